From an optimization exercise on the open Yosys and OpenROAD flow, aimed at small area; shortcuts taken in it are not production practice. Only simulation tests tie the RTL to the original design; equivalence was not proved. Order is by start time. A run may have started before the one above it ended, and the first run may already hold edits. Some runs may be left out. An edit can pass the tests and still lose a function that they never use. The flow treats the clock pin as an ideal source, which a real chip does not have.

### flow/constraint.sdc
create_clock -name core_clock -period 8.0 [get_ports {clk}]
set_input_delay 1.6000 -clock core_clock [delete_from_list [all_inputs] [get_ports {clk}]]
set_output_delay 1.6000 -clock core_clock [all_outputs]
set_load 0.01 [all_outputs]
### flow/config.mk
export PLATFORM = sky130hd
export DESIGN_NAME = cpu_top
export DESIGN_NICKNAME = cpu_top
export VERILOG_FILES = /design/flow/design.v
export SDC_FILE = /design/flow/constraint.sdc
export NUM_CORES = 4
export LEC_CHECK = 0
export CAP_MARGIN = 20
export CORE_MARGIN = 2
export CORE_UTILIZATION = 40
export SLEW_MARGIN = 20
### flow/run.sh
#!/bin/bash
# synth_recipe.tcl (not shown) runs the flow's synth.tcl, then flattens the netlist and writes it again
# the make line also repeats each setting of config.mk as NAME=value (left out here)
make -C /OpenROAD-flow-scripts/flow DESIGN_CONFIG=/design/flow/config.mk WORK_HOME=/design/flow/orfs CLKGATE_MAP_FILE= SYNTH_SCRIPT=/design/flow/synth_recipe.tcl finish
### flow/design.v
package cpu_pkg;
    typedef logic [16-1:0] word_t;
    typedef struct packed {
        logic [5:0] opcode;
        logic [2:0] rx;
        logic [2:0] ry;
        logic [3:0] unused;
    } instr_t;
    typedef enum logic [2:0] {
        BUS_NONE, BUS_REG, BUS_TEMP, BUS_SUM, BUS_RX, BUS_RY, BUS_MEM, BUS_PC
    } bus_src_e;
    typedef enum logic [3:0] {
        DST_NONE, DST_A, DST_B, DST_REG, DST_TEMP, DST_MAR,
        DST_PC, DST_SEL, DST_IR, DST_SUM, DST_MEM
    } reg_dst_e;
    typedef enum logic [3:0] {
        ALU_NOP, ALU_NOT, ALU_INC, ALU_DEC, ALU_ADD, ALU_SUB, ALU_AND, ALU_OR, ALU_XOR
    } alu_op_e;
    typedef enum logic [2:0] {
        FLOW_NONE, FLOW_COUNT, FLOW_DONE, FLOW_HALT, FLOW_FLAG
    } flow_e;
    typedef struct packed {
        logic [8-1:0] next_addr;
        flow_e                   flow;
        alu_op_e                 alu_op;
        reg_dst_e                reg_dst;
        bus_src_e                bus_src;
    } ctrl_word_t;
    typedef struct packed {
        word_t addr;
        logic  we;
        word_t wdata;
    } mem_req_t;
    function automatic [21:0] cw(input logic [8-1:0] nxt, input flow_e fl,
                                      input alu_op_e op, input reg_dst_e dst,
                                      input bus_src_e src);
        cw = {nxt, fl, op, dst, src};
    endfunction
    function automatic [8-1:0] op_addr(input logic [5:0] opcode);
        op_addr = {{(8-6){1'b0}}, opcode};
    endfunction
endpackage
`timescale 1ns/100ps
module alu
(
    input  cpu_pkg::word_t   a,
    input  cpu_pkg::word_t   b,
    input  cpu_pkg::alu_op_e op,
    output cpu_pkg::word_t   result
);
    always_comb begin
        case (op)
            cpu_pkg::ALU_NOT: result = ~a;
            cpu_pkg::ALU_INC: result = a + cpu_pkg::word_t'(1);
            cpu_pkg::ALU_DEC: result = a - cpu_pkg::word_t'(1);
            cpu_pkg::ALU_ADD: result = a + b;
            cpu_pkg::ALU_SUB: result = a - b;
            cpu_pkg::ALU_AND: result = a & b;
            cpu_pkg::ALU_OR:  result = a | b;
            cpu_pkg::ALU_XOR: result = a ^ b;
            default: result = a;
        endcase
    end
endmodule
`timescale 1ns/100ps
module microcode_rom
(
    input  logic [8-1:0] uaddr,
    output cpu_pkg::ctrl_word_t              uword
);
    localparam logic [8-1:0] ALU_BASE = 8'd64;
    localparam logic [8-1:0] ALU_END  = 8'd136;
    localparam logic [8-1:0] JMP_BODY = 8'd207;
    localparam logic [8-1:0] MOV_BODY = 8'd208;
    localparam logic [8-1:0] LD_BODY  = 8'd212;
    localparam logic [8-1:0] LDI_BODY = 8'd225;
    localparam logic [8-1:0] ST_BODY  = 8'd234;
    localparam cpu_pkg::ctrl_word_t DONE_WORD = cpu_pkg::cw(8'd255, cpu_pkg::FLOW_DONE, cpu_pkg::ALU_NOP, cpu_pkg::DST_NONE, cpu_pkg::BUS_NONE);
    logic [8-1:0] alu_off;
    function automatic [21:0] alu_entry(input logic [3:0] slot);
        alu_entry = cpu_pkg::cw(ALU_BASE + {1'b0, slot, 3'b000}, cpu_pkg::FLOW_NONE, cpu_pkg::ALU_NOP, cpu_pkg::DST_SEL, cpu_pkg::BUS_RX);
    endfunction
    function automatic [21:0] alu_step(input logic [3:0] slot, input logic [2:0] step);
        logic [8-1:0] base;
        logic                    unary;
        cpu_pkg::alu_op_e                 op;
        cpu_pkg::ctrl_word_t              w;
        base  = ALU_BASE + {1'b0, slot, 3'b000};
        unary = (slot < 4'd3);
        case (slot)
            4'd0:    op = cpu_pkg::ALU_NOT;
            4'd1:    op = cpu_pkg::ALU_INC;
            4'd2:    op = cpu_pkg::ALU_DEC;
            4'd3:    op = cpu_pkg::ALU_AND;
            4'd4:    op = cpu_pkg::ALU_OR;
            4'd5:    op = cpu_pkg::ALU_XOR;
            4'd6:    op = cpu_pkg::ALU_ADD;
            default: op = cpu_pkg::ALU_SUB;
        endcase
        case (step)
            3'd0: w = cpu_pkg::cw(unary ? base + 8'd3 : base + 8'd1, cpu_pkg::FLOW_NONE, cpu_pkg::ALU_NOP, cpu_pkg::DST_A, cpu_pkg::BUS_REG);
            3'd1: w = cpu_pkg::cw(base + 8'd2, cpu_pkg::FLOW_NONE, cpu_pkg::ALU_NOP, cpu_pkg::DST_SEL, cpu_pkg::BUS_RY);
            3'd2: w = cpu_pkg::cw(base + 8'd3, cpu_pkg::FLOW_NONE, cpu_pkg::ALU_NOP, cpu_pkg::DST_B, cpu_pkg::BUS_REG);
            3'd3: w = cpu_pkg::cw(slot == 4'd8 ? 8'd255 : (unary ? base + 8'd5 : base + 8'd4),
                         cpu_pkg::FLOW_FLAG, op, cpu_pkg::DST_SUM, cpu_pkg::BUS_NONE);
            3'd4: w = cpu_pkg::cw(base + 8'd5, cpu_pkg::FLOW_NONE, cpu_pkg::ALU_NOP, cpu_pkg::DST_SEL, cpu_pkg::BUS_RX);
            3'd5: w = cpu_pkg::cw(8'd255, cpu_pkg::FLOW_NONE, cpu_pkg::ALU_NOP, cpu_pkg::DST_REG, cpu_pkg::BUS_SUM);
            default: w = DONE_WORD;
        endcase
        alu_step = w;
    endfunction
    assign alu_off = uaddr - ALU_BASE;
    always_comb begin
        case (uaddr)
            cpu_pkg::op_addr(6'd0): uword = cpu_pkg::cw(8'd255, cpu_pkg::FLOW_HALT, cpu_pkg::ALU_NOP, cpu_pkg::DST_NONE, cpu_pkg::BUS_NONE);
            cpu_pkg::op_addr(6'd4):  uword = alu_entry(4'd0);
            cpu_pkg::op_addr(6'd5):  uword = alu_entry(4'd1);
            cpu_pkg::op_addr(6'd6):  uword = alu_entry(4'd2);
            cpu_pkg::op_addr(6'd7):  uword = alu_entry(4'd3);
            cpu_pkg::op_addr(6'd8):   uword = alu_entry(4'd4);
            cpu_pkg::op_addr(6'd9):  uword = alu_entry(4'd5);
            cpu_pkg::op_addr(6'd10):  uword = alu_entry(4'd6);
            cpu_pkg::op_addr(6'd12):  uword = alu_entry(4'd7);
            cpu_pkg::op_addr(6'd16):  uword = alu_entry(4'd8);
            cpu_pkg::op_addr(6'd23), cpu_pkg::op_addr(6'd24), cpu_pkg::op_addr(6'd25):
                uword = cpu_pkg::cw(JMP_BODY, cpu_pkg::FLOW_NONE, cpu_pkg::ALU_NOP, cpu_pkg::DST_MAR, cpu_pkg::BUS_PC);
            JMP_BODY:      uword = cpu_pkg::cw(8'd255, cpu_pkg::FLOW_NONE, cpu_pkg::ALU_NOP, cpu_pkg::DST_PC, cpu_pkg::BUS_MEM);
            cpu_pkg::op_addr(6'd32): uword = cpu_pkg::cw(MOV_BODY, cpu_pkg::FLOW_NONE, cpu_pkg::ALU_NOP, cpu_pkg::DST_SEL, cpu_pkg::BUS_RY);
            MOV_BODY:         uword = cpu_pkg::cw(MOV_BODY + 8'd1, cpu_pkg::FLOW_NONE, cpu_pkg::ALU_NOP, cpu_pkg::DST_TEMP, cpu_pkg::BUS_REG);
            MOV_BODY + 8'd1:  uword = cpu_pkg::cw(MOV_BODY + 8'd2, cpu_pkg::FLOW_NONE, cpu_pkg::ALU_NOP, cpu_pkg::DST_SEL, cpu_pkg::BUS_RX);
            MOV_BODY + 8'd2:  uword = cpu_pkg::cw(8'd255, cpu_pkg::FLOW_NONE, cpu_pkg::ALU_NOP, cpu_pkg::DST_REG, cpu_pkg::BUS_TEMP);
            cpu_pkg::op_addr(6'd33):  uword = cpu_pkg::cw(LD_BODY, cpu_pkg::FLOW_NONE, cpu_pkg::ALU_NOP, cpu_pkg::DST_SEL, cpu_pkg::BUS_RY);
            LD_BODY:          uword = cpu_pkg::cw(LD_BODY + 8'd1, cpu_pkg::FLOW_NONE, cpu_pkg::ALU_NOP, cpu_pkg::DST_MAR, cpu_pkg::BUS_REG);
            LD_BODY + 8'd1:   uword = cpu_pkg::cw(LD_BODY + 8'd2, cpu_pkg::FLOW_NONE, cpu_pkg::ALU_NOP, cpu_pkg::DST_SEL, cpu_pkg::BUS_RX);
            LD_BODY + 8'd2:   uword = cpu_pkg::cw(8'd255, cpu_pkg::FLOW_NONE, cpu_pkg::ALU_NOP, cpu_pkg::DST_REG, cpu_pkg::BUS_MEM);
            cpu_pkg::op_addr(6'd35): uword = cpu_pkg::cw(LDI_BODY, cpu_pkg::FLOW_NONE, cpu_pkg::ALU_NOP, cpu_pkg::DST_MAR, cpu_pkg::BUS_PC);
            LDI_BODY:         uword = cpu_pkg::cw(LDI_BODY + 8'd1, cpu_pkg::FLOW_COUNT, cpu_pkg::ALU_NOP, cpu_pkg::DST_TEMP, cpu_pkg::BUS_MEM);
            LDI_BODY + 8'd1:  uword = cpu_pkg::cw(LDI_BODY + 8'd2, cpu_pkg::FLOW_NONE, cpu_pkg::ALU_NOP, cpu_pkg::DST_SEL, cpu_pkg::BUS_RX);
            LDI_BODY + 8'd2:  uword = cpu_pkg::cw(8'd255, cpu_pkg::FLOW_NONE, cpu_pkg::ALU_NOP, cpu_pkg::DST_REG, cpu_pkg::BUS_TEMP);
            cpu_pkg::op_addr(6'd37):  uword = cpu_pkg::cw(ST_BODY, cpu_pkg::FLOW_NONE, cpu_pkg::ALU_NOP, cpu_pkg::DST_SEL, cpu_pkg::BUS_RX);
            ST_BODY:          uword = cpu_pkg::cw(ST_BODY + 8'd1, cpu_pkg::FLOW_NONE, cpu_pkg::ALU_NOP, cpu_pkg::DST_MAR, cpu_pkg::BUS_REG);
            ST_BODY + 8'd1:   uword = cpu_pkg::cw(ST_BODY + 8'd2, cpu_pkg::FLOW_NONE, cpu_pkg::ALU_NOP, cpu_pkg::DST_SEL, cpu_pkg::BUS_RY);
            ST_BODY + 8'd2:   uword = cpu_pkg::cw(8'd255, cpu_pkg::FLOW_NONE, cpu_pkg::ALU_NOP, cpu_pkg::DST_MEM, cpu_pkg::BUS_REG);
            8'd254:       uword = cpu_pkg::cw(8'd255, cpu_pkg::FLOW_COUNT, cpu_pkg::ALU_NOP, cpu_pkg::DST_NONE, cpu_pkg::BUS_NONE);
            default: begin
                if (uaddr >= ALU_BASE && uaddr < ALU_END)
                    uword = alu_step(alu_off[6:3], alu_off[2:0]);
                else
                    uword = DONE_WORD;
            end
        endcase
    end
endmodule
`timescale 1ns/100ps
module control_sequencer
(
    input  logic       clk,
    input  logic       reset,
    input  cpu_pkg::instr_t     ir,
    input  logic       z_flag,
    output cpu_pkg::ctrl_word_t ctrl,
    output logic       halted
);
    typedef enum logic [2:0] {FETCH, FETCH1, EXECUTE, MICRO, HALT} state_e;
    state_e                  state;
    logic [8-1:0] micro_pc;
    logic [8-1:0] entry;
    logic                    skip;
    cpu_pkg::ctrl_word_t              uword;
    microcode_rom u_rom (
        .uaddr (micro_pc),
        .uword (uword)
    );
    assign skip  = (ir.opcode == 6'd24 && !z_flag) || (ir.opcode == 6'd25 && z_flag);
    assign entry = skip ? 8'd254 : cpu_pkg::op_addr(ir.opcode);
    always_ff @(posedge clk or posedge reset) begin
        if (reset) begin
            state    <= FETCH;
            micro_pc <= '0;
        end else begin
            case (state)
                FETCH:   state <= FETCH1;
                FETCH1:  state <= EXECUTE;
                EXECUTE: begin
                    micro_pc <= entry;
                    state    <= MICRO;
                end
                MICRO: begin
                    if (uword.flow == cpu_pkg::FLOW_HALT)
                        state <= HALT;
                    else if (uword.flow == cpu_pkg::FLOW_DONE || uword.next_addr == 8'd255)
                        state <= FETCH;
                    else
                        micro_pc <= uword.next_addr;
                end
                default: state <= HALT;
            endcase
        end
    end
    always_comb begin
        case (state)
            FETCH:   ctrl = cpu_pkg::cw(8'd255, cpu_pkg::FLOW_NONE, cpu_pkg::ALU_NOP, cpu_pkg::DST_MAR, cpu_pkg::BUS_PC);
            FETCH1:  ctrl = cpu_pkg::cw(8'd255, cpu_pkg::FLOW_COUNT, cpu_pkg::ALU_NOP, cpu_pkg::DST_IR, cpu_pkg::BUS_MEM);
            MICRO:   ctrl = uword;
            default: ctrl = cpu_pkg::cw(8'd255, cpu_pkg::FLOW_NONE, cpu_pkg::ALU_NOP, cpu_pkg::DST_NONE, cpu_pkg::BUS_NONE);
        endcase
    end
    assign halted = (state == HALT);
endmodule
`timescale 1ns/100ps
module datapath
(
    input  logic       clk,
    input  logic       reset,
    input  cpu_pkg::ctrl_word_t ctrl,
    input  cpu_pkg::word_t      mem_rdata,
    output cpu_pkg::word_t      bus,
    output cpu_pkg::instr_t     ir,
    output logic       z_flag
);
    localparam int SEL_W = $clog2(8);
    cpu_pkg::word_t            regs [8];
    logic [SEL_W-1:0] sel;
    cpu_pkg::word_t            a;
    cpu_pkg::word_t            b;
    cpu_pkg::word_t            temp;
    cpu_pkg::word_t            sum;
    cpu_pkg::word_t            pc;
    cpu_pkg::word_t            alu_result;
    alu u_alu (
        .a      (a),
        .b      (b),
        .op     (ctrl.alu_op),
        .result (alu_result)
    );
    always_comb begin
        case (ctrl.bus_src)
            cpu_pkg::BUS_REG:  bus = regs[sel];
            cpu_pkg::BUS_TEMP: bus = temp;
            cpu_pkg::BUS_SUM:  bus = sum;
            cpu_pkg::BUS_RX:   bus = cpu_pkg::word_t'(ir.rx);
            cpu_pkg::BUS_RY:   bus = cpu_pkg::word_t'(ir.ry);
            cpu_pkg::BUS_MEM:  bus = mem_rdata;
            cpu_pkg::BUS_PC:   bus = pc;
            default:  bus = '0;
        endcase
    end
    always_ff @(posedge clk or posedge reset) begin
        if (reset) begin
            for (int i = 0; i < 8; i++) begin
                regs[i] <= '0;
            end
            sel    <= '0;
            pc     <= 16'h0000;
            ir     <= '0;
            z_flag <= 1'b0;
        end else begin
            case (ctrl.reg_dst)
                cpu_pkg::DST_REG: regs[sel] <= bus;
                cpu_pkg::DST_SEL: sel <= bus[SEL_W-1:0];
                cpu_pkg::DST_IR:  ir <= cpu_pkg::instr_t'(bus);
                default: ;
            endcase
            if (ctrl.reg_dst == cpu_pkg::DST_PC)
                pc <= bus;
            else if (ctrl.flow == cpu_pkg::FLOW_COUNT)
                pc <= pc + cpu_pkg::word_t'(1);
            if (ctrl.flow == cpu_pkg::FLOW_FLAG)
                z_flag <= (alu_result == '0);
        end
    end
    always_ff @(posedge clk) begin
        case (ctrl.reg_dst)
            cpu_pkg::DST_A:    a <= bus;
            cpu_pkg::DST_B:    b <= bus;
            cpu_pkg::DST_TEMP: temp <= bus;
            cpu_pkg::DST_SUM:  sum <= alu_result;
            default:  ;
        endcase
    end
endmodule
`timescale 1ns/100ps
module mem_port
(
    input  logic       clk,
    input  logic       reset,
    input  cpu_pkg::ctrl_word_t ctrl,
    input  cpu_pkg::word_t      bus,
    output cpu_pkg::mem_req_t   mem_req
);
    cpu_pkg::word_t mar;
    cpu_pkg::word_t wdata;
    logic  we;
    always_ff @(posedge clk or posedge reset) begin
        if (reset) begin
            mar <= '0;
            we  <= 1'b0;
        end else begin
            if (ctrl.reg_dst == cpu_pkg::DST_MAR)
                mar <= bus;
            we <= (ctrl.reg_dst == cpu_pkg::DST_MEM);
        end
    end
    always_ff @(posedge clk) begin
        if (ctrl.reg_dst == cpu_pkg::DST_MEM)
            wdata <= bus;
    end
    assign mem_req = {mar, we, wdata};
endmodule
`timescale 1ns/100ps
module cpu_top
(
    input  logic        clk,
    input  logic        reset,
    input  logic [15:0] mem_rdata,
    output logic [15:0] mem_addr,
    output logic        mem_we,
    output logic [15:0] mem_wdata,
    output logic        halted
);
    cpu_pkg::mem_req_t   mem_req;
    cpu_pkg::ctrl_word_t ctrl;
    cpu_pkg::instr_t     ir;
    logic       z_flag;
    cpu_pkg::word_t      bus;
    control_sequencer u_seq (
        .clk    (clk),
        .reset  (reset),
        .ir     (ir),
        .z_flag (z_flag),
        .ctrl   (ctrl),
        .halted (halted)
    );
    datapath u_dp (
        .clk       (clk),
        .reset     (reset),
        .ctrl      (ctrl),
        .mem_rdata (mem_rdata),
        .bus       (bus),
        .ir        (ir),
        .z_flag    (z_flag)
    );
    mem_port u_mem (
        .clk     (clk),
        .reset   (reset),
        .ctrl    (ctrl),
        .bus     (bus),
        .mem_req (mem_req)
    );
    assign mem_addr  = mem_req.addr;
    assign mem_we    = mem_req.we;
    assign mem_wdata = mem_req.wdata;
endmodule
==> impl_metrics.yaml, run 1 <==
status:
  outcome: "finished clean"
critical_path:
  max_stage_delay_ns: 1.02
  worst-path-buf-inv: 0
  arrival_ns: 6.13
  critPathMaxFanout: 33
  cp_cell_sequence: "nand2_1, nor3_1, nand2_1, or3_1, o21ai_0, a21oi_1, ha_1, nor2b_1, o31a_1, o211ai_1, xnor2_1, a211o_1, nand4b_1, nor4_1, nand4b_1, nand2_1"
  critPathKind: "register to register"
  slowest_stage: "dfrtp_1"
  crit_required_ns: 8.48
  critPathTopFamily: "simple AND/OR/NAND/NOR gates"
  worstSetupStartpointType: "register"
  cp_common_cell: "nand2_1"
  cp-end-kind: "register"
routing:
  dr.pass1.iters: 5
  wirelength_mm: 47.7
  vias: 12319
  wl_per_cell_microns: 23.5
  drt_iter0_drc: 1178
  drc: 0
  viasPerCell: 6.06
  drtAntennaViolNets: 0
timing:
  min_period_ns: 5.66
  period_share_pct: 70.7
  tightest_slew_ns: 1.08
  rsz0062_at_grt: "false"
  finalClockSkew_ns: 0.0232
  final_max_slew_viol_count: 0
  slew_headroom_pct: 27.4
  max_freq_mhz: 177
  setup_viol: 0
  timing.setup.tns_ns: 0
  hold_viol: 0
yosys:
  synth_fp_nets: 1556
  synth_cells: 1487
  yosysWarnings: 6
  ys_ff_latch: 268
  synth_edf_count: 80
  synth_area_per_cell_sq_um: 10.5
  synth_top_area_cell: "dfrtp_1"
  synth.top_cell.area_share_pct: 30.1
  yosys.cell_types.count: 87
  synth_area_leaders: "dfrtp_1 30%, edfxtp_1 15%, mux2_2 12%, ha_1 4.0%, o21ai_0 2.5%"
  syn-cell-area_sq_um: 15600
  ys_seq_area_share_pct: 45.4
  ys_async_sr_fraction_pct: 70.1
  synth_ff_type: "dfrtp_1"
clock_tree:
  cts_buffer_depth: 3
  clk_latency_ns: 0.55
  cts-buffers-inserted: 28
  clock_sinks: 268
  cts_tree: "built"
  holdBufCountCts: 0
  clock-root-buffer: "clkbuf_16"
  clk_pin_slew_ns: 0.07
  htreeDepth: 1
  cts_resized: 0
  cts_setup_buffers: 0
job:
  max_cap_viol_count: 0
grt:
  overflow: 0
  grt_antenna_before_repair: 0
  grt_use_met2_pct: 37.0
  use_met3_pct: 2.43
  busiest_layer: "met2"
  grt_pass1_wl_mm: 73.6
  use_met1_pct: 32.5
  grt_max_degree: 126
  grt_pass1_vias: 12100
  grt_usage_pct: 23.2
final_layout:
  fillers: 3625
  drive_above_1_share_pct: 18.0
  areaGrowthSynthToFinish_pct: 12.2
  final_nets: 1561
hold_path:
  hold_class: "register to register"
floorplan:
  die_area_sq_um: 40700
  initial_core_util_pct: 40.5
  die_w_microns: 202
  die_h_microns: 202
  io_pins: 52
  core-area_sq_um: 38600
  core.rowCount: 72
place:
  io_buffers: 51
  gp_congestion: 0.907
  hpwl_mm: 33.1
==> worst paths after layout <==
path | startpoint | end | slack [ns] | cells after the start
max reg2reg | u_seq.micro_pc[1]$_DFFE_PP0P_ | u_dp.z_flag$_DFFE_PP0N_ | 2.34 | 16
max in group asynchronous | reset | u_dp.regs[0][12]$_DFFE_PP0P_ | 5.01 | 3
min reg2reg | u_dp.regs[2][15]$_DFFE_PP0P_ | u_dp.regs[2][15]$_DFFE_PP0P_ | 0.50 | 1
min in group asynchronous | reset | u_dp.regs[7][2]$_DFFE_PP0P_ | 1.62 | 2
min | u_dp.regs[2][15]$_DFFE_PP0P_ | u_dp.regs[2][15]$_DFFE_PP0P_ | 0.50 | 1
max | u_seq.micro_pc[1]$_DFFE_PP0P_ | u_dp.z_flag$_DFFE_PP0N_ | 2.34 | 16
==> final cells by class <==
class                   instances  area [sq um]  share of cell area [%]
multi-input cells            1054          7850                    44.8
clock inverters                14           194                    1.11
repair buffers                 79           721                    4.11
flip-flops and latches        268          7110                    40.5
inverters                      61           236                    1.35
well taps                     518           648                    3.70
diodes                          1          2.50                  0.0143
clock buffers                  38           778                    4.44
==> metal layers <==
layer / vias to the layer above / wire length (microns) / share of wire, %
met1: 6151 / 21200 / 44
li1: 5628 / - / -
met3: 95 / 2600 / 5.5
met2: 445 / 22100 / 46
met4: 0 / 1820 / 3.8
met5: - / 0 / 0
==> Yosys cell counts, types with 7 or more instances <==
library cell and n:
o32ai_1 11, nand2_1 101, and2_1 10, ha_1 50, or2_2 9, mux2_2 165
o211ai_1 21, buf_1 9, a221oi_1 14, nor3_1 31, inv_1 60, edfxtp_1 80
nor2_1 86, nor2b_1 11, buf_2 43, xnor2_1 9, dfrtp_1 188, nand4_1 16
o21ai_0 78, or3_1 11, o22ai_1 21, a221o_1 17, o311ai_0 7, a21boi_0 7
clkbuf_1 47, a21oi_1 67, a22oi_1 11, o21a_1 18, o221ai_1 9, a22o_1 10
nor4_1 13, nand3_1 42, and3_1 11, a211o_1 11, nand2b_1 16, a31oi_1 12
a211oi_1 11, or4_1 7, mux2i_1 22
==> worst reg2reg max path, cell delays in order, from the launching register on <==
cell      delay (ns)
dfrtp_1         1.02
nand2_1         0.36
nor3_1          0.52
nand2_1         0.45
or3_1           0.64
o21ai_0         0.23
a21oi_1         0.09
ha_1            0.37
nor2b_1         0.16
o31a_1          0.30
o211ai_1        0.28
xnor2_1         0.12
a211o_1         0.31
nand4b_1        0.17
nor4_1          0.35
nand4b_1        0.13
nand2_1         0.09
==> kinds of logic (layout without fill, tap and decap cells) <==
group / Yosys count / in the layout / synth area share (%)
muxes: 198 / 198 / 14.4
DFF: 268 / 268 / 45.4
AOI/OAI and AO/OA: 382 / 382 / 17.0
adders and majority gates: 51 / 51 / 4.13
and+or+nand+nor: 410 / 410 / 13.9
buffers and inverters: 165 / 192 / 4.42
xor gates and xnor gates: 13 / 13 / 0.728
other: 0 / 1 / 0
==> sequential cells by signal, indices dropped and copies added (netlist names) <==
signal,cells
u_mem.we,1
u_dp.a,16
u_dp.b,16
u_dp.sel,3
u_dp.regs,128
u_seq.state,3
u_dp.sum,16
u_mem.mar,16
u_dp.temp,16
u_mem.wdata,16
u_dp.ir,12
u_seq.micro_pc,8
u_dp.pc,16
u_dp.z_flag,1
==> cell usage in the layout (no fill, tap or decap), types with 12 or more instances in the layout <==
cell / Yosys / routed
mux2_2: 165 / 165
edfxtp_1: 80 / 80
dfrtp_1: 188 / 188
nand4_1: 16 / 16
a221oi_1: 14 / 14
a221o_1: 17 / 17
ha_1: 50 / 50
nand2b_1: 16 / 16
nor2_1: 86 / 85
o211ai_1: 21 / 21
nand2_1: 101 / 101
inv_1: 60 / 59
nand3_1: 42 / 42
a31oi_1: 12 / 12
nor4_1: 13 / 13
buf_4: 5 / 28
clkbuf_16: 0 / 28
o21ai_0: 78 / 78
o22ai_1: 21 / 21
o21a_1: 18 / 18
mux2i_1: 22 / 22
a21oi_1: 67 / 67
clkdlybuf4s50_1: 0 / 51
nor3_1: 31 / 30
==> through the flow <==
step | utilization, % | setup slack (ns) | std cells | instance area (sq um) | hold slack, ns
final | 45.4 | 2.34 | 2033 | 17500 | 0.495
after global routing | 45.4 | 1.92 | 2032 | 17500 | 0.515
after CTS | 45.4 | 2.52 | 2032 | 17500 | 0.495
after detailed placement | 42.9 | 2.58 | 1980 | 16600 | 0.480
after global placement | 42.9 | 2.66 | 1980 | 16600 | 0.471
after floorplan | - | 1.29 | 1487 | 15600 | 0.459
Power of run 1 is not shown: the default activity estimate is doubtful for this run.
==> run 2: changes to the inputs <==
==> flow/design.v (replaced) <==
`timescale 1ns/100ps
module cpu_top
(
    input  logic        clk,
    input  logic        reset,
    input  logic [15:0] mem_rdata,
    output logic [15:0] mem_addr,
    output logic        mem_we,
    output logic [15:0] mem_wdata,
    output logic        halted
);
    localparam logic [2:0] S_INIT = 3'd0, S_EXEC = 3'd1, S_JMP2 = 3'd2,
                           S_LOAD2 = 3'd3, S_ST2 = 3'd4, S_HALT = 3'd5;
    logic [3:0]  ph;
    logic [2:0]  st;
    logic [2:0]  st_nx;
    logic [15:0] r0, r1, r2, r3, r4, r5, r6, r7;
    logic [15:0] pc;
    logic [15:0] mar;
    logic [11:0] ir;
    logic        z, c, pcc;
    wire ph0   = (ph == 4'd0);
    wire ph1   = (ph == 4'd1);
    wire fetch = (st == S_EXEC) && ph0;
    wire [11:0] ins = fetch ? mem_rdata[15:4] : ir;
    wire [5:0]  op  = ins[11:6];
    wire [2:0]  rx  = ins[5:3];
    wire [2:0]  ry  = ins[2:0];
    wire [7:0] heads = {r7[0], r6[0], r5[0], r4[0], r3[0], r2[0], r1[0], r0[0]};
    wire a = heads[rx];
    wire b = heads[ry];
    wire is_halt = (op == 6'd0);
    wire is_not  = (op == 6'd4);
    wire is_inc  = (op == 6'd5);
    wire is_dec  = (op == 6'd6);
    wire is_and  = (op == 6'd7);
    wire is_or   = (op == 6'd8);
    wire is_xor  = (op == 6'd9);
    wire is_add  = (op == 6'd10);
    wire is_sub  = (op == 6'd12);
    wire is_cmp  = (op == 6'd16);
    wire is_jmp  = (op == 6'd23);
    wire is_jz   = (op == 6'd24);
    wire is_jnz  = (op == 6'd25);
    wire is_mov  = (op == 6'd32);
    wire is_ld   = (op == 6'd33);
    wire is_ldi  = (op == 6'd35);
    wire is_st   = (op == 6'd37);
    wire alu_wr = is_not | is_inc | is_dec | is_and | is_or | is_xor | is_add | is_sub;
    wire flag   = alu_wr | is_cmp;
    wire taken  = is_jmp | (is_jz & z) | (is_jnz & ~z);
    wire skip2  = (is_jz & ~z) | (is_jnz & z);
    wire bb   = is_inc ? 1'b0 : is_dec ? 1'b1 : (is_sub | is_cmp) ? ~b : b;
    wire cin  = ph0 ? (is_inc | is_sub | is_cmp) : c;
    wire sum  = a ^ bb ^ cin;
    wire cout = (a & bb) | (a & cin) | (bb & cin);
    wire res  = is_not ? ~a : is_and ? (a & b) : is_or ? (a | b) : is_xor ? (a ^ b) :
                is_mov ? b : sum;
    wire two     = (st == S_EXEC) & skip2;
    wire pc_cin  = ph0 ? ~two : (pcc | (ph1 & two));
    wire pc_new  = pc[0] ^ pc_cin;
    wire d = ph0 ? mem_rdata[0] : mar[0];
    logic       pc_in, mar_in, mar_pload, wd, wen, wall;
    logic [2:0] widx;
    logic       z_nx;
    always_comb begin
        pc_in     = pc[0];
        mar_in    = mar[0];
        mar_pload = 1'b0;
        wd        = 1'b0;
        wen       = 1'b0;
        wall      = 1'b0;
        widx      = rx;
        z_nx      = z;
        st_nx     = st;
        case (st)
            S_INIT: begin
                pc_in  = 1'b0;
                mar_in = 1'b0;
                wall   = 1'b1;
                z_nx   = 1'b0;
                st_nx  = S_EXEC;
            end
            S_EXEC: begin
                if (is_st) begin
                    pc_in  = b;
                    mar_in = a;
                    wen    = 1'b1;
                    widx   = ry;
                    wd     = pc_new;
                end else if (is_ld) begin
                    mar_in = b;
                end else begin
                    pc_in  = pc_new;
                    mar_in = pc_new;
                    if (alu_wr | is_mov) begin
                        wen = 1'b1;
                        wd  = res;
                    end
                    if (flag)
                        z_nx = (ph0 | z) & ~res;
                end
                if (is_halt)
                    st_nx = S_HALT;
                else if (is_st)
                    st_nx = S_ST2;
                else if (is_ld | is_ldi)
                    st_nx = S_LOAD2;
                else if (taken)
                    st_nx = S_JMP2;
                else
                    st_nx = S_EXEC;
            end
            S_JMP2: begin
                mar_pload = ph0;
                pc_in     = d;
                mar_in    = d;
                st_nx     = S_EXEC;
            end
            S_LOAD2: begin
                mar_pload = ph0;
                pc_in     = pc_new;
                mar_in    = pc_new;
                wen       = 1'b1;
                wd        = d;
                st_nx     = S_EXEC;
            end
            S_ST2: begin
                pc_in  = b;
                mar_in = b;
                wen    = 1'b1;
                widx   = ry;
                wd     = pc[0];
                st_nx  = S_EXEC;
            end
            default: begin
                st_nx = S_HALT;
            end
        endcase
    end
    wire [7:0] we = {8{wall}} | ({8{wen}} & (8'd1 << widx));
    always_ff @(posedge clk or posedge reset) begin
        if (reset) begin
            ph <= 4'd0;
            st <= S_INIT;
        end else begin
            ph <= ph + 4'd1;
            if (ph == 4'd15)
                st <= st_nx;
        end
    end
    always_ff @(posedge clk) begin
        r0  <= {we[0] ? wd : r0[0], r0[15:1]};
        r1  <= {we[1] ? wd : r1[0], r1[15:1]};
        r2  <= {we[2] ? wd : r2[0], r2[15:1]};
        r3  <= {we[3] ? wd : r3[0], r3[15:1]};
        r4  <= {we[4] ? wd : r4[0], r4[15:1]};
        r5  <= {we[5] ? wd : r5[0], r5[15:1]};
        r6  <= {we[6] ? wd : r6[0], r6[15:1]};
        r7  <= {we[7] ? wd : r7[0], r7[15:1]};
        pc  <= {pc_in, pc[15:1]};
        mar <= {mar_in, mar_pload ? mem_rdata[15:1] : mar[15:1]};
        if (fetch)
            ir <= mem_rdata[15:4];
        z   <= z_nx;
        c   <= cout;
        pcc <= pc[0] & pc_cin;
    end
    assign mem_addr  = mar;
    assign mem_wdata = pc;
    assign mem_we    = (st == S_ST2) && ph0;
    assign halted    = (st == S_HALT);
endmodule
==> run 2 against run 1 <==
  * Maximum frequency rose by 6.2%
  * Non-clock buffer count fell by 26
  * Cell count fell by 64%
  * Critical path type unchanged
  * Largest cell class is now sequential cells
==> impl_metrics.yaml, run 2 <==
status:
  outcome: "finished clean"
critical_path:
  critPathMaxFanout: 23
  crit_required_ns: 8.37
  cp_cell_sequence: "nor3b_2, buf_4, nand2_1, a221oi_1, nand2_1, a21oi_1, xnor2_1, o21ai_0, o2bb2ai_1, fa_1, o211a_1, o31ai_1, o311ai_2, o31ai_4, mux2_2"
  cp_common_cell: "nand2_1"
  rr_startpoint: "st[2]$_DFFE_PP0N_"
  worst-path-buf-inv: 1
  critPathKind: "register to register"
  worstSetupStartpointType: "register"
  critPathTopFamily: "compound AO/OA/AOI/OAI gates"
  max_stage_delay_ns: 0.70
  arrival_ns: 5.70
  startpoint: "st[2]$_DFFE_PP0N_"
  slowest_stage: "a221oi_1"
  cp-end-kind: "register"
place:
  hpwl_mm: 8.33
  gp_congestion: 0.907
  post-place-ws_ns: 2.25
  placed_cell_area_sq_um: 6520
  io_buffers: 51
yosys:
  ys_seq_area_share_pct: 62.9
  synth_cells: 487
  syn-cell-area_sq_um: 5860
  synth.top_cell.area_share_pct: 59.4
  synth_area_leaders: "dfxtp_1 59%, mux2_2 5.6%, dfrtp_1 3.0%, mux2i_1 1.7%, a21oi_1 1.6%"
  synth_common_cells: "174 x dfxtp_1, 29 x mux2_2"
  synth_area_per_cell_sq_um: 12.0
  synth_top_area_cell: "dfxtp_1"
  ys_async_sr_fraction_pct: 3.85
  ys_ff_latch: 182
  synth_ff_type: "dfxtp_1"
  yosys.cell_types.count: 77
  synth.most_common_cell: "dfxtp_1"
  synth_edf_count: 1
  yosysWarnings: 1
  synth_fp_nets: 512
routing:
  drc: 0
  vias: 3891
  wirelength_mm: 12.3
  dr.pass1.iters: 5
  drt_iter0_drc: 223
  wl_per_cell_microns: 16.7
  viasPerCell: 5.28
  drtAntennaViolNets: 0
timing:
  max_freq_mhz: 188
  setup_viol: 0
  final_max_slew_viol_count: 0
  setup_ws_ns: 2.67
  min_period_ns: 5.33
  timing.setup.tns_ns: 0
  tightest_slew_ns: 0.962
  period_share_pct: 66.6
  slew_headroom_pct: 35.7
  finalClockSkew_ns: 0.00852
  hold_viol: 0
  rsz0062_at_grt: "false"
hold_path:
  hold_class: "register to register"
  worstHoldStart: "r2[13]$_DFF_P_"
clock_tree:
  clock-root-buffer: "clkbuf_16"
  holdBufCountCts: 0
  cts_tree: "built"
  cts_buffer_depth: 2
  cts-buffers-inserted: 17
  cts_resized: 0
  htreeDepth: 4
  clk_pin_slew_ns: 0.07
  clk_latency_ns: 0.43
  clock_sinks: 182
  cts_setup_buffers: 0
final_layout:
  final_cell_mix: "174 x dfxtp_1, 51 x clkdlybuf4s50_1, 29 x mux2_2"
  final_nets: 565
  final_area_sq_um: 7110
  fillers: 1332
  antennaDiodeCount: 0
  final_common_cell: "dfxtp_1"
  drive_above_1_share_pct: 15.4
  areaGrowthSynthToFinish_pct: 21.3
grt:
  use_met1_pct: 20.6
  use_met3_pct: 4.11
  busiest_layer: "met2"
  grt_max_degree: 24
  grt_antenna_before_repair: 0
  grt_pass1_wl_mm: 19.7
  overflow: 0
  grt_pass1_vias: 3877
  grt_use_met2_pct: 24.8
  grt_usage_pct: 16.0
floorplan:
  initial_core_util_pct: 40.6
  core.rowCount: 44
  core-area_sq_um: 14400
  die_h_microns: 125
  die_w_microns: 125
  die_area_sq_um: 15600
  io_pins: 52
job:
  max_cap_viol_count: 0
-- run 2: cell types whose count changed in the layout (fill, tap and decap cells not counted), moves of 27 or more --
cell / delta
dfrtp_1: -181
ha_1: -44
dfxtp_1: +174
mux2_2: -136
nand3_1: -31
o21ai_0: -64
nor3_1: -27
a21oi_1: -48
nor2_1: -66
inv_1: -40
nand2_1: -82
edfxtp_1: -79
-- run 2: metal layers --
| layer | wire length [microns] | vias up | share of wire (%) |
|---|---|---|---|
| li1 | - | 1870 | - |
| met1 | 5710 | 1892 | 46 |
| met2 | 5710 | 109 | 46 |
| met5 | 0 | - | 0 |
| met4 | 320 | 0 | 2.6 |
| met3 | 598 | 20 | 4.8 |
-- run 2: final timing paths --
| check | end | slack, ns | cells past startpoint |
|---|---|---|---|
| min in group asynchronous | ph[0]$_DFF_PP0_ | 1.42 | 2 |
| worst min register to register | r2[12]$_DFF_P_ | 0.33 | 0 |
| max in group asynchronous | ph[3]$_DFF_PP0_ | 6.37 | 2 |
| worst max-delay path | r2[15]$_DFF_P_ | 2.67 | 15 |
| worst max register to register | r2[15]$_DFF_P_ | 2.67 | 15 |
| worst min-delay path | r2[12]$_DFF_P_ | 0.33 | 0 |
-- run 2: cell type report --
class / count / area (sq um) / area share, %
clock inverter: 14 / 158 / 2.22
multi-input combinational: 265 / 1990 / 28.0
tap: 184 / 230 / 3.24
sequential: 182 / 3690 / 51.9
timing repair buffer: 53 / 526 / 7.39
clock buffer: 18 / 439 / 6.18
inverter: 21 / 78.8 / 1.11
-- run 2: cells by family (layout without fill, tap and decap cells) --
group	count (synthesis)	after routing	share of synthesized area (%)
xor+xnor	3	3	0.448
simple gates	103	103	10.2
flops	182	182	62.9
buf+inv	40	106	3.07
fa+ha+maj	7	7	1.62
compound gates	113	113	14.5
mux	39	39	7.28
-- run 2: stage by stage --
| stage | hold WS, ns | cells | util [%] |
|---|---|---|---|
| final | 0.326 | 737 | 49.3 |
| after global routing | 0.331 | 737 | 49.3 |
| after CTS | 0.328 | 737 | 49.3 |
| after detailed placement | 0.312 | 705 | 45.2 |
| after global placement | 0.311 | 705 | 45.2 |
| after floorplan | 0.310 | 487 | - |
Power of run 2 is not shown: the default activity estimate is doubtful for this run.
==> run 3: changes to the inputs <==
==> flow/flow/run.sh (new file) <==
#!/bin/bash
# The standard layout (bash standard.sh), with smaller port buffers and a clock
# tree built without dummy loads. Each tool's output is in the ORFS logs under
# orfs/logs; make's own output goes to standard.log here.
set -euo pipefail
export BUFFER_PORTS_ARGS="-buffer_cell sky130_fd_sc_hd__buf_1"
export CTS_ARGS="-sink_clustering_enable -repair_clock_nets -dont_use_dummy_load -buf_list {sky130_fd_sc_hd__clkbuf_4 sky130_fd_sc_hd__clkbuf_8}"
bash standard.sh > standard.log 2>&1
==> flow/standard.sh (new file) <==
#!/bin/bash
# synth_recipe.tcl (not shown) runs the flow's synth.tcl, then flattens the netlist and writes it again
# the make line also repeats each setting of config.mk as NAME=value (left out here)
make -C /OpenROAD-flow-scripts/flow DESIGN_CONFIG=/design/flow/config.mk WORK_HOME=/design/flow/orfs CLKGATE_MAP_FILE= SYNTH_SCRIPT=/design/flow/synth_recipe.tcl "${@:-finish}"
--- a/flow/config.mk
+++ b/flow/config.mk
@@ -6,4 +6,5 @@
 export NUM_CORES = 4
 export LEC_CHECK = 0
+export ABC_AREA = 1
 export CAP_MARGIN = 20
 export CORE_MARGIN = 2
removed: flow/run.sh
==> run 3 against run 2 <==
  * Still clean
  * Register-to-register slack improved by 1.6 ns
  * Area after synthesis decreased by 6.9%
  * Critical path type is now primary input to register
  * Routed wire length decreased by 22%
==> impl_metrics.yaml, run 3 <==
yosys:
  muxShareOfSynthArea_pct: 1.42
  synth_comb_area_leader: "simple AND/OR/NAND/NOR gates"
  ys_ff_latch: 182
  synthAdderAreaFrac_pct: 1.74
  yosys.area_share.xor_xnor_pct: 0.481
  syn-cell-area_sq_um: 5460
  ys_async_sr_fraction_pct: 3.85
  synth_top_area_cell: "dfxtp_1"
  synth.top_cell.area_share_pct: 63.8
  synth_fp_nets: 531
  synth_area_per_cell_sq_um: 10.8
  yosysWarnings: 1
  synth_cells: 506
  synth.most_common_cell: "dfxtp_1"
  synth-compound-area-share_pct: 7.17
  synth_area_leaders: "dfxtp_1 64%, nand2_1 7.7%, nand3_1 3.6%, dfrtp_1 3.2%, inv_1 2.3%"
  ys_seq_area_share_pct: 67.6
  synth_ff_type: "dfxtp_1"
  synth_common_cells: "174 x dfxtp_1, 112 x nand2_1, 39 x nand3_1"
  synth_edf_count: 1
  yosys.cell_types.count: 44
  synth_simple_gate_area_share_pct: 18.2
routing:
  drt_iter0_drc: 199
  vias: 3438
  met2WireLength_mm: 4.51
  m1WireLength_mm: 4.53
  drc: 0
  viasPerCell: 4.61
  drtAntennaViolNets: 0
  routed.top_layer: "met4"
  wl_met3_microns: 432
  wl_per_cell_microns: 12.9
  dr.pass1.iters: 4
  wirelength_mm: 9.62
timing:
  setup_ws_ns: 4.22
  rsz0062_at_grt: "false"
  min_period_ns: 3.78
  tightest_slew_ns: 0.731
  final_max_slew_viol_count: 0
  slew_headroom_pct: 51.1
  finalClockSkew_ns: 0.0315
  timing.setup.tns_ns: 0
  hold_viol: 0
  max_freq_mhz: 265
  period_share_pct: 47.2
  setup_viol: 0
critical_path:
  slowest_stage: "fa_1"
  critPathKind: "primary input to register"
  max_stage_delay_ns: 0.43
  arrival_ns: 4.14
  r2r_cells: 22
  cp-end-kind: "register"
  critPathTopFamily: "simple AND/OR/NAND/NOR gates"
  critPathMaxFanout: 8
  worst-path-buf-inv: 3
  cp.depth: 21
  crit_required_ns: 8.37
  worstSetupStartpointType: "primary input"
  cp_common_cell: "nand2_1"
  cp_cell_sequence: "buf_1, inv_1, nand3_1, nand2_1, nand2_1, nand3_1, nand3b_1, nand2_1, inv_2, xor2_1, o21ai_1, fa_1, a21oi_1, nand2_1, nand2_1, nand2_1, nand2_1, nand3_1, nand2_2, nand2_1, nand2_1"
clock_tree:
  cts_tree: "built"
  cts-buffers-inserted: 17
  cts_setup_buffers: 0
  clk_latency_ns: 0.44
  holdBufCountCts: 0
  htreeDepth: 4
  clock-root-buffer: "clkbuf_8"
  cts_buffer_depth: 2
  clk_pin_slew_ns: 0.08
  clock_sinks: 182
  cts_resized: 0
floorplan:
  core.rowCount: 42
  die_area_sq_um: 14600
  core-area_sq_um: 13300
  io_pins: 52
  die_w_microns: 121
  initial_core_util_pct: 41.1
  die_h_microns: 121
grt:
  overflow: 0
  grt_antenna_before_repair: 0
  grt_max_degree: 25
  grt_pass1_vias: 3364
  grt_pass1_wl_mm: 16.0
  grt_usage_pct: 14.3
place:
  hpwl_mm: 6.89
  gp_congestion: 0.878
  io_buffers: 51
  post-place-ws_ns: 3.80
job:
  max_cap_viol_count: 0
final_layout:
  final_util_pct: 45.7
  drive_above_1_share_pct: 12.5
  antennaDiodeCount: 0
  final_common_cell: "dfxtp_1"
  final_nets: 596
  areaGrowthSynthToFinish_pct: 11.2
  final_cell_mix: "174 x dfxtp_1, 112 x nand2_1, 51 x buf_1"
hold_path:
  hold_depth: 0
  hold_class: "register to register"
status:
  outcome: "finished clean"
==> run 3: cell count changes after synthesis, sizes merged, moves of 7 or more <==
| cell | previous run | this run |
|---|---|---|
| mux2 | 29 | 6 |
| a21oi | 19 | 7 |
| nand2b | 10 | 0 |
| mux2i | 10 | 1 |
| buf | 11 | 2 |
| inv | 21 | 40 |
| nand2 | 19 | 127 |
| o21ai | 22 | 31 |
| nor2 | 21 | 31 |
| nand3 | 11 | 42 |
| a221oi | 7 | 0 |
==> run 3: worst paths after layout <==
kind | startpoint | endpoint | slack [ns]
min reg2reg | r3[10]$_DFF_P_ | r3[9]$_DFF_P_ | 0.30
max in group asynchronous | reset | st[2]$_DFFE_PP0N_ | 6.73
min | r3[10]$_DFF_P_ | r3[9]$_DFF_P_ | 0.30
min in group asynchronous | reset | ph[1]$_DFF_PP0_ | 1.06
max reg2reg | ph[0]$_DFF_PP0_ | r5[15]$_DFF_P_ | 4.31
max | mem_rdata[4] | r5[15]$_DFF_P_ | 4.22
==> run 3: per-stage QoR <==
step / area, sq um / hold WS [ns] / instances
after CTS: 6070 / 0.299 / 745
after floorplan: 5460 / 0.310 / 506
after global placement: 5840 / 0.311 / 728
after detailed placement: 5840 / 0.312 / 728
after global routing: 6070 / 0.295 / 745
final: 6070 / 0.295 / 745
==> run 3: routing by layer <==
| layer | global-route usage [%] | vias up |
|---|---|---|
| li1 | - | 1747 |
| met1 | 17.7 | 1600 |
| met2 | 22.4 | 75 |
| met3 | 5.52 | 16 |
| met4 | 5.38 | 0 |
| met5 | 0 | - |
==> run 3: final cells by class <==
type / instances / area (sq um)
fill: 1283 / 7220
inverter: 41 / 155
multi-input combinational: 278 / 1580
timing repair buffer: 51 / 191
tap: 176 / 220
clock buffer: 17 / 234
sequential: 182 / 3690
==> run 3: cells by family after synthesis <==
family | count (synthesis)
AOI/OAI and AO/OA | 55
xor gates and xnor gates | 3
adders and majority gates | 7
buffers and inverters | 46
DFF | 182
muxes | 7
and+or+nand+nor | 206
Power of run 3 is not shown: the default activity estimate is doubtful for this run.
==> run 4: changes to the inputs <==
==> flow/flow/run.sh (replaced) <==
#!/bin/bash
# The standard layout (bash standard.sh), with smaller port buffers and a clock
# tree built from clkbuf_4 without dummy loads; post_cts.tcl upsizes the clock
# buffers whose sinks would see a slow edge. Each tool's output is in the ORFS
# logs under orfs/logs; make's own output goes to standard.log here.
set -euo pipefail
export BUFFER_PORTS_ARGS="-buffer_cell sky130_fd_sc_hd__buf_1"
export CTS_ARGS="-sink_clustering_enable -repair_clock_nets -dont_use_dummy_load -buf_list {sky130_fd_sc_hd__clkbuf_4}"
export POST_CTS_TCL="$PWD/flow/post_cts.tcl"
bash standard.sh > standard.log 2>&1
==> flow/flow/post_cts.tcl (new file) <==
# Upsize the clock buffers whose sinks see too slow a clock edge, then legalize.
estimate_parasitics -placement
set upsized 0
foreach inst [get_cells -filter "ref_name == sky130_fd_sc_hd__clkbuf_4"] {
  set o [get_pins -of_objects $inst -filter "direction == output"]
  set n [get_nets -of_objects $o]
  set mx 0
  foreach p [get_pins -of_objects $n -filter "direction == input"] {
    set s [get_property $p slew_max]
    if {$s > $mx} { set mx $s }
  }
  if {$mx > 0.110} {
    replace_cell $inst sky130_fd_sc_hd__clkbuf_8
    incr upsized
  }
}
puts "post_cts: upsized $upsized clock buffers"
if {$upsized > 0} {
  detailed_placement
  check_placement -verbose
}
==> run 4 against run 3 <==
  * Worst hold slack improved by 0.0012 ns
  * Largest cell class unchanged
  * Worst setup slack improved by 0.014 ns
  * Synthesized cell count unchanged
  * Utilization decreased by 0.42 points
  * Count of clock-buffer cells in the layout unchanged
  * Still clean
  * Global-route usage decreased by 0.15 points
==> impl_metrics.yaml, run 4 <==
critical_path:
  slowest_stage: "fa_1"
  crit_required_ns: 8.36
  max_stage_delay_ns: 0.43
  critPathTopFamily: "simple AND/OR/NAND/NOR gates"
  arrival_ns: 4.12
  worstSetupStartpointType: "primary input"
  critPathKind: "primary input to register"
  worst-path-buf-inv: 3
  cp_common_cell: "nand2_1"
  cp-end-kind: "register"
  cp_cell_sequence: "buf_1, inv_1, nand3_1, nand2_1, nand2_1, nand3_1, nand3b_1, nand2_1, inv_2, xor2_1, o21ai_1, fa_1, a21oi_1, nand2_1, nand2_1, nand2_1, nand2_1, nand3_1, nand2_2, nand2_1, nand2_1"
  critPathMaxFanout: 8
place:
  gp_congestion: 0.878
  io_buffers: 51
  hpwl_mm: 6.89
grt:
  grt_pass1_vias: 3346
  grt_antenna_before_repair: 0
  grt_pass1_wl_mm: 15.9
  overflow: 0
  grt_usage_pct: 14.1
  grt_max_degree: 25
yosys:
  synth_fp_nets: 531
  syn-cell-area_sq_um: 5460
  synth.most_common_cell: "dfxtp_1"
  synth_top_area_cell: "dfxtp_1"
  synth.top_cell.area_share_pct: 63.8
  yosysWarnings: 1
  synth_edf_count: 1
  muxShareOfSynthArea_pct: 1.42
  synth_simple_gate_area_share_pct: 18.2
  synth_cells: 506
  yosys.cell_types.count: 44
  synth_area_leaders: "dfxtp_1 64%, nand2_1 7.7%, nand3_1 3.6%, dfrtp_1 3.2%, inv_1 2.3%"
  synth_area_per_cell_sq_um: 10.8
  ys_seq_area_share_pct: 67.6
  synth-compound-area-share_pct: 7.17
  ys_ff_latch: 182
  synth_common_cells: "174 x dfxtp_1, 112 x nand2_1, 39 x nand3_1"
  ys_async_sr_fraction_pct: 3.85
  synth_ff_type: "dfxtp_1"
  synthAdderAreaFrac_pct: 1.74
  yosys.area_share.xor_xnor_pct: 0.481
  synth_comb_area_leader: "simple AND/OR/NAND/NOR gates"
routing:
  wl_per_cell_microns: 12.8
  vias: 3391
  wirelength_mm: 9.53
  drtAntennaViolNets: 0
  drc: 0
  viasPerCell: 4.55
  drt_iter0_drc: 180
  dr.pass1.iters: 4
clock_tree:
  clock_sinks: 182
  clk_latency_ns: 0.42
  clk_pin_slew_ns: 0.11
  cts_tree: "built"
timing:
  timing.setup.tns_ns: 0
  rsz0062_at_grt: "false"
  setup_viol: 0
  max_freq_mhz: 266
  slew_headroom_pct: 51.1
  hold_viol: 0
  final_max_slew_viol_count: 0
  period_share_pct: 47.0
  tightest_slew_ns: 0.732
  min_period_ns: 3.76
  finalClockSkew_ns: 0.0343
floorplan:
  io_pins: 52
  die_area_sq_um: 14600
  initial_core_util_pct: 41.1
  die_h_microns: 121
  core.rowCount: 42
  die_w_microns: 121
  core-area_sq_um: 13300
final_layout:
  final_util_pct: 45.2
  final_common_cell: "dfxtp_1"
  final_cell_mix: "174 x dfxtp_1, 112 x nand2_1, 51 x buf_1"
  final_nets: 596
  areaGrowthSynthToFinish_pct: 10.2
  fillers: 1291
  drive_above_1_share_pct: 12.5
  antennaDiodeCount: 0
job:
  max_cap_viol_count: 0
hold_path:
  hold_class: "register to register"
status:
  outcome: "finished clean"
run 4: cells by family after synthesis:
logic type | count (synthesis)
AO/OA/AOI/OAI | 55
XOR/XNOR | 3
adder cells (fa/ha/maj) | 7
buffers and inverters | 46
flip-flops | 182
multiplexers | 7
AND/OR/NAND/NOR | 206
run 4: worst paths after layout:
check	start	endpoint	slack [ns]	depth (start not counted)
setup / recovery	mem_rdata[4]	r7[15]$_DFF_P_	4.24	21
hold / removal	r2[7]$_DFF_P_	r2[6]$_DFF_P_	0.30	0
setup reg to reg	ph[0]$_DFF_PP0_	r7[15]$_DFF_P_	4.34	22
hold reg to reg	r2[7]$_DFF_P_	r2[6]$_DFF_P_	0.30	0
max in group asynchronous	reset	ph[0]$_DFF_PP0_	6.70	2
min in group asynchronous	reset	st[2]$_DFFE_PP0N_	1.06	2
run 4: layer usage:
metal	vias to the layer above	GRT usage (%)	wire, microns
met5	-	0	0
met2	52	22.4	4500
met1	1575	17.6	4530
met3	11	4.39	338
met4	0	6.25	155
li1	1753	-	-
run 4: per-stage QoR:
stage                     setup WS (ns)  cell area [sq um]  hold WS [ns]  cells
final                              4.24               6010         0.297    745
after global routing               3.85               6010         0.312    745
after global placement             3.93               5840         0.311    728
after floorplan                    4.26               5460         0.310    506
after detailed placement           3.80               5840         0.312    728
run 4: worst reg2reg max path: stages (launching register included):
cell and delay, ns:
dfrtp_1 0.41, inv_1 0.09, ha_1 0.16, inv_1 0.07
nor2_4 0.27, nand2_4 0.23, o21ai_1 0.37, nor2_2 0.11
inv_1 0.09, nor2_1 0.06, a32oi_1 0.27, xor2_1 0.18
o21ai_1 0.09, fa_1 0.46, a21oi_1 0.16, nand2_1 0.07
nand2_1 0.06, nand2_1 0.05, nand2_1 0.06, nand3_1 0.08
nand2_2 0.16, nand2_1 0.07, nand2_1 0.06
run 4: layout make-up:
type                    instances  area (sq um)  area share, %
multi-input cells             278          1580           26.3
flip-flops and latches        182          3690           61.3
well taps                     176           220           3.66
clock buffers                  17           178           2.95
repair buffers                 51           191           3.18
inverters                      41           155           2.58
Power of run 4 is not shown: the default activity estimate is doubtful for this run.
==> run 5: changes to the inputs <==
==> flow/flow/run.sh (replaced) <==
#!/bin/bash
# The standard layout (standard.sh) with three changes:
#  - synthesis maps the logic with an area-oriented ABC script (flow/area.abc);
#    everything else in the synthesis script is synth_recipe.tcl unchanged;
#  - port buffers are buf_1 and the clock tree is built from clkbuf_4 without
#    dummy loads; flow/post_cts.tcl upsizes the leaf clock buffers whose
#    flip-flops would see a slow clock edge.
# Each tool's output is in the ORFS logs under orfs/logs; make's own output
# goes to standard.log here.
set -euo pipefail
W=$PWD
{ head -n 1 synth_recipe.tcl
  echo "proc abc {args} { set i [lsearch \$args -script]; if {\$i >= 0} { lset args [expr {\$i + 1}] $W/flow/area.abc }; yosys abc {*}\$args }"
  tail -n +2 synth_recipe.tcl; } > my_synth.tcl
sed "s#$W/synth_recipe.tcl#$W/my_synth.tcl#g" standard.sh > my_standard.sh
grep -q my_synth.tcl my_standard.sh
export BUFFER_PORTS_ARGS="-buffer_cell sky130_fd_sc_hd__buf_1"
export CTS_ARGS="-sink_clustering_enable -repair_clock_nets -dont_use_dummy_load -buf_list {sky130_fd_sc_hd__clkbuf_4}"
export POST_CTS_TCL="$W/flow/post_cts.tcl"
bash my_standard.sh > standard.log 2>&1
==> flow/flow/area.abc (new file) <==
strash
ifraig
dc2
strash
dch -f
amap
--- a/flow/flow/post_cts.tcl
+++ b/flow/flow/post_cts.tcl
@@ -1,3 +1,4 @@
-# Upsize the clock buffers whose sinks see too slow a clock edge, then legalize.
+# Upsize the leaf clock buffers whose flip-flops would see too slow a clock
+# edge, then legalize the placement again.
 estimate_parasitics -placement
 set upsized 0
@@ -7,8 +8,9 @@
   set mx 0
   foreach p [get_pins -of_objects $n -filter "direction == input"] {
+    if {[get_property $p name] ne "CLK"} { continue }
     set s [get_property $p slew_max]
     if {$s > $mx} { set mx $s }
   }
-  if {$mx > 0.110} {
+  if {$mx > 0.116} {
     replace_cell $inst sky130_fd_sc_hd__clkbuf_8
     incr upsized
==> run 5 against run 4 <==
  * Count of clock-buffer cells in the layout is the same
  * Critical endpoint is now r0[15]$_DFF_P_
  * Worst setup slack got worse by 2.6 ns
  * Global-route usage down 0.65 points
  * First-iteration DRC count increased by 26%
  * Critical path depth up 2
==> impl_metrics.yaml, run 5 <==
status:
  outcome: "finished clean"
yosys:
  syn-cell-area_sq_um: 4870
  ys_ff_latch: 182
  synth_area_per_cell_sq_um: 12.4
  synth_fp_nets: 417
  yosys.cell_types.count: 36
  yosysWarnings: 1
  synth.top_cell.area_share_pct: 71.5
  ys_async_sr_fraction_pct: 3.85
  synth_common_cells: "174 x dfxtp_1, 36 x clkinv_1, 26 x nor2_1, 26 x o22ai_1, 20 x nand2_1"
  synth.most_common_cell: "dfxtp_1"
  synth_edf_count: 1
  synth_cells: 392
  synth_ff_type: "dfxtp_1"
  synth_top_area_cell: "dfxtp_1"
  ys_seq_area_share_pct: 75.7
  synth_area_leaders: "dfxtp_1 72%, dfrtp_1 3.6%, o22ai_1 3.3%, clkinv_1 2.8%, a22o_1 2.7%"
critical_path:
  max_stage_delay_ns: 0.75
  critPathMaxFanout: 13
  slowest_stage: "nor2_1"
  startpoint: "st[1]$_DFFE_PP0N_"
  arrival_ns: 6.74
  crit_required_ns: 8.38
  cp_common_cell: "clkinv_1"
  r2r_slack_ns: 1.64
  worstSetupStartpointType: "register"
  critPathKind: "register to register"
  cp-end-kind: "register"
  cp_cell_sequence: "clkinv_1, nand2_1, nor2_1, clkinv_1, nor2_1, clkinv_1, o22ai_1, clkinv_1, o22ai_1, a22oi_1, o22ai_1, nand2_1, a31o_1, fa_1, o21ai_0, a21oi_1, nor3_1, a21oi_1, o211ai_1, o21ai_0, nor2_1, nor3_1, a21oi_1"
  rr_startpoint: "st[1]$_DFFE_PP0N_"
grt:
  overflow: 0
  grt_usage_pct: 13.5
  busiest_layer: "met2"
  grt_pass1_wl_mm: 13.5
  grt_pass1_vias: 2823
  use_met3_pct: 4.55
  grt_use_met2_pct: 20.9
  grt_max_degree: 17
  use_met1_pct: 17.3
  grt_antenna_before_repair: 0
floorplan:
  io_pins: 52
  core-area_sq_um: 12000
  core.rowCount: 40
  die_area_sq_um: 13100
  die_w_microns: 114
  die_h_microns: 114
  initial_core_util_pct: 40.7
routing:
  vias: 2949
  dr.pass1.iters: 4
  drtAntennaViolNets: 0
  drt_iter0_drc: 226
  wirelength_mm: 8.38
  wl_per_cell_microns: 13.8
  viasPerCell: 4.85
  drc: 0
final_layout:
  final_common_cell: "dfxtp_1"
  areaGrowthSynthToFinish_pct: 11.5
  final_util_pct: 45.4
  drive_above_1_share_pct: 3.90
  antennaDiodeCount: 0
  fillers: 1121
  final_nets: 488
  final_cell_mix: "174 x dfxtp_1, 51 x buf_1, 36 x clkinv_1"
timing:
  setup_viol: 0
  hold_viol: 0
  hold_ws_ns: 0.303
  rsz0062_at_grt: "false"
  final_max_slew_viol_count: 0
  min_period_ns: 6.36
  period_share_pct: 79.5
  tightest_slew_ns: 0.910
  slew_headroom_pct: 39.1
  finalClockSkew_ns: 0.0455
  max_freq_mhz: 157
  timing.setup.tns_ns: 0
clock_tree:
  clock_sinks: 182
  cts_tree: "built"
  clk_latency_ns: 0.56
  clk_pin_slew_ns: 0.11
place:
  io_buffers: 51
  gp_congestion: 0.882
  hpwl_mm: 5.87
job:
  max_cap_viol_count: 0
hold_path:
  hold_class: "register to register"
  worstHoldStart: "r4[5]$_DFF_P_"
-- run 5: changes by cell type after synthesis, moves of 8 or more --
| cell | previous run | this run |
|---|---|---|
| o22ai_1 | 0 | 26 |
| nand2_2 | 8 | 0 |
| nand2_1 | 112 | 20 |
| clkinv_1 | 0 | 36 |
| a21oi_1 | 4 | 12 |
| nand3_1 | 39 | 6 |
| inv_1 | 34 | 0 |
| a22o_1 | 0 | 15 |
-- run 5: cell type report --
cell class / instances / area, sq um / share of cell area [%]
Clock buffer: 17 / 178 / 3.27
Tap cell: 147 / 184 / 3.39
Timing Repair Buffer: 52 / 199 / 3.66
Sequential cell: 182 / 3690 / 67.9
Inverter: 36 / 135 / 2.49
Multi-Input combinational cell: 174 / 1050 / 19.3
-- run 5: worst paths after layout --
| kind | to | cells past startpoint |
|---|---|---|
| worst max-delay path | r0[15]$_DFF_P_ | 23 |
| worst max register to register | r0[15]$_DFF_P_ | 23 |
| max in group asynchronous | ph[1]$_DFF_PP0_ | 2 |
| worst min register to register | r4[4]$_DFF_P_ | 0 |
| min in group asynchronous | st[2]$_DFFE_PP0N_ | 2 |
| worst min-delay path | r4[4]$_DFF_P_ | 0 |
-- run 5: kinds of logic after synthesis --
family / Yosys count / synth area share (%)
flip-flops: 182 / 75.7
AO/OA/AOI/OAI: 92 / 12.6
AND/OR/NAND/NOR: 75 / 6.96
buffers and inverters: 36 / 2.77
adder cells (fa/ha/maj): 7 / 1.95
-- run 5: metal layers --
| layer | part of all wire (%) | routed length (microns) |
|---|---|---|
| met5 | 0 | 0 |
| met1 | 47 | 3980 |
| met4 | 1.4 | 115 |
| met2 | 47 | 3900 |
| met3 | 4.6 | 385 |
-- run 5: critical path, delay by kind of cell (launching register included) --
family	cells	cell delay [ns]
buffers and inverters	4	1.15
AND/OR/NAND/NOR	7	2.01
flip-flops	1	0.43
adder cells (fa/ha/maj)	1	0.49
AO/OA/AOI/OAI	11	2.12
-- run 5: metrics by stage --
stage               std cells  setup slack (ns)  area (sq um)
floorplan                 392              3.04          4870
global placement          591              2.24          5250
detailed placement        591              1.78          5250
global route              608              1.04          5430
finish                    608              1.64          5430
Power of run 5 is not shown: the default activity estimate is doubtful for this run.
==> run 6: changes to the inputs <==
--- a/flow/design.v
+++ b/flow/design.v
@@ -22,4 +22,5 @@
     wire ph0   = (ph == 4'd0);
     wire ph1   = (ph == 4'd1);
+    wire ph15  = (ph == 4'd8);
     wire fetch = (st == S_EXEC) && ph0;
     wire [11:0] ins = fetch ? mem_rdata[15:4] : ir;
@@ -55,6 +56,8 @@
     wire sum  = a ^ bb ^ cin;
     wire cout = (a & bb) | (a & cin) | (bb & cin);
-    wire res  = is_not ? ~a : is_and ? (a & b) : is_or ? (a | b) : is_xor ? (a ^ b) :
-                is_mov ? b : sum;
+    wire [3:0] tt = is_not ? 4'b0011 : is_and ? 4'b1000 : is_or ? 4'b1110 :
+                    is_xor ? 4'b0110 : 4'b1010;
+    wire lop  = is_not | is_and | is_or | is_xor | is_mov;
+    wire res  = lop ? tt[{a, b}] : sum;
     wire two     = (st == S_EXEC) & skip2;
     wire pc_cin  = ph0 ? ~two : (pcc | (ph1 & two));
@@ -145,6 +148,6 @@
             st <= S_INIT;
         end else begin
-            ph <= ph + 4'd1;
-            if (ph == 4'd15)
+            ph <= {ph[2:0], ph[3] ^ ph[2] ^ (ph[2:0] == 3'b000)};
+            if (ph15)
                 st <= st_nx;
         end
==> run 6 against run 5 <==
  * Global-route usage fell by 0.056 points
  * Synthesized cell count did not move
  * Worst setup slack improved by 0.14 ns
  * Area after synthesis down 1.2%
  * Die area is 1.2% lower
==> impl_metrics.yaml, run 6 <==
status:
  outcome: "finished clean"
yosys:
  synth_fp_nets: 414
  ys_seq_area_share_pct: 76.7
  synth.top_cell.area_share_pct: 72.4
  yosysWarnings: 1
  syn-cell-area_sq_um: 4810
  synth_common_cells: "174 x dfxtp_1, 41 x nor2_1, 36 x clkinv_1"
  synth_ff_type: "dfxtp_1"
  synth_edf_count: 1
  ys_async_sr_fraction_pct: 3.85
  synth_top_area_cell: "dfxtp_1"
  ys_ff_latch: 182
  synth_cells: 392
  synth.most_common_cell: "dfxtp_1"
  yosys.cell_types.count: 32
  synth_area_per_cell_sq_um: 12.3
  synth_area_leaders: "dfxtp_1 72%, o22ai_1 3.8%, dfrtp_1 3.6%, nor2_1 3.2%, clkinv_1 2.8%"
routing:
  wirelength_mm: 8.05
  viasPerCell: 4.79
  vias: 2914
  dr.pass1.iters: 4
  wl_per_cell_microns: 13.2
  drc: 0
  drtAntennaViolNets: 0
  drt_iter0_drc: 133
clock_tree:
  clock_sinks: 182
  clk_latency_ns: 0.54
  clk_pin_slew_ns: 0.11
  cts_tree: "built"
floorplan:
  core-area_sq_um: 11900
  core.rowCount: 40
  die_area_sq_um: 12900
  io_pins: 52
  initial_core_util_pct: 40.6
  die_w_microns: 114
  die_h_microns: 114
final_layout:
  fillers: 1130
  final_nets: 485
  areaGrowthSynthToFinish_pct: 11.3
  drive_above_1_share_pct: 3.90
  final_common_cell: "dfxtp_1"
  antennaDiodeCount: 0
  final_cell_mix: "174 x dfxtp_1, 51 x buf_1, 41 x nor2_1"
timing:
  period_share_pct: 77.8
  rsz0062_at_grt: "false"
  hold_viol: 0
  setup_viol: 0
  finalClockSkew_ns: 0.0340
  max_freq_mhz: 161
  min_period_ns: 6.22
  final_max_slew_viol_count: 0
  tightest_slew_ns: 0.946
  slew_headroom_pct: 36.9
  timing.setup.tns_ns: 0
critical_path:
  cp-end-kind: "register"
  critPathMaxFanout: 13
  cp.depth: 20
  reg2reg_to: "r0[15]$_DFF_P_"
  critPathKind: "register to register"
  r2r_cells: 20
  worst-path-buf-inv: 5
  startpoint: "ph[2]$_DFF_PP0_"
  setup.worst_path.end: "r0[15]$_DFF_P_"
  cp_common_cell: "clkinv_1"
  worstSetupStartpointType: "register"
  critPathTopFamily: "compound AO/OA/AOI/OAI gates"
  crit_required_ns: 8.37
  slowest_stage: "a221oi_1"
  cp_cell_sequence: "clkinv_1, ha_1, nand2b_1, nor2_1, clkinv_1, nor2_1, clkinv_1, o22ai_1, clkinv_1, o22ai_1, a22oi_1, o22ai_1, nand2_1, a31o_1, fa_1, clkinv_1, a21oi_1, o22ai_1, a221oi_1, a21oi_1"
  max_stage_delay_ns: 0.76
  arrival_ns: 6.59
  r2r_slack_ns: 1.78
  rr_startpoint: "ph[2]$_DFF_PP0_"
place:
  gp_congestion: 0.906
  io_buffers: 51
  hpwl_mm: 5.68
grt:
  grt_antenna_before_repair: 0
  overflow: 0
  grt_pass1_wl_mm: 13.0
  grt_usage_pct: 13.4
  grt_pass1_vias: 2735
  grt_max_degree: 17
hold_path:
  hold_class: "register to register"
job:
  max_cap_viol_count: 0
[run 6: metrics by stage]
step	worst slack, ns	cells	instance area [sq um]	hold WS, ns	util, %
finish	1.78	608	5350	0.303	45.1
global route	1.08	608	5350	0.300	45.1
detailed placement	1.91	591	5190	0.312	43.8
global placement	2.31	591	5190	0.311	43.8
floorplan	3.08	392	4810	0.310	-
[run 6: kinds of logic (layout without fill, tap and decap cells)]
group | count (synthesis) | count (layout) | synth area share (%)
flip-flops | 182 | 182 | 76.7
AND/OR/NAND/NOR | 80 | 80 | 7.05
AO/OA/AOI/OAI | 90 | 90 | 12.3
buffers and inverters | 36 | 105 | 2.81
adder cells (fa/ha/maj) | 4 | 4 | 1.20
[run 6: area by class of cell]
| type | instances | area [sq um] | share of cell area (%) |
|---|---|---|---|
| flip-flops and latches | 182 | 3690 | 68.9 |
| inverters | 36 | 135 | 2.52 |
| clock buffers | 17 | 159 | 2.97 |
| multi-input cells | 174 | 988 | 18.5 |
| repair buffers | 52 | 199 | 3.72 |
| well taps | 147 | 184 | 3.44 |
[run 6: routing by layer]
layer | global-route usage [%] | vias to the layer above | wire length (microns) | share of wire [%]
li1 | - | 1483 | - | -
met3 | 5.53 | 14 | 492 | 6.1
met4 | 5.93 | 0 | 129 | 1.6
met5 | 0 | - | 0 | 0
met1 | 18.3 | 1330 | 4100 | 51
met2 | 18.6 | 87 | 3330 | 41
[run 6: how the worst min path moves through the flow]
stage / start / end / slack [ns] / cells past startpoint
global placement: r6[1]$_DFF_P_ / r6[0]$_DFF_P_ / 0.31 / 0
finish: r7[6]$_DFF_P_ / r7[5]$_DFF_P_ / 0.30 / 0
floorplan: r0[1]$_DFF_P_ / r0[0]$_DFF_P_ / 0.31 / 0
global route: r5[8]$_DFF_P_ / r5[7]$_DFF_P_ / 0.30 / 0
detailed placement: r4[14]$_DFF_P_ / r4[13]$_DFF_P_ / 0.31 / 0
Power of run 6 is not shown: the default activity estimate is doubtful for this run.
==> run 7: changes to the inputs <==
--- a/flow/design.v
+++ b/flow/design.v
@@ -10,9 +10,8 @@
     output logic        halted
 );
-    localparam logic [2:0] S_INIT = 3'd0, S_EXEC = 3'd1, S_JMP2 = 3'd2,
-                           S_LOAD2 = 3'd3, S_ST2 = 3'd4, S_HALT = 3'd5;
+    localparam logic [1:0] S_INIT = 2'd0, S_EXEC = 2'd1, S_2ND = 2'd2;
     logic [3:0]  ph;
-    logic [2:0]  st;
-    logic [2:0]  st_nx;
+    logic [1:0]  st;
+    logic [1:0]  st_nx;
     logic [15:0] r0, r1, r2, r3, r4, r5, r6, r7;
     logic [15:0] pc;
@@ -77,49 +76,42 @@
         z_nx      = z;
         st_nx     = st;
-        case (st)
-            S_INIT: begin
-                pc_in  = 1'b0;
-                mar_in = 1'b0;
-                wall   = 1'b1;
-                z_nx   = 1'b0;
-                st_nx  = S_EXEC;
+        if (st == S_INIT) begin
+            pc_in  = 1'b0;
+            mar_in = 1'b0;
+            wall   = 1'b1;
+            z_nx   = 1'b0;
+            st_nx  = S_EXEC;
+        end else if (st == S_EXEC) begin
+            if (is_st) begin
+                pc_in  = b;
+                mar_in = a;
+                wen    = 1'b1;
+                widx   = ry;
+                wd     = pc_new;
+            end else if (is_ld) begin
+                mar_in = b;
+            end else begin
+                pc_in  = pc_new;
+                mar_in = pc_new;
+                if (alu_wr | is_mov) begin
+                    wen = 1'b1;
+                    wd  = res;
+                end
+                if (flag)
+                    z_nx = (ph0 | z) & ~res;
             end
-            S_EXEC: begin
-                if (is_st) begin
-                    pc_in  = b;
-                    mar_in = a;
-                    wen    = 1'b1;
-                    widx   = ry;
-                    wd     = pc_new;
-                end else if (is_ld) begin
-                    mar_in = b;
-                end else begin
-                    pc_in  = pc_new;
-                    mar_in = pc_new;
-                    if (alu_wr | is_mov) begin
-                        wen = 1'b1;
-                        wd  = res;
-                    end
-                    if (flag)
-                        z_nx = (ph0 | z) & ~res;
-                end
-                if (is_halt)
-                    st_nx = S_HALT;
-                else if (is_st)
-                    st_nx = S_ST2;
-                else if (is_ld | is_ldi)
-                    st_nx = S_LOAD2;
-                else if (taken)
-                    st_nx = S_JMP2;
-                else
-                    st_nx = S_EXEC;
-            end
-            S_JMP2: begin
-                mar_pload = ph0;
-                pc_in     = d;
-                mar_in    = d;
-                st_nx     = S_EXEC;
-            end
-            S_LOAD2: begin
+            if (is_halt | is_st | is_ld | is_ldi | taken)
+                st_nx = S_2ND;
+            else
+                st_nx = S_EXEC;
+        end else begin
+            st_nx = is_halt ? S_2ND : S_EXEC;
+            if (is_st) begin
+                pc_in  = b;
+                mar_in = b;
+                wen    = 1'b1;
+                widx   = ry;
+                wd     = pc[0];
+            end else if (is_ld | is_ldi) begin
                 mar_pload = ph0;
                 pc_in     = pc_new;
@@ -127,18 +119,10 @@
                 wen       = 1'b1;
                 wd        = d;
-                st_nx     = S_EXEC;
+            end else if (~is_halt) begin
+                mar_pload = ph0;
+                pc_in     = d;
+                mar_in    = d;
             end
-            S_ST2: begin
-                pc_in  = b;
-                mar_in = b;
-                wen    = 1'b1;
-                widx   = ry;
-                wd     = pc[0];
-                st_nx  = S_EXEC;
-            end
-            default: begin
-                st_nx = S_HALT;
-            end
-        endcase
+        end
     end
     wire [7:0] we = {8{wall}} | ({8{wen}} & (8'd1 << widx));
@@ -172,5 +156,5 @@
     assign mem_addr  = mar;
     assign mem_wdata = pc;
-    assign mem_we    = (st == S_ST2) && ph0;
-    assign halted    = (st == S_HALT);
+    assign mem_we    = (st == S_2ND) & is_st & ph0;
+    assign halted    = (st == S_2ND) & is_halt;
 endmodule
==> run 7 against run 6 <==
  * Critical path type is now register to primary output
  * Cell count down 1.5%
  * Worst hold slack got worse by 0.015 ns
  * First-iteration DRC count up 37%
==> impl_metrics.yaml, run 7 <==
critical_path:
  cp_cell_sequence: "clkinv_1, ha_1, nand2b_1, nor2_1, clkinv_1, nor2_1, clkinv_1, o22ai_1, nand4_1, nor2_1, clkinv_1, nor4_1, buf_1"
  max_stage_delay_ns: 0.77
  cp-end-kind: "primary output"
  crit_required_ns: 6.40
  arrival_ns: 4.88
  critPathKind: "register to primary output"
  worstSetupStartpointType: "register"
  critPathMaxFanout: 13
  rr_startpoint: "ph[2]$_DFF_PP0_"
  cp_common_cell: "clkinv_1"
  startpoint: "ph[2]$_DFF_PP0_"
  slowest_stage: "nor2_1"
  worst-path-buf-inv: 5
  critPathTopFamily: "simple AND/OR/NAND/NOR gates"
floorplan:
  core-area_sq_um: 11600
  die_area_sq_um: 12800
  io_pins: 52
  core.rowCount: 39
  die_h_microns: 113
  initial_core_util_pct: 41.4
  die_w_microns: 113
final_layout:
  antennaDiodeCount: 0
  final_nets: 480
  final_cell_mix: "175 x dfxtp_1, 51 x buf_1, 36 x nor2_1"
  regArea_sq_um: 3650
  multiInputGateArea_sq_um: 1010
  areaGrowthSynthToFinish_pct: 11.4
  drive_above_1_share_pct: 3.95
  final_common_cell: "dfxtp_1"
  fillers: 1100
clock_tree:
  clk_latency_ns: 0.53
  clk_pin_slew_ns: 0.11
  clock_sinks: 181
  cts_tree: "built"
timing:
  slew_headroom_pct: 33.6
  max_freq_mhz: 154
  min_period_ns: 6.48
  hold_viol: 0
  rsz0062_at_grt: "false"
  period_share_pct: 81.0
  setup_viol: 0
  final_max_slew_viol_count: 0
  timing.setup.tns_ns: 0
  finalClockSkew_ns: 0.0419
  tightest_slew_ns: 0.990
routing:
  drt_iter0_drc: 182
  vias: 2904
  drtAntennaViolNets: 0
  wirelength_mm: 8.04
  dr.pass1.iters: 4
  wl_per_cell_microns: 13.4
  viasPerCell: 4.85
  drc: 0
yosys:
  yosys.cell_types.count: 30
  synth_cells: 388
  synth.most_common_cell: "dfxtp_1"
  ys_async_sr_fraction_pct: 3.31
  synth_area_per_cell_sq_um: 12.3
  synth_ff_type: "dfxtp_1"
  synth_edf_count: 0
  ys_seq_area_share_pct: 76.4
  synth_top_area_cell: "dfxtp_1"
  synth.top_cell.area_share_pct: 73.2
  synth_common_cells: "175 x dfxtp_1, 36 x nor2_1, 32 x clkinv_1"
  synth_area_leaders: "dfxtp_1 73%, o22ai_1 3.7%, dfrtp_1 3.1%, nor2_1 2.8%, a22o_1 2.7%"
  syn-cell-area_sq_um: 4780
  yosysWarnings: 1
  ys_ff_latch: 181
  synth_fp_nets: 410
grt:
  grt_pass1_wl_mm: 13.3
  grt_pass1_vias: 2772
  grt_antenna_before_repair: 0
  overflow: 0
  grt_usage_pct: 13.3
  grt_max_degree: 17
place:
  hpwl_mm: 5.70
  io_buffers: 51
  gp_congestion: 0.881
job:
  max_cap_viol_count: 0
hold_path:
  hold_class: "register to register"
  worstHoldStart: "r5[4]$_DFF_P_"
status:
  outcome: "finished clean"
[run 7: worst reg2reg max path: cells and delay by family (launching register included)]
kind	cells	cell delay [ns]
fa+ha+maj	2	0.67
flops	1	0.41
compound gates	9	2.35
buf+inv	5	1.39
simple gates	5	1.19
[run 7: stage by stage]
| step | setup slack (ns) | util, % | hold WS, ns | instance area [sq um] | std cells |
|---|---|---|---|---|---|
| after global placement | 2.21 | 44.6 | 0.311 | 5160 | 582 |
| final | 1.52 | 46.1 | 0.288 | 5330 | 599 |
| after detailed placement | 1.88 | 44.6 | 0.312 | 5160 | 582 |
| after floorplan | 3.13 | - | 0.310 | 4780 | 388 |
| after global routing | 0.895 | 46.1 | 0.288 | 5330 | 599 |
[run 7: cell families (layout without fill, tap and decap cells)]
| family | after synthesis | in the layout | synth area share (%) |
|---|---|---|---|
| AOI/OAI and AO/OA | 93 | 93 | 12.7 |
| and+or+nand+nor | 78 | 78 | 7.22 |
| DFF | 181 | 181 | 76.4 |
| buffers and inverters | 32 | 100 | 2.51 |
| adders and majority gates | 4 | 4 | 1.20 |
[run 7: layout make-up]
cell class / instances / share of cell area (%)
flip-flops and latches: 181 / 68.5
multi-input cells: 175 / 19.0
repair buffers: 51 / 3.59
well taps: 143 / 3.36
inverters: 32 / 2.25
clock buffers: 17 / 3.22
[run 7: path summary, 6_finish.rpt]
path                                     end  slack [ns]  cells past startpoint
max                                   mem_we        1.52                     13
min                            r5[3]$_DFF_P_        0.29                      0
max reg2reg                   r2[15]$_DFF_P_        1.84                     21
min reg2reg                    r5[3]$_DFF_P_        0.29                      0
max in group asynchronous  st[1]$_DFFE_PP0N_        6.90                      2
min in group asynchronous    ph[2]$_DFF_PP0_        0.94                      2
[run 7: metal layers]
layer / vias to the layer above / wire length (microns) / part of all wire, % / global-route usage [%]
li1: 1476 / - / - / -
met1: 1334 / 4140 / 51 / 18.7
met2: 88 / 3400 / 42 / 19.1
met3: 6 / 411 / 5.1 / 4.28
met4: 0 / 91 / 1.1 / 5.53
met5: - / 0 / 0 / 0
Power of run 7 is not shown: the default activity estimate is doubtful for this run.
==> run 8: changes to the inputs <==
--- a/flow/config.mk
+++ b/flow/config.mk
@@ -9,4 +9,5 @@
 export CAP_MARGIN = 20
 export CORE_MARGIN = 2
-export CORE_UTILIZATION = 40
+export CORE_UTILIZATION = 45
+export PLACE_DENSITY = 0.65
 export SLEW_MARGIN = 20
==> run 8 against run 7 <==
  * Still clean on timing, DRC and antenna
  * Maximum frequency up 2.4%
  * Worst setup slack improved by 0.15 ns
  * Clock skew shrank 0.0064 ns
  * Die area shrank 11%
  * First-iteration DRC count up 9.9%
  * Worst hold slack gained 0.0061 ns
  * Flip-flop and latch count is the same
  * Area after synthesis did not move
  * Critical path depth did not move
  * Global-route usage is 1.6 points higher
  * Critical path type unchanged
  * Highest routed layer unchanged
==> impl_metrics.yaml, run 8 <==
yosys:
  ys_seq_area_share_pct: 76.4
  synth_area_per_cell_sq_um: 12.3
  synth_fp_nets: 410
  synth_top_area_cell: "dfxtp_1"
  ys_ff_latch: 181
  yosys.cell_types.count: 30
  yosysWarnings: 1
  syn-cell-area_sq_um: 4780
  synth_ff_type: "dfxtp_1"
  synth_cells: 388
  synth.most_common_cell: "dfxtp_1"
  synth_edf_count: 0
  ys_async_sr_fraction_pct: 3.31
  synth.top_cell.area_share_pct: 73.2
  synth_area_leaders: "dfxtp_1 73%, o22ai_1 3.7%, dfrtp_1 3.1%, nor2_1 2.8%, a22o_1 2.7%"
  synth_common_cells: "175 x dfxtp_1, 36 x nor2_1, 32 x clkinv_1"
clock_tree:
  clk_pin_slew_ns: 0.11
  clock_sinks: 181
  cts_tree: "built"
  clk_latency_ns: 0.52
routing:
  dr.pass1.iters: 4
  drt_iter0_drc: 200
  wirelength_mm: 7.92
  vias: 2982
  wl_per_cell_microns: 13.4
  viasPerCell: 5.04
  drc: 0
  drtAntennaViolNets: 0
floorplan:
  core.rowCount: 37
  die_area_sq_um: 11500
  core-area_sq_um: 10300
  die_h_microns: 107
  die_w_microns: 107
  initial_core_util_pct: 46.3
  io_pins: 52
timing:
  hold_viol: 0
  tightest_slew_ns: 0.962
  timing.setup.tns_ns: 0
  setup_viol: 0
  min_period_ns: 6.33
  period_share_pct: 79.1
  max_freq_mhz: 158
  finalClockSkew_ns: 0.0355
  slew_headroom_pct: 35.5
  final_max_slew_viol_count: 0
  hold_ws_ns: 0.294
  rsz0062_at_grt: "false"
place:
  gp_congestion: 0.890
  io_buffers: 51
  post-place-cells: 575
  hpwl_mm: 5.64
grt:
  overflow: 0
  grt_pass1_wl_mm: 13.3
  grt_antenna_before_repair: 0
  grt_usage_pct: 15.0
  grt_max_degree: 17
  grt_pass1_vias: 2907
critical_path:
  max_stage_delay_ns: 0.72
  critPathMaxFanout: 13
  worstSetupStartpointType: "register"
  critPathTopFamily: "simple AND/OR/NAND/NOR gates"
  critPathKind: "register to primary output"
  startpoint: "ph[2]$_DFF_PP0_"
  slowest_stage: "nor2_1"
  r2r_cells: 21
  reg2reg_to: "r1[15]$_DFF_P_"
  r2r_slack_ns: 1.77
  cp-end-kind: "primary output"
  worst-path-buf-inv: 5
  cp_cell_sequence: "clkinv_1, ha_1, nand2b_1, nor2_1, clkinv_1, nor2_1, clkinv_1, o22ai_1, nand4_1, nor2_1, clkinv_1, nor4_1, buf_1"
  crit_required_ns: 6.40
  cp_common_cell: "clkinv_1"
  rr_startpoint: "ph[2]$_DFF_PP0_"
  arrival_ns: 4.73
status:
  outcome: "finished clean"
hold_path:
  worstHoldStart: "r3[4]$_DFF_P_"
  hold_depth: 0
  min_to: "r3[3]$_DFF_P_"
  hold_class: "register to register"
final_layout:
  final_nets: 480
  antennaDiodeCount: 0
  final_common_cell: "dfxtp_1"
  final_cell_mix: "175 x dfxtp_1, 51 x buf_1, 36 x nor2_1"
  drive_above_1_share_pct: 3.95
  areaGrowthSynthToFinish_pct: 11.2
  fin_cells: 592
job:
  max_cap_viol_count: 0
==> run 8: area by class of cell <==
| type | instances | area (sq um) |
|---|---|---|
| Tap cell | 136 | 170 |
| Fill cell | 924 | 5000 |
| Inverter | 32 | 120 |
| Clock buffer | 17 | 171 |
| Multi-Input combinational cell | 175 | 1010 |
| Timing Repair Buffer | 51 | 191 |
| Sequential cell | 181 | 3650 |
==> run 8: worst max path at each step <==
stage | endpoint | slack, ns | depth (start not counted)
5_1_grt | r1[15]$_DFF_P_ | 1.11 | 21
3_5_place_dp | r1[15]$_DFF_P_ | 1.87 | 21
6_report | mem_we | 1.67 | 13
2_1_floorplan | mar[0]$_DFF_P_ | 3.13 | 16
3_3_place_gp | r0[15]$_DFF_P_ | 2.32 | 21
==> run 8: cells by family (layout without fill, tap and decap cells) <==
kind of cell               count (synthesis)  in the layout  share of synthesized area [%]
DFF                                      181            181                           76.4
and+or+nand+nor                           78             78                           7.22
buffers and inverters                     32            100                           2.51
AOI/OAI and AO/OA                         93             93                           12.7
adders and majority gates                  4              4                           1.20
==> run 8: worst reg2reg max path, cell delays in order, from the launching register on <==
cell	delay (ns)
dfrtp_1	0.42
clkinv_1	0.08
ha_1	0.14
nand2b_1	0.09
nor2_1	0.23
clkinv_1	0.26
nor2_1	0.73
clkinv_1	0.55
o22ai_1	0.48
clkinv_1	0.29
o22ai_1	0.18
a22oi_1	0.11
o22ai_1	0.37
clkinv_1	0.24
a22oi_1	0.24
o22ai_1	0.12
fa_1	0.52
nand2_1	0.04
o21ai_0	0.12
nor2_1	0.06
o21ai_0	0.65
a21oi_1	0.15
==> run 8: per-stage QoR <==
step	instance area (sq um)	utilization (%)	worst slack [ns]
floorplan	4780	-	3.13
global placement	5150	49.9	2.32
detailed placement	5150	49.9	1.87
global route	5320	51.5	1.11
finish	5320	51.5	1.67
==> run 8: layer usage <==
| metal | wire [microns] | global-route usage (%) |
|---|---|---|
| met2 | 3350 | 21.2 |
| met5 | 0 | 0 |
| met4 | 154 | 6.96 |
| met1 | 3870 | 20.7 |
| met3 | 543 | 4.86 |
Power of run 8 is not shown: the default activity estimate is doubtful for this run.
==> run 9: changes to the inputs <==
--- a/flow/config.mk
+++ b/flow/config.mk
@@ -9,5 +9,5 @@
 export CAP_MARGIN = 20
 export CORE_MARGIN = 2
-export CORE_UTILIZATION = 45
-export PLACE_DENSITY = 0.65
+export CORE_UTILIZATION = 55
+export PLACE_DENSITY = 0.75
 export SLEW_MARGIN = 20
==> run 9 against run 8 <==
  * Critical path type unchanged
  * Still clean
  * Count of clock-buffer cells in the layout stayed put
  * First-iteration DRC count is 1.5% lower
  * Area after synthesis stayed put
  * Worst setup slack better by 0.75 ns
  * Highest routed layer unchanged
  * Sequential share of layout area is 0.32 points higher
==> impl_metrics.yaml, run 9 <==
place:
  post-place-cells: 549
  gp_congestion: 0.966
  placed_cell_area_sq_um: 5120
  io_buffers: 51
  hpwl_mm: 5.51
timing:
  setup_viol: 0
  final_max_slew_viol_count: 0
  rsz0062_at_grt: "false"
  min_period_ns: 5.58
  hold_ws_ns: 0.307
  period_share_pct: 69.8
  timing.setup.tns_ns: 0
  max_freq_mhz: 179
  slew_headroom_pct: 43.3
  tightest_slew_ns: 0.842
  hold_viol: 0
  finalClockSkew_ns: 0.0298
hold_path:
  worstHoldStart: "r5[14]$_DFF_P_"
  min_to: "r5[13]$_DFF_P_"
  hold_class: "register to register"
  hold_depth: 0
final_layout:
  multiInputGateArea_sq_um: 1010
  areaGrowthSynthToFinish_pct: 10.7
  final_nets: 482
  final_cell_mix: "175 x dfxtp_1, 51 x buf_1, 36 x nor2_1"
  final_common_cell: "dfxtp_1"
  regArea_sq_um: 3650
  final_area_sq_um: 5300
  fillers: 705
  drive_above_1_share_pct: 4.15
  antennaDiodeCount: 0
  fin_cells: 566
yosys:
  yosysWarnings: 1
  synth_fp_nets: 410
  synth_area_per_cell_sq_um: 12.3
  synth.top_cell.area_share_pct: 73.2
  yosys.cell_types.count: 30
  syn-cell-area_sq_um: 4780
  ys_seq_area_share_pct: 76.4
  synth_ff_type: "dfxtp_1"
  synth.most_common_cell: "dfxtp_1"
  synth_common_cells: "175 x dfxtp_1, 36 x nor2_1, 32 x clkinv_1"
  synth_cells: 388
  synth_edf_count: 0
  synth_area_leaders: "dfxtp_1 73%, o22ai_1 3.7%, dfrtp_1 3.1%, nor2_1 2.8%, a22o_1 2.7%"
  ys_async_sr_fraction_pct: 3.31
  synth_top_area_cell: "dfxtp_1"
  ys_ff_latch: 181
critical_path:
  critPathMaxFanout: 13
  worst-path-buf-inv: 6
  cp-end-kind: "primary output"
  critPathKind: "register to primary output"
  r2r_cells: 22
  reg2reg_to: "r6[15]$_DFF_P_"
  critPathTopFamily: "buffers and inverters"
  rr_startpoint: "ph[2]$_DFF_PP0_"
  r2r_slack_ns: 2.43
  max_stage_delay_ns: 0.49
  cp_common_cell: "clkinv_1"
  crit_required_ns: 6.40
  worstSetupStartpointType: "register"
  arrival_ns: 3.98
  slowest_stage: "o22ai_1"
  cp_cell_sequence: "clkinv_1, ha_1, nand2b_1, nor2_1, clkinv_1, nor2_1, buf_4, clkinv_1, o22ai_1, nand4_1, nor2_1, clkinv_1, nor4_1, buf_1"
floorplan:
  die_h_microns: 97.3
  core.rowCount: 34
  initial_core_util_pct: 55.7
  die_w_microns: 97.3
  core-area_sq_um: 8590
  die_area_sq_um: 9460
  io_pins: 52
routing:
  drtAntennaViolNets: 0
  wirelength_mm: 7.88
  wl_per_cell_microns: 13.9
  drc: 0
  drt_iter0_drc: 197
  dr.pass1.iters: 4
  vias: 2908
  viasPerCell: 5.14
grt:
  grt_pass1_wl_mm: 13.1
  grt_antenna_before_repair: 0
  grt_max_degree: 17
  grt_pass1_vias: 2792
  grt_usage_pct: 17.6
  overflow: 0
clock_tree:
  cts_tree: "built"
  clk_pin_slew_ns: 0.11
  clk_latency_ns: 0.52
  clock_sinks: 181
job:
  max_cap_viol_count: 0
status:
  outcome: "finished clean"
[run 9: cell counts after synthesis]
No cell type changed its count.
[run 9: how the worst max path moves through the flow]
| stage | start | end | cells after the start |
|---|---|---|---|
| 2_1_floorplan | ph[2]$_DFF_PP0_ | mar[0]$_DFF_P_ | 16 |
| 3_3_place_gp | ph[2]$_DFF_PP0_ | r7[15]$_DFF_P_ | 22 |
| 3_5_place_dp | ph[2]$_DFF_PP0_ | r7[15]$_DFF_P_ | 22 |
| 5_1_grt | ph[2]$_DFF_PP0_ | r7[15]$_DFF_P_ | 22 |
| 6_report | ph[2]$_DFF_PP0_ | mem_we | 14 |
[run 9: cell type report]
| class | count | share of cell area (%) |
|---|---|---|
| Clock buffer | 17 | 3.24 |
| Inverter | 32 | 2.27 |
| Multi-Input combinational cell | 175 | 19.1 |
| Sequential cell | 181 | 69.0 |
| Tap cell | 108 | 2.55 |
| Timing Repair Buffer | 53 | 3.90 |
[run 9: layer usage]
| metal | wire length (microns) | track usage (%) | up-vias |
|---|---|---|---|
| met5 | 0 | 0 | - |
| met4 | 119 | 7.26 | 0 |
| met3 | 493 | 6.40 | 10 |
| met2 | 3290 | 25.0 | 98 |
| met1 | 3980 | 24.5 | 1326 |
| li1 | - | - | 1474 |
[run 9: logic make-up after synthesis]
logic type      after synthesis  share of synthesized area (%)
compound gates               93                           12.7
buf+inv                      32                           2.51
fa+ha+maj                     4                           1.20
flops                       181                           76.4
simple gates                 78                           7.22
[run 9: through the flow]
stage | utilization (%) | worst slack, ns
floorplan | - | 3.13
global placement | 59.6 | 2.66
detailed placement | 59.6 | 2.55
global route | 61.6 | 1.89
finish | 61.6 | 2.42
Power of run 9 is not shown: the default activity estimate is doubtful for this run.
==> run 10: changes to the inputs <==
--- a/flow/design.v
+++ b/flow/design.v
@@ -16,5 +16,5 @@
     logic [15:0] r0, r1, r2, r3, r4, r5, r6, r7;
     logic [15:0] pc;
-    logic [15:0] mar;
+    logic [15:0] t;
     logic [11:0] ir;
     logic        z, c, pcc;
@@ -59,43 +59,33 @@
     wire lop  = is_not | is_and | is_or | is_xor | is_mov;
     wire res  = lop ? tt[{a, b}] : sum;
+    wire s_2nd = (st == S_2ND);
     wire two     = (st == S_EXEC) & skip2;
-    wire pc_cin  = ph0 ? ~two : (pcc | (ph1 & two));
+    wire inc0    = (st == S_EXEC) ? ~skip2 : ~is_st;
+    wire pc_cin  = ph0 ? inc0 : (pcc | (ph1 & two));
     wire pc_new  = pc[0] ^ pc_cin;
-    wire d = ph0 ? mem_rdata[0] : mar[0];
-    logic       pc_in, mar_in, mar_pload, wd, wen, wall;
-    logic [2:0] widx;
+    wire t_load = ph0 & ~(s_2nd & is_st);
+    wire d      = t_load ? mem_rdata[0] : t[0];
+    logic       pc_in, wd, wen, wall;
     logic       z_nx;
     always_comb begin
-        pc_in     = pc[0];
-        mar_in    = mar[0];
-        mar_pload = 1'b0;
-        wd        = 1'b0;
+        pc_in     = pc_new;
+        wd        = res;
         wen       = 1'b0;
         wall      = 1'b0;
-        widx      = rx;
         z_nx      = z;
-        st_nx     = st;
         if (st == S_INIT) begin
             pc_in  = 1'b0;
-            mar_in = 1'b0;
+            wd     = 1'b0;
             wall   = 1'b1;
             z_nx   = 1'b0;
             st_nx  = S_EXEC;
         end else if (st == S_EXEC) begin
-            if (is_st) begin
-                pc_in  = b;
-                mar_in = a;
+            if (is_st | is_ld) begin
+                pc_in  = is_st ? a : b;
                 wen    = 1'b1;
-                widx   = ry;
                 wd     = pc_new;
-            end else if (is_ld) begin
-                mar_in = b;
             end else begin
-                pc_in  = pc_new;
-                mar_in = pc_new;
-                if (alu_wr | is_mov) begin
+                if (alu_wr | is_mov)
                     wen = 1'b1;
-                    wd  = res;
-                end
                 if (flag)
                     z_nx = (ph0 | z) & ~res;
@@ -108,23 +98,20 @@
             st_nx = is_halt ? S_2ND : S_EXEC;
             if (is_st) begin
-                pc_in  = b;
-                mar_in = b;
+                pc_in  = a;
                 wen    = 1'b1;
-                widx   = ry;
-                wd     = pc[0];
-            end else if (is_ld | is_ldi) begin
-                mar_pload = ph0;
-                pc_in     = pc_new;
-                mar_in    = pc_new;
-                wen       = 1'b1;
-                wd        = d;
+                wd     = pc_new;
+            end else if (is_ld) begin
+                pc_in  = a;
+                wen    = 1'b1;
+                wd     = d;
+            end else if (is_ldi) begin
+                wen    = 1'b1;
+                wd     = d;
             end else if (~is_halt) begin
-                mar_pload = ph0;
-                pc_in     = d;
-                mar_in    = d;
+                pc_in  = d;
             end
         end
     end
-    wire [7:0] we = {8{wall}} | ({8{wen}} & (8'd1 << widx));
+    wire [7:0] we = {8{wall}} | ({8{wen}} & (8'd1 << rx));
     always_ff @(posedge clk or posedge reset) begin
         if (reset) begin
@@ -147,5 +134,5 @@
         r7  <= {we[7] ? wd : r7[0], r7[15:1]};
         pc  <= {pc_in, pc[15:1]};
-        mar <= {mar_in, mar_pload ? mem_rdata[15:1] : mar[15:1]};
+        t   <= {b, t_load ? mem_rdata[15:1] : t[15:1]};
         if (fetch)
             ir <= mem_rdata[15:4];
@@ -154,6 +141,6 @@
         pcc <= pc[0] & pc_cin;
     end
-    assign mem_addr  = mar;
-    assign mem_wdata = pc;
+    assign mem_addr  = pc;
+    assign mem_wdata = t;
     assign mem_we    = (st == S_2ND) & is_st & ph0;
     assign halted    = (st == S_2ND) & is_halt;
--- a/flow/config.mk
+++ b/flow/config.mk
@@ -9,5 +9,4 @@
 export CAP_MARGIN = 20
 export CORE_MARGIN = 2
-export CORE_UTILIZATION = 55
-export PLACE_DENSITY = 0.75
+export CORE_UTILIZATION = 40
 export SLEW_MARGIN = 20
==> run 10 against run 9 <==
  * Global-route usage is 4.5 points lower
  * Clock skew increased by 0.0021 ns
  * Worst setup slack worse by 1.3 ns
  * Via count fell by 1.2%
  * Highest routed layer unchanged
  * Non-clock buffer count shrank 1
  * Count of clock-buffer cells in the layout did not move
  * Design area is 0.14% lower
  * Worst hold slack better by 0.0020 ns
  * Sequential share of layout area is 0.098 points higher
  * First-iteration DRC count up 19%
==> impl_metrics.yaml, run 10 <==
hold_path:
  hold_class: "register to register"
yosys:
  synth_fp_nets: 398
  synth_cells: 376
  yosys.cell_types.count: 34
  syn-cell-area_sq_um: 4750
  synth_edf_count: 0
  ys_async_sr_fraction_pct: 3.31
  yosysWarnings: 1
  synth.most_common_cell: "dfxtp_1"
  synth_top_area_cell: "dfxtp_1"
  synth_area_per_cell_sq_um: 12.6
  synth.top_cell.area_share_pct: 73.8
  ys_ff_latch: 181
  ys_seq_area_share_pct: 77.0
  synth_ff_type: "dfxtp_1"
  synth_area_leaders: "dfxtp_1 74%, dfrtp_1 3.2%, clkinv_1 2.9%, a22o_1 2.8%, o22ai_1 2.4%"
  synth_common_cells: "175 x dfxtp_1, 37 x clkinv_1, 28 x nor2_1"
timing:
  rsz0062_at_grt: "false"
  finalClockSkew_ns: 0.0319
  hold_viol: 0
  setup_viol: 0
  hold_ws_ns: 0.309
  min_period_ns: 6.85
  period_share_pct: 85.7
  tightest_slew_ns: 0.827
  max_freq_mhz: 146
  final_max_slew_viol_count: 0
  timing.setup.tns_ns: 0
  slew_headroom_pct: 44.7
clock_tree:
  clock_sinks: 181
  clk_latency_ns: 0.52
  clk_pin_slew_ns: 0.10
  cts_tree: "built"
grt:
  grt_pass1_vias: 2624
  overflow: 0
  grt_usage_pct: 13.1
  grt_pass1_wl_mm: 13.0
  grt_max_degree: 18
  grt_antenna_before_repair: 0
critical_path:
  critPathKind: "register to primary output"
  worstSetupStartpointType: "register"
  critPathMaxFanout: 13
  arrival_ns: 5.25
  max_stage_delay_ns: 0.68
  cp-end-kind: "primary output"
  slowest_stage: "nor2_1"
  cp_cell_sequence: "clkinv_1, ha_1, clkinv_1, nor2_1, clkinv_1, nor2_1, clkinv_1, o22ai_1, nand2_1, nor3_1, clkinv_1, nor2_1, clkinv_1, nor4_1, buf_1"
  cp_common_cell: "clkinv_1"
  critPathTopFamily: "simple AND/OR/NAND/NOR gates"
  worst-path-buf-inv: 7
  crit_required_ns: 6.40
floorplan:
  core.rowCount: 39
  die_h_microns: 113
  core-area_sq_um: 11500
  io_pins: 52
  die_area_sq_um: 12800
  die_w_microns: 113
  initial_core_util_pct: 41.2
final_layout:
  drive_above_1_share_pct: 4.04
  fillers: 1087
  antennaDiodeCount: 0
  final_common_cell: "dfxtp_1"
  final_nets: 469
  final_cell_mix: "175 x dfxtp_1, 51 x buf_1, 37 x clkinv_1"
  areaGrowthSynthToFinish_pct: 11.4
place:
  hpwl_mm: 5.37
  io_buffers: 51
  gp_congestion: 0.798
routing:
  dr.pass1.iters: 17
  drt_iter0_drc: 235
  viasPerCell: 4.89
  drtAntennaViolNets: 0
  wirelength_mm: 7.85
  drc: 0
  vias: 2873
  wl_per_cell_microns: 13.3
job:
  max_cap_viol_count: 0
status:
  outcome: "finished clean"
## run 10: cell types whose count changed in the layout (fill, tap and decap cells not counted), sizes merged, moves of 3 or more
cell / change
a21oi: -12
nor2: -8
o22ai: -10
a31oi: +11
o21a: +3
clkinv: +5
## run 10: worst paths after layout
kind,start,end,slack (ns),cells past startpoint
hold reg to reg,r1[8]$_DFF_P_,r1[7]$_DFF_P_,0.31,0
setup / recovery,ph[2]$_DFF_PP0_,mem_we,1.15,15
min in group asynchronous,reset,ph[3]$_DFF_PP0_,0.93,2
hold / removal,r1[8]$_DFF_P_,r1[7]$_DFF_P_,0.31,0
setup reg to reg,ph[2]$_DFF_PP0_,r0[15]$_DFF_P_,1.69,20
max in group asynchronous,reset,ph[0]$_DFF_PP0_,6.90,2
## run 10: layout make-up
type                    count  area, sq um  area share (%)
clock buffers              17          165            3.12
inverters                  37          139            2.63
multi-input cells         158          953            18.0
flip-flops and latches    181         3650            69.1
well taps                 143          179            3.38
repair buffers             52          199            3.76
## run 10: cell families (layout without fill, tap and decap cells)
logic type                 Yosys count  in the layout  share of synthesized area [%]
DFF                                181            181                           77.0
AOI/OAI and AO/OA                   84             84                           12.2
adders and majority gates            4              4                           1.21
buffers and inverters               37            106                           2.93
and+or+nand+nor                     70             70                           6.67
## run 10: per-layer routing
metal | part of all wire [%] | GRT usage [%] | wire (microns) | vias to the layer above
met5 | 0 | 0 | 0 | -
met4 | 0.93 | 4.72 | 73 | 0
met3 | 6.9 | 4.71 | 543 | 5
met2 | 41 | 17.9 | 3240 | 114
met1 | 51 | 19.1 | 3990 | 1316
li1 | - | - | - | 1438
## run 10: metrics by stage
| step | setup slack (ns) | cell area (sq um) | utilization, % | instances |
|---|---|---|---|---|
| finish | 1.15 | 5290 | 45.9 | 588 |
| global route | 0.373 | 5290 | 45.9 | 588 |
| detailed placement | 1.67 | 5120 | 44.5 | 571 |
| global placement | 2.04 | 5120 | 44.5 | 571 |
| floorplan | 2.69 | 4750 | - | 376 |
Power of run 10 is not shown: the default activity estimate is doubtful for this run.
==> run 11: changes to the inputs <==
==> flow/flow/area.abc (replaced) <==
strash
dc2
balance
rewrite
refactor
balance
rewrite
rewrite -z
balance
refactor -z
rewrite -z
balance
dch -f
amap
==> run 11 against run 10 <==
  * Synthesized cell count is 2.1% lower
  * Utilization grew 0.15 points
  * Area after synthesis is 0.79% lower
  * Worst hold slack lost 0.0055 ns
  * Critical path type unchanged
  * Highest routed layer unchanged
==> impl_metrics.yaml, run 11 <==
status:
  outcome: "finished clean"
critical_path:
  slowest_stage: "o22ai_1"
  max_stage_delay_ns: 0.65
  cp.depth: 15
  crit_required_ns: 6.40
  critPathKind: "register to primary output"
  worst-path-buf-inv: 7
  cp_common_cell: "clkinv_1"
  worstSetupStartpointType: "register"
  r2r_cells: 21
  arrival_ns: 4.32
  critPathMaxFanout: 13
  cp_cell_sequence: "clkinv_1, ha_1, clkinv_1, nor2_1, clkinv_1, nor2_1, buf_4, clkinv_1, o22ai_1, nand2_1, nor4_1, buf_4, nand2_1, nor4_1, buf_1"
  critPathTopFamily: "simple AND/OR/NAND/NOR gates"
  cp-end-kind: "primary output"
job:
  max_cap_viol_count: 0
final_layout:
  final_common_cell: "dfxtp_1"
  fillers: 1041
  final_cell_mix: "175 x dfxtp_1, 51 x buf_1, 30 x clkinv_1, 30 x nor2_1, 20 x o22ai_1"
  multiInputGateArea_sq_um: 953
  regArea_sq_um: 3650
  drive_above_1_share_pct: 5.01
  antennaDiodeCount: 0
  areaGrowthSynthToFinish_pct: 12.2
  final_nets: 463
yosys:
  synth_common_cells: "175 x dfxtp_1, 30 x clkinv_1, 30 x nor2_1"
  ys_seq_area_share_pct: 77.6
  ys_async_sr_fraction_pct: 3.31
  synth.most_common_cell: "dfxtp_1"
  syn-cell-area_sq_um: 4710
  synth.top_cell.area_share_pct: 74.4
  synth_area_per_cell_sq_um: 12.8
  synth_edf_count: 0
  synth_cells: 368
  synth_area_leaders: "dfxtp_1 74%, dfrtp_1 3.2%, o22a_1 3.0%, o22ai_1 2.7%, clkinv_1 2.4%"
  ys_ff_latch: 181
  yosys.cell_types.count: 31
  synth_top_area_cell: "dfxtp_1"
  synth_fp_nets: 390
  synth_ff_type: "dfxtp_1"
  yosysWarnings: 1
floorplan:
  die_h_microns: 112
  io_pins: 52
  initial_core_util_pct: 41.1
  core.rowCount: 39
  core-area_sq_um: 11500
  die_area_sq_um: 12700
  die_w_microns: 112
routing:
  wirelength_mm: 7.84
  drt_iter0_drc: 138
  drtAntennaViolNets: 0
  dr.pass1.iters: 4
  viasPerCell: 4.76
  drc: 0
  wl_per_cell_microns: 13.5
  vias: 2768
timing:
  tightest_slew_ns: 0.685
  final_max_slew_viol_count: 0
  period_share_pct: 74.0
  slew_headroom_pct: 54.3
  hold_viol: 0
  min_period_ns: 5.92
  max_freq_mhz: 169
  rsz0062_at_grt: "false"
  timing.setup.tns_ns: 0
  setup_viol: 0
  finalClockSkew_ns: 0.0298
grt:
  overflow: 0
  grt_usage_pct: 13.4
  grt_pass1_wl_mm: 13.1
  grt_pass1_vias: 2666
  grt_antenna_before_repair: 0
  grt_max_degree: 18
place:
  hpwl_mm: 5.41
  io_buffers: 51
  gp_congestion: 0.841
clock_tree:
  clock_sinks: 181
  clk_latency_ns: 0.53
  cts_tree: "built"
  clk_pin_slew_ns: 0.10
hold_path:
  hold_depth: 0
  hold_class: "register to register"
## run 11: cell count changes in the layout (fill, tap and decap cells not counted), moves of 2 or more
cell and delta:
o21ai_0 +3, nand2_1 -3, a22o_1 -15, buf_4 +2, o22a_1 +16, nor2_1 +2
a21oi_1 +8, clkinv_1 -7, a31oi_1 -9, o22ai_1 +2
## run 11: worst reg2reg max path: stages, from the launching register on
cell	delay [ns]
dfrtp_1	0.41
clkinv_1	0.07
ha_1	0.14
clkinv_1	0.07
nor2_1	0.26
clkinv_1	0.18
nor2_1	0.12
buf_4	0.20
clkinv_1	0.34
o22ai_1	0.65
nand2_1	0.23
nor4_1	0.27
buf_4	0.21
nand2_1	0.15
o31ai_2	0.21
buf_4	0.25
clkinv_1	0.38
o22ai_1	0.42
o221a_1	0.25
nor3_1	0.06
a311oi_2	0.53
a21oi_1	0.15
## run 11: worst paths after layout
path	startpoint	endpoint	slack [ns]
worst max-delay path	ph[2]$_DFF_PP0_	mem_we	2.08
worst min-delay path	r4[11]$_DFF_P_	r4[10]$_DFF_P_	0.30
worst max register to register	ph[2]$_DFF_PP0_	r4[15]$_DFF_P_	2.27
worst min register to register	r4[11]$_DFF_P_	r4[10]$_DFF_P_	0.30
max in group asynchronous	reset	st[0]$_DFFE_PP0N_	6.95
min in group asynchronous	reset	ph[1]$_DFF_PP0_	0.91
## run 11: final cells by class
class | count | share of cell area, %
repair buffers | 54 | 4.05
clock buffers | 17 | 3.24
flip-flops and latches | 181 | 69.1
multi-input cells | 157 | 18.0
well taps | 143 | 3.39
inverters | 30 | 2.13
## run 11: layer usage
metal	wire length, microns	track usage [%]	part of all wire, %	vias up
met5	0	0	0	-
met4	127	6.42	1.6	0
li1	-	-	-	1411
met2	3160	18.4	40	80
met3	542	4.64	6.9	12
met1	4010	19.0	51	1265
## run 11: cells by family (layout without fill, tap and decap cells)
logic type                 Yosys count  in the layout  synth area share, %
DFF                                181            181                 77.6
AOI/OAI and AO/OA                   87             87                 12.5
and+or+nand+nor                     66             66                 6.27
buffers and inverters               30            101                 2.39
adders and majority gates            4              4                 1.22
## run 11: stage by stage
stage                     util [%]  cell area (sq um)  std cells  worst slack [ns]  hold WS (ns)
after floorplan                  -               4710        368              1.36         0.310
final                         46.1               5280        582              2.08         0.304
after global placement        44.5               5110        565              2.34         0.311
after global routing          46.1               5280        582              1.48         0.304
after detailed placement      44.5               5110        565              2.02         0.312
Power of run 11 is not shown: the default activity estimate is doubtful for this run.
==> run 12: changes to the inputs <==
--- a/flow/design.v
+++ b/flow/design.v
@@ -31,13 +31,4 @@
     wire b = heads[ry];
     wire is_halt = (op == 6'd0);
-    wire is_not  = (op == 6'd4);
-    wire is_inc  = (op == 6'd5);
-    wire is_dec  = (op == 6'd6);
-    wire is_and  = (op == 6'd7);
-    wire is_or   = (op == 6'd8);
-    wire is_xor  = (op == 6'd9);
-    wire is_add  = (op == 6'd10);
-    wire is_sub  = (op == 6'd12);
-    wire is_cmp  = (op == 6'd16);
     wire is_jmp  = (op == 6'd23);
     wire is_jz   = (op == 6'd24);
@@ -47,22 +38,37 @@
     wire is_ldi  = (op == 6'd35);
     wire is_st   = (op == 6'd37);
-    wire alu_wr = is_not | is_inc | is_dec | is_and | is_or | is_xor | is_add | is_sub;
-    wire flag   = alu_wr | is_cmp;
-    wire taken  = is_jmp | (is_jz & z) | (is_jnz & ~z);
-    wire skip2  = (is_jz & ~z) | (is_jnz & z);
-    wire bb   = is_inc ? 1'b0 : is_dec ? 1'b1 : (is_sub | is_cmp) ? ~b : b;
-    wire cin  = ph0 ? (is_inc | is_sub | is_cmp) : c;
-    wire sum  = a ^ bb ^ cin;
-    wire cout = (a & bb) | (a & cin) | (bb & cin);
-    wire [3:0] tt = is_not ? 4'b0011 : is_and ? 4'b1000 : is_or ? 4'b1110 :
-                    is_xor ? 4'b0110 : 4'b1010;
-    wire lop  = is_not | is_and | is_or | is_xor | is_mov;
-    wire res  = lop ? tt[{a, b}] : sum;
+    wire is_cmp  = (op == 6'd16);
+    wire alu_wr  = (op[5:2] == 4'b0001) | (op[5:2] == 4'b0010 & ~(op[1] & op[0])) |
+                   (op == 6'd12);         
+    wire flag    = alu_wr | is_cmp;
+    wire taken   = is_jmp | (is_jz & z) | (is_jnz & ~z);
+    wire skip2   = (is_jz & ~z) | (is_jnz & z);
+    wire g_lo   = ~op[5] & ~op[4] & ~op[3];      
+    wire g_hi   = ~op[5] & ~op[4] & op[3];       
+    wire a_mov  = op[5];
+    wire a_not  = g_lo & ~op[1] & ~op[0];
+    wire a_inc  = g_lo & ~op[1] & op[0];
+    wire a_dec  = g_lo & op[1] & ~op[0];
+    wire a_and  = g_lo & op[1] & op[0];
+    wire a_or   = g_hi & ~op[2] & ~op[1] & ~op[0];
+    wire a_xor  = g_hi & ~op[2] & ~op[1] & op[0];
+    wire a_sub  = op[4] | (g_hi & op[2]);       
+    wire s_st   = op[5] & op[2];                
+    wire s_ld   = op[5] & ~op[2] & ~op[1];      
+    wire s_ldi  = op[5] & op[1];                
+    wire s_halt = ~op[5] & ~op[4];              
+    wire aa   = a & ~a_mov;
+    wire bb   = a_inc ? 1'b0 : (a_dec | a_not) ? 1'b1 : a_sub ? ~b : b;
+    wire brk  = a_not | a_and | a_or | a_xor | a_mov;
+    wire cin  = (ph0 | brk) ? (a_inc | a_sub | a_or) : c;
+    wire sum  = aa ^ bb ^ cin;
+    wire cout = (aa & bb) | (aa & cin) | (bb & cin);
+    wire res  = (a_and | a_or) ? cout : sum;
     wire s_2nd = (st == S_2ND);
     wire two     = (st == S_EXEC) & skip2;
-    wire inc0    = (st == S_EXEC) ? ~skip2 : ~is_st;
+    wire inc0    = (st == S_EXEC) ? ~skip2 : ~s_st;
     wire pc_cin  = ph0 ? inc0 : (pcc | (ph1 & two));
     wire pc_new  = pc[0] ^ pc_cin;
-    wire t_load = ph0 & ~(s_2nd & is_st);
+    wire t_load = ph0 & ~(s_2nd & s_st);
     wire d      = t_load ? mem_rdata[0] : t[0];
     logic       pc_in, wd, wen, wall;
@@ -96,17 +102,17 @@
                 st_nx = S_EXEC;
         end else begin
-            st_nx = is_halt ? S_2ND : S_EXEC;
-            if (is_st) begin
+            st_nx = s_halt ? S_2ND : S_EXEC;
+            if (s_st) begin
                 pc_in  = a;
                 wen    = 1'b1;
                 wd     = pc_new;
-            end else if (is_ld) begin
+            end else if (s_ld) begin
                 pc_in  = a;
                 wen    = 1'b1;
                 wd     = d;
-            end else if (is_ldi) begin
+            end else if (s_ldi) begin
                 wen    = 1'b1;
                 wd     = d;
-            end else if (~is_halt) begin
+            end else if (~s_halt) begin
                 pc_in  = d;
             end
@@ -143,5 +149,5 @@
     assign mem_addr  = pc;
     assign mem_wdata = t;
-    assign mem_we    = (st == S_2ND) & is_st & ph0;
-    assign halted    = (st == S_2ND) & is_halt;
+    assign mem_we    = s_2nd & s_st & ph0;
+    assign halted    = s_2nd & s_halt;
 endmodule
==> run 12 against run 11 <==
  * Still clean on timing, DRC and antenna
  * Utilization fell by 0.42 points
  * Non-clock buffer count fell by 2
  * Die area fell by 0.74%
  * Critical path depth fell by 3
==> impl_metrics.yaml, run 12 <==
routing:
  drc: 0
  drt_iter0_drc: 134
  drtAntennaViolNets: 0
  viasPerCell: 4.90
  wirelength_mm: 7.78
  dr.pass1.iters: 4
  wl_per_cell_microns: 13.6
  vias: 2800
floorplan:
  core-area_sq_um: 11400
  die_w_microns: 112
  initial_core_util_pct: 40.9
  die_area_sq_um: 12600
  core.rowCount: 39
  io_pins: 52
  die_h_microns: 112
yosys:
  synth_cells: 360
  synth_ff_type: "dfxtp_1"
  ys_async_sr_fraction_pct: 3.31
  syn-cell-area_sq_um: 4670
  synth.most_common_cell: "dfxtp_1"
  synth_area_per_cell_sq_um: 13.0
  yosys.cell_types.count: 29
  synth_edf_count: 0
  synth_common_cells: "175 x dfxtp_1, 28 x clkinv_1, 25 x nor2_1"
  yosysWarnings: 1
  ys_ff_latch: 181
  synth_fp_nets: 382
  synth_area_leaders: "dfxtp_1 75%, dfrtp_1 3.2%, o22a_1 3.0%, o22ai_1 2.5%, clkinv_1 2.2%"
  synth_top_area_cell: "dfxtp_1"
  ys_seq_area_share_pct: 78.2
  synth.top_cell.area_share_pct: 75.0
critical_path:
  critPathKind: "register to primary output"
  arrival_ns: 4.51
  worstSetupStartpointType: "register"
  crit_required_ns: 6.40
  critPathMaxFanout: 14
  cp-end-kind: "primary output"
grt:
  grt_pass1_wl_mm: 12.7
  grt_pass1_vias: 2584
  grt_max_degree: 18
  overflow: 0
  grt_use_met2_pct: 18.6
  busiest_layer: "met2"
  grt_antenna_before_repair: 0
  use_met1_pct: 17.7
  grt_usage_pct: 13.2
  use_met3_pct: 5.08
place:
  gp_congestion: 0.867
  io_buffers: 51
  hpwl_mm: 5.44
  placed_cell_area_sq_um: 5050
  post-place-cells: 555
timing:
  slew_headroom_pct: 38.2
  max_freq_mhz: 164
  final_max_slew_viol_count: 0
  tightest_slew_ns: 0.924
  finalClockSkew_ns: 0.0351
  rsz0062_at_grt: "false"
  period_share_pct: 76.4
  setup_viol: 0
  timing.setup.tns_ns: 0
  hold_viol: 0
  min_period_ns: 6.11
clock_tree:
  cts_tree: "built"
  clock_sinks: 181
  clk_pin_slew_ns: 0.11
  clk_latency_ns: 0.54
final_layout:
  final_cell_mix: "175 x dfxtp_1, 51 x buf_1, 28 x clkinv_1"
  fillers: 1064
  fin_cells: 572
  regArea_sq_um: 3650
  final_nets: 453
  final_common_cell: "dfxtp_1"
  multiInputGateArea_sq_um: 918
  areaGrowthSynthToFinish_pct: 11.6
  drive_above_1_share_pct: 4.43
  antennaDiodeCount: 0
  final_area_sq_um: 5210
status:
  outcome: "finished clean"
job:
  max_cap_viol_count: 0
hold_path:
  hold_class: "register to register"
[run 12: layer usage]
layer / part of all wire [%] / routed length [microns]
met5: 0 / 0
met4: 1.4 / 108
met3: 6.4 / 496
met2: 42 / 3250
met1: 50 / 3920
[run 12: final timing paths]
path                                  from           endpoint  slack, ns  cells after the start
setup / recovery           ph[2]$_DFF_PP0_             mem_we       1.89                     12
hold / removal              r0[12]$_DFF_P_     r0[11]$_DFF_P_       0.30                      0
hold reg to reg             r0[12]$_DFF_P_     r0[11]$_DFF_P_       0.30                      0
max in group asynchronous            reset    ph[0]$_DFF_PP0_       6.94                      2
min in group asynchronous            reset  st[0]$_DFFE_PP0N_       0.89                      2
setup reg to reg           ph[2]$_DFF_PP0_     r6[15]$_DFF_P_       2.23                     20
[run 12: area by class of cell]
class / instances / share of cell area [%]
clock buffers: 17 / 3.05
inverters: 28 / 2.02
multi-input cells: 151 / 17.6
flip-flops and latches: 181 / 70.1
well taps: 143 / 3.43
repair buffers: 52 / 3.82
[run 12: logic make-up after synthesis]
group	share of synthesized area, %
AND/OR/NAND/NOR	5.65
flip-flops	78.2
buffers and inverters	2.25
AO/OA/AOI/OAI	12.7
adder cells (fa/ha/maj)	1.23
[run 12: stage by stage]
stage          worst slack [ns]  util (%)  hold WS, ns
2_1_floorplan              3.47         -        0.310
3_3_place_gp               2.41      44.3        0.310
3_5_place_dp               2.26      44.3        0.312
5_1_grt                    1.45      45.7        0.306
6_report                   1.89      45.7        0.301
[run 12: critical path: stages, from the launching register on]
cell and delay, ns:
dfrtp_1 0.41, clkinv_1 0.07, ha_1 0.14, clkinv_1 0.06, nor2_1 0.28, clkinv_1 0.17, nor2_1 0.73, clkinv_1 0.55
o22ai_1 0.69, clkinv_1 0.40, nand2_1 0.23, nor4_1 0.09, buf_1 0.14
Power of run 12 is not shown: the default activity estimate is doubtful for this run.
==> run 13: changes to the inputs <==
--- a/flow/design.v
+++ b/flow/design.v
@@ -20,5 +20,4 @@
     logic        z, c, pcc;
     wire ph0   = (ph == 4'd0);
-    wire ph1   = (ph == 4'd1);
     wire ph15  = (ph == 4'd8);
     wire fetch = (st == S_EXEC) && ph0;
@@ -42,6 +41,4 @@
                    (op == 6'd12);         
     wire flag    = alu_wr | is_cmp;
-    wire taken   = is_jmp | (is_jz & z) | (is_jnz & ~z);
-    wire skip2   = (is_jz & ~z) | (is_jnz & z);
     wire g_lo   = ~op[5] & ~op[4] & ~op[3];      
     wire g_hi   = ~op[5] & ~op[4] & op[3];       
@@ -66,10 +63,8 @@
     wire res  = (a_and | a_or) ? cout : sum;
     wire s_2nd = (st == S_2ND);
-    wire two     = (st == S_EXEC) & skip2;
-    wire inc0    = (st == S_EXEC) ? ~skip2 : ~s_st;
-    wire pc_cin  = ph0 ? inc0 : (pcc | (ph1 & two));
+    wire inc0    = ~(s_2nd & s_st);
+    wire pc_cin  = ph0 ? inc0 : pcc;
     wire pc_new  = pc[0] ^ pc_cin;
-    wire t_load = ph0 & ~(s_2nd & s_st);
-    wire d      = t_load ? mem_rdata[0] : t[0];
+    wire d      = ph0 ? mem_rdata[0] : t[0];
     logic       pc_in, wd, wen, wall;
     logic       z_nx;
@@ -88,5 +83,5 @@
         end else if (st == S_EXEC) begin
             if (is_st | is_ld) begin
-                pc_in  = is_st ? a : b;
+                pc_in  = op[2] ? a : b;         
                 wen    = 1'b1;
                 wd     = pc_new;
@@ -97,5 +92,5 @@
                     z_nx = (ph0 | z) & ~res;
             end
-            if (is_halt | is_st | is_ld | is_ldi | taken)
+            if (is_halt | is_st | is_ld | is_ldi | is_jmp | is_jz | is_jnz)
                 st_nx = S_2ND;
             else
@@ -115,5 +110,6 @@
                 wd     = d;
             end else if (~s_halt) begin
-                pc_in  = d;
+                if (~op[3] | (op[0] ^ z))
+                    pc_in  = d;
             end
         end
@@ -140,5 +136,5 @@
         r7  <= {we[7] ? wd : r7[0], r7[15:1]};
         pc  <= {pc_in, pc[15:1]};
-        t   <= {b, t_load ? mem_rdata[15:1] : t[15:1]};
+        t   <= {b, ph0 ? mem_rdata[15:1] : t[15:1]};
         if (fetch)
             ir <= mem_rdata[15:4];
--- a/flow/flow/run.sh
+++ b/flow/flow/run.sh
@@ -1,5 +1,6 @@
 #!/bin/bash
 # The standard layout (standard.sh) with three changes:
-#  - synthesis maps the logic with an area-oriented ABC script (flow/area.abc);
+#  - synthesis maps the logic with each of the area-oriented ABC scripts
+#    flow/abc*.abc and keeps the smallest result (flow/abc_best.tcl);
 #    everything else in the synthesis script is synth_recipe.tcl unchanged;
 #  - port buffers are buf_1 and the clock tree is built from clkbuf_4 without
@@ -11,5 +12,6 @@
 W=$PWD
 { head -n 1 synth_recipe.tcl
-  echo "proc abc {args} { set i [lsearch \$args -script]; if {\$i >= 0} { lset args [expr {\$i + 1}] $W/flow/area.abc }; yosys abc {*}\$args }"
+  echo "set ::abc_scripts [list $(ls $W/flow/abc*.abc | tr '\n' ' ')]"
+  echo "source $W/flow/abc_best.tcl"
   tail -n +2 synth_recipe.tcl; } > my_synth.tcl
 sed "s#$W/synth_recipe.tcl#$W/my_synth.tcl#g" standard.sh > my_standard.sh
==> flow/flow/abc1.abc (new file) <==
strash
ifraig
dc2
strash
dch -f
amap
==> flow/flow/abc2.abc (new file) <==
strash
ifraig
dc2
strash
dch
amap
==> flow/flow/abc3.abc (new file) <==
strash
dch
amap
==> flow/flow/abc4.abc (new file) <==
strash
ifraig
dc2
dc2
dch -f
amap
==> flow/flow/abc5.abc (new file) <==
strash
ifraig
dc2
strash
dch -f
amap -m
==> flow/flow/abc6.abc (new file) <==
strash
dc2
balance
rewrite
refactor
balance
rewrite
rewrite -z
balance
refactor -z
rewrite -z
balance
dch -f
amap
==> flow/flow/abc7.abc (new file) <==
strash
ifraig
balance
rewrite
refactor
balance
rewrite
rewrite -z
balance
refactor -z
rewrite -z
balance
dch -f
amap
==> flow/flow/abc8.abc (new file) <==
strash
ifraig
dc2
balance
rewrite
refactor
balance
rewrite
rewrite -z
balance
refactor -z
rewrite -z
balance
dc2
dch -f
amap
==> flow/flow/abc_best.tcl (new file) <==
# Replaces the synthesis script's abc call: maps the logic with each of the
# area-oriented ABC scripts in ::abc_scripts and keeps the smallest result.
# The flip-flops are mapped before abc runs, so only the combinational logic
# differs between the tries.
proc abc {args} {
  set i [lsearch $args -script]
  set lib [lindex $args [expr {[lsearch $args -liberty] + 1}]]
  yosys design -save pre_abc
  set best ""
  set best_area 1e18
  foreach script $::abc_scripts {
    yosys design -load pre_abc
    set a $args
    lset a [expr {$i + 1}] $script
    yosys abc {*}$a
    set stat_file $::env(OBJECTS_DIR)/[file tail $script].stat
    yosys tee -q -o $stat_file stat -liberty $lib
    set f [open $stat_file r]
    set txt [read $f]
    close $f
    regexp {Chip area for module '[^']*': ([0-9.]+)} $txt -> area
    puts "abc_best: [file tail $script] area $area"
    if {$area < $best_area} {
      set best_area $area
      set best $script
    }
  }
  yosys design -load pre_abc
  set a $args
  lset a [expr {$i + 1}] $best
  puts "abc_best: using [file tail $best]"
  yosys abc {*}$a
}
removed: flow/flow/area.abc
==> run 13 against run 12 <==
  * Sequential share of layout area up 0.54 points
  * Cell count fell by 0.87%
  * Maximum frequency fell by 5.6%
  * Critical endpoint unchanged
  * Count of clock-buffer cells in the layout unchanged
  * First-iteration DRC count increased by 52%
  * Flip-flop and latch count unchanged
==> impl_metrics.yaml, run 13 <==
status:
  outcome: "finished clean"
routing:
  drt_iter0_drc: 204
  vias: 2750
  viasPerCell: 4.85
  wirelength_mm: 7.81
  dr.pass1.iters: 4
  drtAntennaViolNets: 0
  wl_per_cell_microns: 13.8
  drc: 0
final_layout:
  final_common_cell: "dfxtp_1"
  antennaDiodeCount: 0
  multiInputGateArea_sq_um: 898
  fillers: 1025
  final_nets: 448
  areaGrowthSynthToFinish_pct: 11.7
  regArea_sq_um: 3650
  drive_above_1_share_pct: 4.25
  fin_cells: 567
  final_cell_mix: "175 x dfxtp_1, 51 x buf_1, 33 x nor2_1"
critical_path:
  cp-end-kind: "primary output"
  r2r_cells: 20
  cp_cell_sequence: "or2_0, nor2b_1, buf_4, clkinv_1, nor2_1, clkinv_1, a22oi_1, clkinv_1, nand2_1, nor3_1, buf_1"
  worst-path-buf-inv: 5
  cp_common_cell: "clkinv_1"
  arrival_ns: 4.88
  r2r_slack_ns: 1.79
  crit_required_ns: 6.40
  max_stage_delay_ns: 0.82
  slowest_stage: "nor2_1"
  worstSetupStartpointType: "register"
  critPathKind: "register to primary output"
  critPathTopFamily: "buffers and inverters"
  critPathMaxFanout: 19
  rr_startpoint: "ph[1]$_DFF_PP0_"
  cp.depth: 11
  reg2reg_to: "r0[15]$_DFF_P_"
place:
  gp_congestion: 0.916
  post-place-cells: 550
  hpwl_mm: 5.38
  io_buffers: 51
timing:
  rsz0062_at_grt: "false"
  hold_viol: 0
  finalClockSkew_ns: 0.0407
  final_max_slew_viol_count: 0
  max_freq_mhz: 154
  tightest_slew_ns: 0.829
  setup_viol: 0
  timing.setup.tns_ns: 0
  period_share_pct: 81.0
  slew_headroom_pct: 44.6
  min_period_ns: 6.48
yosys:
  ys_async_sr_fraction_pct: 3.31
  synth_area_leaders: "dfxtp_1 76%, dfrtp_1 3.2%, o22a_1 2.8%, nor2_1 2.7%, o22ai_1 1.9%"
  synth_common_cells: "175 x dfxtp_1, 33 x nor2_1, 21 x clkinv_1"
  synth.most_common_cell: "dfxtp_1"
  synth_edf_count: 0
  synth_ff_type: "dfxtp_1"
  synth.top_cell.area_share_pct: 75.7
  yosysWarnings: 1
  synth_area_per_cell_sq_um: 13.0
  synth_fp_nets: 377
  syn-cell-area_sq_um: 4630
  ys_ff_latch: 181
  synth_top_area_cell: "dfxtp_1"
  ys_seq_area_share_pct: 78.9
  yosys.cell_types.count: 31
  synth_cells: 355
grt:
  grt_pass1_vias: 2482
  grt_pass1_wl_mm: 12.7
  grt_usage_pct: 13.4
  grt_antenna_before_repair: 0
  overflow: 0
  grt_max_degree: 20
clock_tree:
  cts_tree: "built"
  clock_sinks: 181
  clk_pin_slew_ns: 0.11
  clk_latency_ns: 0.55
hold_path:
  worstHoldStart: "r0[2]$_DFF_P_"
  min_to: "r0[1]$_DFF_P_"
  hold_depth: 0
  hold_class: "register to register"
floorplan:
  core.rowCount: 39
  io_pins: 52
  die_area_sq_um: 12500
  die_h_microns: 112
  initial_core_util_pct: 40.7
  core-area_sq_um: 11400
  die_w_microns: 112
job:
  max_cap_viol_count: 0
run 13: cell type report:
| type | instances | share of cell area [%] |
|---|---|---|
| repair buffers | 52 | 3.85 |
| flip-flops and latches | 181 | 70.6 |
| well taps | 143 | 3.46 |
| multi-input cells | 153 | 17.4 |
| inverters | 21 | 1.52 |
| clock buffers | 17 | 3.19 |
run 13: kinds of logic (layout without fill, tap and decap cells):
family / after synthesis / after routing / synth area share (%)
buffers and inverters: 21 / 90 / 1.70
adders and majority gates: 4 / 4 / 1.24
DFF: 181 / 181 / 78.9
and+or+nand+nor: 69 / 69 / 6.27
AOI/OAI and AO/OA: 80 / 80 / 11.9
run 13: worst max-delay path by stage:
stage	from	to	slack, ns
6_report	ph[1]$_DFF_PP0_	mem_we	1.52
5_1_grt	ph[1]$_DFF_PP0_	mem_we	0.97
3_5_place_dp	ph[1]$_DFF_PP0_	r0[15]$_DFF_P_	1.93
3_3_place_gp	ph[1]$_DFF_PP0_	r2[15]$_DFF_P_	2.25
2_1_floorplan	ph[1]$_DFF_PP0_	r1[15]$_DFF_P_	2.43
run 13: worst register-to-register path, cell delays in order (launching register included):
cell and delay (ns):
dfrtp_1 0.39, or2_0 0.27, nor2b_1 0.13, buf_4 0.25
clkinv_1 0.51, nor2_1 0.83, clkinv_1 0.55, a22oi_1 0.66
nand2_1 0.24, nor2_1 0.20, clkinv_1 0.15, nor3_1 0.25
nor3_1 0.08, nor2_1 0.11, a21oi_1 0.06, fa_1 0.43
nand2_1 0.06, o21ai_0 0.17, o221a_1 0.27, o31a_1 0.34
o21ai_0 0.20
run 13: through the flow:
stage               util [%]  instance area, sq um  setup WS, ns  hold WS, ns
floorplan                  -                  4630          2.43        0.310
detailed placement      44.1                  5010          1.93        0.312
finish                  45.5                  5170          1.52        0.290
global route            45.5                  5170         0.970        0.302
global placement        44.1                  5010          2.25        0.310
run 13: layer usage:
metal	GRT usage [%]	vias up	part of all wire, %
li1	-	1359	-
met5	0	-	0
met1	18.3	1287	50
met2	18.3	96	42
met3	5.77	8	6.8
met4	6.42	0	1.2
Power of run 13 is not shown: the default activity estimate is doubtful for this run.

[port drivers added, routing unchanged]
The flow's constraints put no driver on any port. The routed layouts listed below were extracted and timed again, unchanged, in two steps.
Step 1 assumes that a clkbuf_16 drives the clock port and a buf_2 every other input.
Step 2 also shifts input and output timing later by t, the mid clock arrival at the registers, as if the neighbouring blocks saw the same clock.
Slacks: ideal / step 1 / step 2; pairs: ideal / step 1.
| run | t (ns) | slack for setup (ns) | hold slack, ns |
|---|---|---|---|
| run 1 | 0.589 | 2.345 / 2.345 / 2.345 | 0.495 / 0.495 / 0.495 |
| run 2 | 0.463 | 2.673 / 2.673 / 2.224 | 0.326 / 0.326 / 0.326 |
| run 3 | 0.459 | 4.225 / 4.228 / 3.769 | 0.295 / 0.295 / 0.295 |
| run 4 | 0.439 | 4.239 / 4.242 / 3.803 | 0.297 / 0.297 / 0.297 |
| run 5 | 0.566 | 1.642 / 1.642 / 1.642 | 0.302 / 0.302 / 0.302 |
| run 6 | 0.555 | 1.779 / 1.779 / 1.779 | 0.303 / 0.303 / 0.303 |
| run 7 | 0.541 | 1.521 / 1.489 / 1.838 | 0.288 / 0.288 / 0.288 |
| run 8 | 0.536 | 1.672 / 1.641 / 1.771 | 0.294 / 0.294 / 0.294 |
| run 9 | 0.530 | 2.418 / 2.386 / 2.432 | 0.307 / 0.307 / 0.307 |
| run 10 | 0.532 | 1.148 / 1.116 / 1.648 | 0.309 / 0.309 / 0.309 |
| run 11 | 0.544 | 2.080 / 2.051 / 2.274 | 0.304 / 0.304 / 0.304 |
| run 12 | 0.552 | 1.888 / 1.857 / 2.231 | 0.301 / 0.301 / 0.301 |
| run 13 | 0.559 | 1.523 / 1.490 / 1.789 | 0.290 / 0.290 / 0.290 |
After both steps setup and hold are still met in every run listed. For run 3, which loses most, drivers alone change the setup slack by +0.003 ns; drivers and shift together by -0.456 ns.
